This design comes from an exercise in tuning for small area on the open sky130 flow, not from production work.
Where RTL was checked, it was by simulation tests only, not by an equivalence proof against the original.
The runs stand in the order in which they began. Some may have run side by side, so a run need not build on the results above it, and the first need not be the original design.
Some runs may be left out. An edit can pass the tests and still lose a function that they never use.
Function not checked in runs 5, 6, 8 and 9: the RTL went through the layout flow alone.

--- flow/design.v ---
`default_nettype none
module crc8_calc (
    input  wire        clk,
    input  wire        reset,
    input  wire        clear_i,
    input  wire        valid_i,
    input  wire  [7:0] data_i,
    output logic [7:0] crc_o
);
    localparam logic [7:0] CRC_POLY = 8'h07;
    localparam logic [7:0] CRC_INIT = 8'h00;
    function automatic logic [7:0] crc_step(input logic [7:0] crc, input logic [7:0] data);
        logic [7:0] c;
        c = crc ^ data;
        for (int i = 0; i < 8; i++) begin
            c = c[7] ? ((c << 1) ^ CRC_POLY) : (c << 1);
        end
        crc_step = c;
    endfunction
    always_ff @(posedge clk) begin
        if (reset || clear_i) begin
            crc_o <= CRC_INIT;
        end else if (valid_i) begin
            crc_o <= crc_step(crc_o, data_i);
        end
    end
endmodule
`default_nettype wire
`default_nettype none
module frame_decode #(
    parameter int PAYLOAD_BYTES = 26
) (
    input  wire                        clk,
    input  wire                        reset,
    input  wire                        rx_valid_i,
    input  wire  [7:0]                 rx_data_i,
    output logic                       crc_err_o,
    output logic                       cmd_valid_o,
    output logic [7:0]                 cmd_o,
    output logic [PAYLOAD_BYTES*8-1:0] payload_o
);
    localparam int IDX_W = $clog2(PAYLOAD_BYTES);
    localparam logic [7:0] FRAME_HEADER = 8'hA5;
    localparam logic [1:0] IDLE  = 2'd0;
    localparam logic [1:0] ADDR  = 2'd1;
    localparam logic [1:0] DATA  = 2'd2;
    localparam logic [1:0] CHECK = 2'd3;
    logic [1:0]                 state_q;
    logic [IDX_W-1:0]           idx_q;
    logic                       cmd_valid_q;
    logic [7:0]                 addr_q;
    logic [PAYLOAD_BYTES*8-1:0] payload_q;
    logic [7:0]                 crc;
    logic                       crc_step;
    assign crc_step = rx_valid_i && (state_q == ADDR || state_q == DATA);
    crc8_calc u_crc (
        .clk     (clk),
        .reset   (reset),
        .clear_i (state_q == IDLE),
        .valid_i (crc_step),
        .data_i  (rx_data_i),
        .crc_o   (crc)
    );
    always_ff @(posedge clk) begin
        if (reset) begin
            state_q     <= IDLE;
            idx_q       <= '0;
            cmd_valid_q <= 1'b0;
            crc_err_o   <= 1'b0;
        end else begin
            cmd_valid_q <= 1'b0;
            crc_err_o   <= 1'b0;
            if (rx_valid_i) begin
                case (state_q)
                    IDLE: begin
                        if (rx_data_i == FRAME_HEADER) begin
                            state_q <= ADDR;
                        end
                    end
                    ADDR: begin
                        idx_q   <= '0;
                        state_q <= DATA;
                    end
                    DATA: begin
                        idx_q <= idx_q + 1'b1;
                        if (idx_q == IDX_W'(PAYLOAD_BYTES - 1)) begin
                            state_q <= CHECK;
                        end
                    end
                    default: begin  
                        cmd_valid_q <= (rx_data_i == crc);
                        crc_err_o   <= (rx_data_i != crc);
                        state_q     <= IDLE;
                    end
                endcase
            end
        end
    end
    always_ff @(posedge clk) begin
        if (rx_valid_i && state_q == ADDR) begin
            addr_q <= rx_data_i;
        end
        if (rx_valid_i && state_q == DATA) begin
            for (int i = 0; i < PAYLOAD_BYTES; i++) begin
                if (idx_q == IDX_W'(i)) begin
                    payload_q[i*8 +: 8] <= rx_data_i;
                end
            end
        end
    end
    assign cmd_valid_o = cmd_valid_q;
    assign cmd_o       = addr_q;  
    assign payload_o   = payload_q;
endmodule
`default_nettype wire
`default_nettype none
module cfg_execute #(
    parameter int PAYLOAD_BYTES = 26
) (
    input  wire                        clk,
    input  wire                        reset,
    input  wire                        cmd_valid_i,
    input  wire  [7:0]                 cmd_i,
    input  wire  [PAYLOAD_BYTES*8-1:0] payload_i,
    output logic                       reply_req_o,
    input  wire                        reply_ack_i,
    output logic [1:0]                 reply_bank_o,
    output logic [PAYLOAD_BYTES*8-1:0] reply_image_o,
    output logic [2:0]                 start_o,
    output logic [15:0]                nx_pix_o,
    output logic [15:0]                ny_pix_o,
    output logic [31:0]                pixel_time_o
);
    localparam int NB           = 4;
    localparam int START_CYCLES = 4;
    localparam int CNT_W        = $clog2(START_CYCLES + 1);
    localparam logic [7:0] FILL_BYTE = 8'hF0;  
    localparam logic [7:0] CMD_SCAN       = 8'h00;
    localparam logic [7:0] CMD_CONTROL_I  = 8'h01;
    localparam logic [7:0] CMD_CONTROL_II = 8'h02;
    localparam logic [7:0] CMD_GATE       = 8'h03;
    localparam logic [7:0] CMD_START_I    = 8'h04;
    localparam logic [7:0] CMD_START_II   = 8'h05;
    localparam logic [7:0] CMD_START_III  = 8'h06;
    function automatic int bank_used(input int b);
        case (b)
            0:       bank_used = 16;
            1:       bank_used = 18;
            2:       bank_used = 19;
            default: bank_used = 13;
        endcase
    endfunction
    localparam int BW = PAYLOAD_BYTES * 8;  
    logic [NB*BW-1:0]           bank_q;
    logic [1:0]                 wr_bank;
    logic [1:0]                 rep_bank_q;
    logic                       req_q;
    logic [CNT_W-1:0]           start_cnt_q;
    logic [2:0]                 start_sel;
    logic                       is_cfg;
    logic                       accept;
    assign accept  = cmd_valid_i && (start_o == 3'b000) && !req_q;
    assign wr_bank = cmd_i[1:0];
    always_comb begin
        is_cfg    = 1'b0;
        start_sel = 3'b000;
        case (cmd_i)
            CMD_SCAN, CMD_CONTROL_I, CMD_CONTROL_II, CMD_GATE: is_cfg = 1'b1;
            CMD_START_I:   start_sel = 3'b001;
            CMD_START_II:  start_sel = 3'b010;
            CMD_START_III: start_sel = 3'b100;
            default: ;  
        endcase
    end
    always_ff @(posedge clk) begin
        if (reset) begin
            bank_q <= '0;
        end else if (accept && is_cfg) begin
            for (int b = 0; b < NB; b++) begin
                for (int i = 0; i < PAYLOAD_BYTES; i++) begin
                    if (wr_bank == 2'(b) && i < bank_used(b)) begin
                        bank_q[b*BW + i*8 +: 8] <= payload_i[i*8 +: 8];
                    end
                end
            end
        end
    end
    always_ff @(posedge clk) begin
        if (reset) begin
            rep_bank_q  <= 2'd0;
            req_q       <= 1'b0;
            start_o     <= 3'b000;
            start_cnt_q <= '0;
        end else begin
            if (accept && is_cfg) begin
                rep_bank_q <= wr_bank;
                req_q      <= 1'b1;
            end else if (reply_ack_i) begin
                req_q <= 1'b0;
            end
            if (accept && start_sel != 3'b000) begin
                start_o     <= start_sel;
                start_cnt_q <= CNT_W'(START_CYCLES - 1);
            end else if (start_cnt_q != '0) begin
                start_cnt_q <= start_cnt_q - 1'b1;
            end else begin
                start_o <= 3'b000;
            end
        end
    end
    always_comb begin
        for (int i = 0; i < PAYLOAD_BYTES; i++) begin
            reply_image_o[i*8 +: 8] = FILL_BYTE;
            for (int b = 0; b < NB; b++) begin
                if (rep_bank_q == 2'(b) && i < bank_used(b)) begin
                    reply_image_o[i*8 +: 8] = bank_q[b*BW + i*8 +: 8];
                end
            end
        end
    end
    assign reply_req_o  = req_q;
    assign reply_bank_o = rep_bank_q;
    assign nx_pix_o     = {bank_q[0*8 +: 8], bank_q[1*8 +: 8]};
    assign ny_pix_o     = {bank_q[2*8 +: 8], bank_q[3*8 +: 8]};
    assign pixel_time_o = {bank_q[12*8 +: 8], bank_q[13*8 +: 8],
                           bank_q[14*8 +: 8], bank_q[15*8 +: 8]};
endmodule
`default_nettype wire
`default_nettype none
module reply_result #(
    parameter int PAYLOAD_BYTES = 26
) (
    input  wire                        clk,
    input  wire                        reset,
    input  wire                        reply_req_i,
    output logic                       reply_ack_o,
    input  wire  [1:0]                 reply_bank_i,
    input  wire  [PAYLOAD_BYTES*8-1:0] reply_image_i,  
    output logic                       tx_valid_o,
    output logic [7:0]                 tx_data_o,
    input  wire                        tx_ready_i
);
    localparam int IDX_W = $clog2(PAYLOAD_BYTES);
    localparam logic [7:0] FRAME_HEADER = 8'hA5;
    localparam logic [2:0] IDLE = 3'd0;
    localparam logic [2:0] HEAD = 3'd1;
    localparam logic [2:0] ADDR = 3'd2;
    localparam logic [2:0] DATA = 3'd3;
    localparam logic [2:0] CRC  = 3'd4;
    logic [2:0]                 state_q;
    logic [IDX_W-1:0]           idx_q;
    logic [1:0]                 bank_q;
    logic [PAYLOAD_BYTES*8-1:0] image_q;
    logic [7:0]                 crc;
    logic [7:0]                 image_byte;
    logic                       xfer;
    assign tx_valid_o  = (state_q != IDLE);
    assign xfer        = tx_valid_o && tx_ready_i;
    assign reply_ack_o = (state_q == IDLE) && reply_req_i;  
    always_comb begin
        image_byte = '0;
        for (int i = 0; i < PAYLOAD_BYTES; i++) begin
            if (idx_q == IDX_W'(i)) begin
                image_byte = image_q[i*8 +: 8];
            end
        end
    end
    always_comb begin
        case (state_q)
            HEAD:    tx_data_o = FRAME_HEADER;
            ADDR:    tx_data_o = {6'd0, bank_q};  
            DATA:    tx_data_o = image_byte;
            CRC:     tx_data_o = crc;
            default: tx_data_o = '0;
        endcase
    end
    crc8_calc u_crc (
        .clk     (clk),
        .reset   (reset),
        .clear_i (state_q == IDLE),
        .valid_i (xfer && (state_q == ADDR || state_q == DATA)),
        .data_i  (tx_data_o),
        .crc_o   (crc)
    );
    always_ff @(posedge clk) begin
        if (reset) begin
            state_q <= IDLE;
            idx_q   <= '0;
        end else begin
            case (state_q)
                IDLE: begin
                    if (reply_req_i) begin
                        state_q <= HEAD;
                    end
                end
                HEAD: begin
                    if (xfer) begin
                        state_q <= ADDR;
                    end
                end
                ADDR: begin
                    if (xfer) begin
                        idx_q   <= '0;
                        state_q <= DATA;
                    end
                end
                DATA: begin
                    if (xfer) begin
                        idx_q <= idx_q + 1'b1;
                        if (idx_q == IDX_W'(PAYLOAD_BYTES - 1)) begin
                            state_q <= CRC;
                        end
                    end
                end
                default: begin
                    if (xfer) begin
                        state_q <= IDLE;  
                    end
                end
            endcase
        end
    end
    always_ff @(posedge clk) begin
        if (reply_ack_o) begin
            image_q <= reply_image_i;
            bank_q  <= reply_bank_i;
        end
    end
endmodule
`default_nettype wire
`default_nettype none
module scan_ctrl_top #(
    parameter int PAYLOAD_BYTES = 26
) (
    input  wire         clk,
    input  wire         reset,
    input  wire         rx_valid_i,
    input  wire  [7:0]  rx_data_i,
    output logic        tx_valid_o,
    output logic [7:0]  tx_data_o,
    input  wire         tx_ready_i,
    output logic        crc_err_o,
    output logic [2:0]  start_o,
    output logic [15:0] nx_pix_o,
    output logic [15:0] ny_pix_o,
    output logic [31:0] pixel_time_o
);
    logic                       cmd_valid;
    logic [7:0]                 cmd;
    logic [PAYLOAD_BYTES*8-1:0] payload;
    logic                       reply_req;
    logic                       reply_ack;
    logic [1:0]                 reply_bank;
    logic [PAYLOAD_BYTES*8-1:0] reply_image;
    frame_decode #(.PAYLOAD_BYTES(PAYLOAD_BYTES)) u_decode (
        .clk         (clk),
        .reset       (reset),
        .rx_valid_i  (rx_valid_i),
        .rx_data_i   (rx_data_i),
        .crc_err_o   (crc_err_o),
        .cmd_valid_o (cmd_valid),
        .cmd_o       (cmd),
        .payload_o   (payload)
    );
    cfg_execute #(.PAYLOAD_BYTES(PAYLOAD_BYTES)) u_execute (
        .clk           (clk),
        .reset         (reset),
        .cmd_valid_i   (cmd_valid),
        .cmd_i         (cmd),
        .payload_i     (payload),
        .reply_req_o   (reply_req),
        .reply_ack_i   (reply_ack),
        .reply_bank_o  (reply_bank),
        .reply_image_o (reply_image),
        .start_o       (start_o),
        .nx_pix_o      (nx_pix_o),
        .ny_pix_o      (ny_pix_o),
        .pixel_time_o  (pixel_time_o)
    );
    reply_result #(.PAYLOAD_BYTES(PAYLOAD_BYTES)) u_result (
        .clk           (clk),
        .reset         (reset),
        .reply_req_i   (reply_req),
        .reply_ack_o   (reply_ack),
        .reply_bank_i  (reply_bank),
        .reply_image_i (reply_image),
        .tx_valid_o    (tx_valid_o),
        .tx_data_o     (tx_data_o),
        .tx_ready_i    (tx_ready_i)
    );
endmodule
`default_nettype wire
--- flow/run.sh ---
#!/bin/bash
# synth_recipe.tcl (not shown) runs the flow's synth.tcl, then flattens the netlist and writes it again
# the make line also repeats each setting of config.mk as NAME=value (left out here)
make -C /OpenROAD-flow-scripts/flow DESIGN_CONFIG=/design/flow/config.mk WORK_HOME=/design/flow/orfs CLKGATE_MAP_FILE= SYNTH_SCRIPT=/design/flow/synth_recipe.tcl finish
--- flow/config.mk ---
export PLATFORM = sky130hd
export DESIGN_NAME = scan_ctrl_top
export DESIGN_NICKNAME = scan_ctrl_top
export VERILOG_FILES = /design/flow/design.v
export SDC_FILE = /design/flow/constraint.sdc
export NUM_CORES = 4
export LEC_CHECK = 0
export CAP_MARGIN = 20
export CORE_MARGIN = 2
export CORE_UTILIZATION = 40
export SLEW_MARGIN = 20
--- flow/constraint.sdc ---
create_clock -name core_clock -period 6.0 [get_ports {clk}]
set_input_delay 1.2000 -clock core_clock [delete_from_list [all_inputs] [get_ports {clk}]]
set_output_delay 1.2000 -clock core_clock [all_outputs]
set_load 0.01 [all_outputs]
==> impl_metrics.ini, run 1 <==
[synth]
synth-main-ff-cell = dfxtp_1
synth_area_leaders = dfxtp_1 (32%), edfxtp_1 (26%), nand2_1 (12%)
synth_compound_area_share_pct = 12.4
ys_types = 88
synthArstFlopShare_pct = 0
synth_seq_cells = 884
synthMuxAreaShare_pct = 7.39
synth-seq-area-share_pct = 57.7
yosysWarnings = 4
synth_comb_area_leader = simple AND/OR/NAND/NOR gates
syn_inst = 3624
synth_top_area_share_pct = 31.6
yosys.area.top_type = dfxtp_1
syn_nets = 3654
synth_edf_count = 314
synthXorXnorAreaFrac_pct = 1.12
synthSimpleGateAreaFrac_pct = 16.3
syn_area_mm2 = 0.0361
avgSynthCellArea_um2 = 9.97
synth_most_common_cell = nand2_1
synth_commonest_cells = nand2_1 (1137), a21oi_1 (595), dfxtp_1 (570), edfxtp_1 (314), clkbuf_1 (216)
synth_adder_area_share_pct = 0.623

[floorplan]
fp.dieH_um = 305
die_x_um = 305
die_area_mm2 = 0.0928
num_rows = 110
start_util_pct = 40.3
design.core.area_mm2 = 0.0897
ios = 89

[sta]
tightest_slew_ns = 1.16
max_freq_ghz = 0.173
final-hold-violation-count = 0
setup_viol = 0
setup_tns_ns = 0
fin_crit_sh_pct = 96.3
maxSlewViolCount = 0
period_needed_ns = 5.78
relSlewSlack_pct = 22.6
rsz0062_at_grt = no
skew_ns = 0.0173

[global_routing]
grt_pass1_vias = 25100
grt_max_degree = 218
grt_util_all_layers_pct = 22.3
grt_pass1_wl_um = 160000
antenna_found_initial = 8
overflow = 0

[cts]
clock_path_buffers = 3
clkSinkCount = 884
ctsRootBufferMaster = clkbuf_16
clkLatencyLatePin_ns = 0.65
path_clk_slew_ns = 0.06
cts_buffers = 90
ctsResizeCount = 0
htree_levels = 3
cts-hold-fix-buffers = 0
tritoncts = built
post-cts-setup-buffer-count = 0

[setup_path]
critPathArrivalTime_ns = 4.58
cp_max_fo = 31
crit_top_cell = inv_1
end_kind = output pin
worstSetupStartpointType = flip-flop
cpPeakStageDelay_ns = 0.95
cpLargestDelayFamily = buffers and inverters
cp_cell_sequence = and3_1 > ha_1 > inv_1 > a31oi_1 > nand2_1 > nor4_1 > o21ai_0 > inv_1 > clkdlybuf4s50_1
cpMaxStageDelayCell = dfxtp_1
required_ns = 4.80
timing.critical_path.buf_inv = 3
crit_type = flip-flop to output pin

[detailed_routing]
dr.pass1.iters = 7
dr_total_vias = 26400
ant_nets = 0
routed_via_density = 5.53
drt_first_iter_violations = 2646
drt-wirelength-per-cell_um = 22.1
drc = 0
wirelength_um = 105000

[placement]
gp_congestion = 0.901
hpwlAfterDp_um = 61600
io_buffers = 88

[run]
drv_cap = 0

[cells_and_area]
num-fill-cells = 8480
area_delta_synth_final_pct = 12.1
drive_gt1_share_pct = 10.0
fin_nets = 3551

[status]
status = finished clean

[worst_hold_path]
hold_path_class = flip-flop to flip-flop
==> state kept, by name (all words and copies together) (netlist names), 2 cells and up <==
| signal | flops |
|---|---|
| u_execute.bank_q | 528 |
| u_execute.start_o | 3 |
| u_decode.state_q | 2 |
| u_result.state_q | 3 |
| u_result.image_q | 152 |
| u_result.bank_q | 2 |
| u_decode.addr_q | 8 |
| u_decode.u_crc.crc_o | 8 |
| u_result.u_crc.crc_o | 8 |
| u_decode.idx_q | 5 |
| u_result.idx_q | 5 |
| u_decode.payload_q | 152 |
| u_execute.rep_bank_q | 2 |
| u_execute.start_cnt_q | 3 |
==> logic make-up (layout without fill, tap and decap cells) <==
group,after synthesis,count (layout)
simple gates,1400,1400
fa+ha+maj,18,18
flops,884,884
compound gates,787,787
other cells,0,1
mux,135,135
buf+inv,358,331
xor+xnor,42,42
==> cells in the final DEF (no fill, tap or decap), drive strengths merged, types with 13 or more instances in the layout <==
cell type | netlist | routed
xnor2 | 31 | 31
nor2b | 16 | 16
clkdlybuf4s50 | 0 | 84
o21ai | 47 | 47
nand2b | 22 | 22
ha | 18 | 18
and2 | 14 | 14
edfxtp | 314 | 314
mux2i | 18 | 18
clkbuf | 216 | 123
inv | 24 | 31
dfxtp | 570 | 570
clkinv | 0 | 25
nand3b | 13 | 13
mux4 | 104 | 104
nand2 | 1138 | 1138
a21oi | 595 | 595
nor2 | 63 | 63
nand3 | 21 | 21
or3 | 16 | 16
mux2 | 13 | 13
o22a | 23 | 23
nor3 | 28 | 28
buf | 118 | 55
==> worst register-to-register path, cell delays in order (launching register included) <==
cell and delay [ns]:
dfxtp_1 0.95, and3_1 0.29, ha_1 0.51, inv_1 0.31, a31oi_1 0.26, nand2_1 0.09, nor4_1 0.47, o21ai_0 0.39
xnor2_1 0.39, xnor3_1 0.28, or3_1 0.31, a21oi_1 0.14
==> path summary, 6_finish.rpt <==
check / depth (start not counted) / endpoint / slack [ns] / startpoint
setup reg to reg: 11 / u_result.u_crc.crc_o[4] / 1.54 / u_result.idx_q[3]
hold / removal: 2 / u_execute.bank_q[564] / 0.45 / u_execute.bank_q[564]
hold reg to reg: 2 / u_execute.bank_q[564] / 0.45 / u_execute.bank_q[564]
setup / recovery: 9 / tx_data_o[3] / 0.22 / u_result.idx_q[3]
==> cell type report <==
class | instances | area [um2] | share of cell area [%]
diodes | 1 | 2.50 | 0.00618
multi-input cells | 2382 | 13700 | 33.8
flip-flops and latches | 884 | 20800 | 51.5
clock inverters | 45 | 504 | 1.24
repair buffers | 139 | 1330 | 3.28
inverters | 24 | 90.1 | 0.222
clock buffers | 123 | 2550 | 6.30
well taps | 1176 | 1470 | 3.63
==> stage by stage <==
stage | utilization (%) | setup WS (ns) | hold slack, ns | area [um2] | std cells
after floorplan | - | 0.896 | 0.406 | 36100 | 3624
after global placement | 41.7 | 1.16 | 0.438 | 37400 | 4604
after detailed placement | 41.7 | 1.07 | 0.442 | 37400 | 4604
after CTS | 45.1 | 0.363 | 0.451 | 40500 | 4772
after global routing | 45.1 | 0.0797 | 0.467 | 40500 | 4773
final | 45.1 | 0.219 | 0.451 | 40500 | 4774
==> metal layers <==
metal	wire length, um	vias up	share of wire [%]	GRT usage, %
met5	8	-	0.0076	0
met4	2130	2	2.0	6.10
met3	6800	139	6.5	2.80
met2	50500	825	48	36.7
met1	45800	13200	44	31.0
li1	-	12300	-	-
Power of run 1 is not shown: the default activity estimate is doubtful for this run.
==> run 2, diff against run 1 <==
==> flow/design.v (replaced) <==
`default_nettype none
module scan_ctrl_top (
    input  wire         clk,
    input  wire         reset,
    input  wire         rx_valid_i,
    input  wire  [7:0]  rx_data_i,
    output logic        tx_valid_o,
    output logic [7:0]  tx_data_o,
    input  wire         tx_ready_i,
    output logic        crc_err_o,
    output logic [2:0]  start_o,
    output logic [15:0] nx_pix_o,
    output logic [15:0] ny_pix_o,
    output logic [31:0] pixel_time_o
);
    localparam int SB = 19;  
    function automatic logic [7:0] crc_step(input logic [7:0] crc, input logic [7:0] data);
        logic [7:0] c;
        c = crc ^ data;
        for (int i = 0; i < 8; i++) begin
            c = c[7] ? ((c << 1) ^ 8'h07) : (c << 1);
        end
        crc_step = c;
    endfunction
    logic [4:0] rx_pos;
    logic [7:0] rx_crc;
    logic [2:0] rx_code;    
    logic       cmd_valid;
    always_ff @(posedge clk) begin
        if (reset) begin
            rx_pos    <= 5'd0;
            cmd_valid <= 1'b0;
            crc_err_o <= 1'b0;
        end else begin
            cmd_valid <= 1'b0;
            crc_err_o <= 1'b0;
            if (rx_valid_i) begin
                if (rx_pos == 5'd0) begin
                    if (rx_data_i == 8'hA5) rx_pos <= 5'd1;
                end else if (rx_pos == 5'd28) begin
                    cmd_valid <= (rx_data_i == rx_crc);
                    crc_err_o <= (rx_data_i != rx_crc);
                    rx_pos    <= 5'd0;
                end else begin
                    rx_pos <= rx_pos + 5'd1;
                end
            end
        end
    end
    always_ff @(posedge clk) begin
        if (rx_pos == 5'd0) begin
            rx_crc <= 8'h00;
        end else if (rx_valid_i && rx_pos != 5'd28) begin
            rx_crc <= crc_step(rx_crc, rx_data_i);
        end
        if (rx_valid_i && rx_pos == 5'd1) begin
            rx_code <= (rx_data_i[7:3] == 5'd0) ? rx_data_i[2:0] : 3'd7;
        end
    end
    logic       req_q;
    logic [1:0] pbank;       
    logic [1:0] cnt;
    logic       accept, is_cfg;
    logic       ack;
    assign accept = cmd_valid && (start_o == 3'b000) && !req_q;
    assign is_cfg = !rx_code[2];
    always_ff @(posedge clk) begin
        if (reset) begin
            req_q   <= 1'b0;
            start_o <= 3'b000;
            cnt     <= 2'd0;
        end else begin
            if (accept && is_cfg) begin
                req_q <= 1'b1;
            end else if (ack) begin
                req_q <= 1'b0;
            end
            if (accept && rx_code[2] && rx_code != 3'd7) begin
                start_o <= {rx_code == 3'd6, rx_code == 3'd5, rx_code == 3'd4};
                cnt     <= 2'd3;
            end else if (cnt != 2'd0) begin
                cnt <= cnt - 2'd1;
            end else begin
                start_o <= 3'b000;
            end
        end
    end
    always_ff @(posedge clk) begin
        if (accept && is_cfg) pbank <= rx_code[1:0];
    end
    logic [1:0] s_ptr, t_ptr, p_ptr;
    assign p_ptr = 2'd3 - s_ptr - t_ptr;
    always_ff @(posedge clk) begin
        if (reset) begin
            s_ptr <= 2'd0;
            t_ptr <= 2'd2;
        end else if (accept && is_cfg) begin
            s_ptr <= p_ptr;
        end else if (ack) begin
            t_ptr <= p_ptr;
        end
    end
    logic [SB*8-1:0] slot [3];
    logic            rx_shift, tx_shift;
    logic [4:0]      tx_pos;
    assign rx_shift = rx_valid_i && rx_pos != 5'd0 && rx_pos <= 5'd20;
    always_ff @(posedge clk) begin
        for (int k = 0; k < 3; k++) begin
            if ((rx_shift && s_ptr == 2'(k)) || (tx_shift && t_ptr == 2'(k))) begin
                slot[k] <= {slot[k][(SB-1)*8-1:0], rx_data_i};
            end
        end
    end
    logic [SB*8-1:0] st;
    always_comb begin
        case (s_ptr)
            2'd0:    st = slot[0];
            2'd1:    st = slot[1];
            default: st = slot[2];
        endcase
    end
    always_ff @(posedge clk) begin
        if (reset) begin
            nx_pix_o     <= '0;
            ny_pix_o     <= '0;
            pixel_time_o <= '0;
        end else if (accept && rx_code == 3'd0) begin
            nx_pix_o     <= st[17*8 +: 16];
            ny_pix_o     <= st[15*8 +: 16];
            pixel_time_o <= st[3*8 +: 32];
        end
    end
    logic [1:0] tbank;
    logic [7:0] tx_crc;
    logic [7:0] top;
    logic       xfer;
    logic       in_data;
    logic [4:0] nbytes;
    assign tx_valid_o = (tx_pos != 5'd0);
    assign xfer       = tx_valid_o && tx_ready_i;
    assign ack        = (tx_pos == 5'd0) && req_q;
    assign in_data    = (tx_pos >= 5'd3) && (tx_pos <= 5'd28);
    assign tx_shift   = xfer && in_data;
    always_comb begin
        case (t_ptr)
            2'd0:    top = slot[0][(SB-1)*8 +: 8];
            2'd1:    top = slot[1][(SB-1)*8 +: 8];
            default: top = slot[2][(SB-1)*8 +: 8];
        endcase
    end
    always_comb begin
        case (tbank)
            2'd0:    nbytes = 5'd16;
            2'd1:    nbytes = 5'd18;
            2'd2:    nbytes = 5'd19;
            default: nbytes = 5'd13;
        endcase
    end
    always_comb begin
        if (tx_pos == 5'd1)      tx_data_o = 8'hA5;
        else if (tx_pos == 5'd2) tx_data_o = {6'd0, tbank};
        else if (tx_pos == 5'd29) tx_data_o = tx_crc;
        else if (tx_pos - 5'd3 < nbytes) tx_data_o = top;
        else                     tx_data_o = 8'hF0;
    end
    always_ff @(posedge clk) begin
        if (reset) begin
            tx_pos <= 5'd0;
        end else if (tx_pos == 5'd0) begin
            if (req_q) tx_pos <= 5'd1;
        end else if (xfer) begin
            tx_pos <= (tx_pos == 5'd29) ? 5'd0 : tx_pos + 5'd1;
        end
    end
    always_ff @(posedge clk) begin
        if (ack) tbank <= pbank;
        if (tx_pos == 5'd0) begin
            tx_crc <= 8'h00;
        end else if (xfer && tx_pos >= 5'd2 && tx_pos <= 5'd28) begin
            tx_crc <= crc_step(tx_crc, tx_data_o);
        end
    end
endmodule
`default_nettype wire
==> impl_metrics.ini, run 2 <==
[cells_and_area]
num-fill-cells = 4309
seq_area_mm2 = 0.0160
multi_input_area_mm2 = 0.00424
num_antenna_cells = 0
largest_reg_flops = 456
fin_nets = 1471
final_common_cell = edfxtp_1
drive_gt1_share_pct = 7.75
reg_top3 = slot x456, pixel_time_o x32
area_delta_synth_final_pct = 16.5
top_register = slot
layout_common_cells = edfxtp_1 (463), nor2_1 (238), a21oi_1 (166)
layoutNonFillerInstCount = 2155

[sta]
setup_viol = 0
skew_ns = 0.0204
rsz0062_at_grt = no
max_freq_ghz = 0.202
fin_crit_sh_pct = 82.3
final-hold-violation-count = 0
tightest_slew_ns = 1.20
setup_tns_ns = 0
period_needed_ns = 4.94
relSlewSlack_pct = 20.2
maxSlewViolCount = 0

[global_routing]
grt_util_all_layers_pct = 13.6
top_usage_layer = met2
antenna_found_initial = 0
grt_pass1_wl_um = 57200
grt_pass1_vias = 10200
use_met3_pct = 2.57
overflow = 0
met1_usage_pct = 19.6
use_met2_pct = 20.7
grt_max_degree = 153

[cts]
clock_path_buffers = 3
clkLatencyLatePin_ns = 0.61
tritoncts = built
cts_buffers = 54
ctsResizeCount = 0
cts-hold-fix-buffers = 0
htree_levels = 2
post-cts-setup-buffer-count = 0
ctsRootBufferMaster = clkbuf_16
clkSinkCount = 565
path_clk_slew_ns = 0.06

[synth]
synth_area_leaders = edfxtp_1 (68%), dfxtp_1 (10%), nor2_1 (4.4%)
synth_top_area_share_pct = 67.9
synth-seq-area-share_pct = 77.9
avgSynthCellArea_um2 = 15.1
synth_seq_cells = 565
synth_commonest_cells = edfxtp_1 (463), nor2_1 (238), a21oi_1 (166), dfxtp_1 (102), mux2i_1 (73)
syn_area_mm2 = 0.0205
synth_most_common_cell = edfxtp_1
syn_inst = 1356
yosys.area.top_type = edfxtp_1
syn_nets = 1387
synth-main-ff-cell = edfxtp_1
yosysWarnings = 2
ys_types = 67
synthArstFlopShare_pct = 0
synth_edf_count = 463

[detailed_routing]
dr.pass1.iters = 5
drt-wirelength-per-cell_um = 16.5
dr_total_vias = 10500
wirelength_um = 35600
ant_nets = 0
routed_via_density = 4.88
drt_first_iter_violations = 822
drc = 0

[floorplan]
num_rows = 82
die_area_mm2 = 0.0530
die_x_um = 230
design.core.area_mm2 = 0.0504
start_util_pct = 40.6
fp.dieH_um = 230
ios = 89

[setup_path]
required_ns = 4.80
worstSetupStartpointType = flip-flop
crit_type = flip-flop to output pin
end_kind = output pin
cp_max_fo = 21
critPathArrivalTime_ns = 3.74

[placement]
place_inst = 2056
io_buffers = 88
gp_congestion = 0.822
hpwlAfterDp_um = 20800

[worst_hold_path]
hold_path_class = flip-flop to flip-flop

[run]
drv_cap = 0

[status]
status = finished clean
[run 2: changes by cell type in the layout (fill, tap and decap cells not counted), sizes merged, moves of 104 or more]
cell,change
a21oi,-427
dfxtp,-468
edfxtp,+149
nor2,+175
mux4,-104
nand2,-1118
[run 2: cell families after synthesis]
kind of cell,after synthesis,synth area share (%)
mux,82,4.06
flops,565,77.9
buf+inv,81,1.60
xor+xnor,41,1.79
fa+ha+maj,19,1.16
compound gates,242,6.67
simple gates,326,6.83
[run 2: final timing paths]
path / start / end / slack (ns) / cells past startpoint
min reg2reg: slot[1][10] / slot[1][18] / 0.41 / 0
min: slot[1][10] / slot[1][18] / 0.41 / 0
max reg2reg: tx_pos[2] / slot[2][126] / 2.31 / 8
max: tx_pos[0] / tx_data_o[4] / 1.06 / 5
[run 2: critical path, stage by stage (launching register included)]
cell	delay, ns
dfxtp_1	0.54
ha_1	0.48
nand4_1	0.83
a31oi_1	0.44
a21boi_0	0.26
clkdlybuf4s50_1	0.58
[run 2: area by class of cell]
| type | count | share of cell area, % |
|---|---|---|
| clock buffer | 72 | 6.25 |
| clock inverter | 27 | 1.30 |
| inverter | 14 | 0.220 |
| multi-input combinational | 710 | 17.8 |
| sequential | 565 | 66.9 |
| tap | 672 | 3.52 |
| timing repair buffer | 95 | 4.06 |
[run 2: routing by layer]
metal / wire length [um] / vias up / part of all wire (%)
li1: - / 5176 / -
met1: 17300 / 5061 / 49
met2: 15900 / 216 / 45
met3: 1540 / 53 / 4.3
met4: 851 / 0 / 2.4
met5: 0 / - / 0
[run 2: per-stage QoR]
stage	cell area, um2	setup slack [ns]	utilization (%)	hold WS (ns)
detailed placement	22100	1.71	43.8	0.405
global route	23900	0.828	47.4	0.407
CTS	23900	1.06	47.4	0.403
floorplan	20500	0.190	-	0.400
finish	23900	1.06	47.4	0.409
global placement	22100	1.77	43.8	0.400
Power of run 2 is not shown: the default activity estimate is doubtful for this run.
==> run 3, diff against run 2 <==
--- a/flow/config.mk
+++ b/flow/config.mk
@@ -10,2 +10,4 @@
 export CORE_UTILIZATION = 40
+export CTS_BUF_LIST = sky130_fd_sc_hd__clkbuf_4
+export CTS_CLUSTER_SIZE = 30
 export SLEW_MARGIN = 20
==> impl_metrics.ini, run 3 <==
[sta]
rsz0062_at_grt = no
final-hold-violation-count = 0
tightest_slew_ns = 1.18
setup_viol = 0
period_needed_ns = 5.13
maxSlewViolCount = 0
relSlewSlack_pct = 21.3
setup_tns_ns = 0
skew_ns = 0.0419
fin_crit_sh_pct = 85.5
max_freq_ghz = 0.195

[floorplan]
die_x_um = 230
die_area_mm2 = 0.0530
start_util_pct = 40.6
ios = 89
num_rows = 82
design.core.area_mm2 = 0.0504
fp.dieH_um = 230

[cells_and_area]
utilization_pct = 47.7
largest_reg_flops = 456
top_register = slot
drive_gt1_share_pct = 16.9
fin_nets = 1559
seq_area_mm2 = 0.0160
layout_common_cells = edfxtp_1 (463), nor2_1 (238), clkbuf_4 (224)
multi_input_area_mm2 = 0.00424
layoutNonFillerInstCount = 2314
reg_top3 = slot x456, pixel_time_o x32
final_common_cell = edfxtp_1
area_delta_synth_final_pct = 17.5
num-fill-cells = 4390

[setup_path]
cpLargestDelayFamily = simple AND/OR/NAND/NOR gates
cpMaxStageDelayCell = nand4_1
crit_type = flip-flop to output pin
cp_cell_sequence = ha_1 > nand4_1 > a31oi_1 > a21boi_0 > clkdlybuf4s50_1
worstSetupStartpointType = flip-flop
cpPeakStageDelay_ns = 0.83
cp_max_fo = 21
critPathArrivalTime_ns = 3.93
end_kind = output pin
required_ns = 4.80
timing.critical_path.buf_inv = 1

[cts]
ctsRootBufferMaster = clkbuf_4
clock_path_buffers = 3
cts_buffers = 142
post-cts-setup-buffer-count = 0
ctsResizeCount = 0
clkLatencyLatePin_ns = 0.80
path_clk_slew_ns = 0.07
tritoncts = built
cts-hold-fix-buffers = 0
clkSinkCount = 565
htree_levels = 4

[synth]
synthArstFlopShare_pct = 0
syn_nets = 1387
synth_commonest_cells = edfxtp_1 (463), nor2_1 (238), a21oi_1 (166), dfxtp_1 (102), mux2i_1 (73)
synth_area_leaders = edfxtp_1 (68%), dfxtp_1 (10%), nor2_1 (4.4%)
syn_inst = 1356
synth_seq_cells = 565
avgSynthCellArea_um2 = 15.1
yosysWarnings = 2
synth_edf_count = 463
synth_most_common_cell = edfxtp_1
yosys.area.top_type = edfxtp_1
synth-main-ff-cell = edfxtp_1
synth-seq-area-share_pct = 77.9
ys_types = 67
synth_top_area_share_pct = 67.9
syn_area_mm2 = 0.0205

[placement]
io_buffers = 88
hpwlAfterDp_um = 20800
place_inst = 2056
gp_congestion = 0.822

[global_routing]
grt_pass1_vias = 11000
grt_pass1_wl_um = 58600
overflow = 0
grt_util_all_layers_pct = 14.0
grt_max_degree = 153
antenna_found_initial = 1

[detailed_routing]
ant_nets = 0
drt_first_iter_violations = 820
drt-wirelength-per-cell_um = 15.7
drc = 0
dr.pass1.iters = 5
dr_total_vias = 11000
wirelength_um = 36200
routed_via_density = 4.75

[run]
drv_cap = 0

[status]
status = finished clean

[worst_hold_path]
hold_path_class = flip-flop to flip-flop
## run 3: cell counts after synthesis
Identical to the previous run, type by type.
## run 3: cell type report
class | count | area share, %
Sequential cell | 565 | 66.3
Timing Repair Buffer | 95 | 4.03
Antenna cell | 1 | 0.0104
Clock inverter | 33 | 1.28
Multi-Input combinational cell | 710 | 17.6
Tap cell | 672 | 3.50
Clock buffer | 224 | 6.99
Inverter | 14 | 0.219
## run 3: worst register-to-register path: stages, from the launching register on
cell and delay (ns):
dfxtp_1 0.46, nor3_2 0.65, nand2_1 0.51, and2_1 0.40
nand3_1 0.19, nor2_1 0.06, nand2_1 0.14, o21ai_4 0.08
buf_12 0.21
## run 3: through the flow
stage	worst slack, ns	instance area, um2	hold WS [ns]
6_report	0.869	24000	0.389
5_1_grt	0.544	24000	0.397
4_1_cts	0.784	24000	0.396
3_5_place_dp	1.71	22100	0.405
3_3_place_gp	1.77	22100	0.400
2_1_floorplan	0.190	20500	0.400
## run 3: layer usage
layer  up-vias  global-route usage [%]  part of all wire [%]
li1       5457                       -                     -
met1      5206                    19.2                    48
met2       281                    20.9                    45
met3        55                    4.33                   5.1
met4         0                    5.36                   1.9
met5         -                       0                     0
## run 3: logic make-up (layout without fill, tap and decap cells)
kind of cell | count (synthesis) | count (layout) | synth area share (%)
simple gates | 326 | 326 | 6.83
mux | 82 | 82 | 4.06
other cells | 0 | 1 | 0
buf+inv | 81 | 366 | 1.60
fa+ha+maj | 19 | 19 | 1.16
xor+xnor | 41 | 41 | 1.79
compound gates | 242 | 242 | 6.67
flops | 565 | 565 | 77.9
## run 3: worst paths after layout
path,cells past startpoint,slack [ns],to,startpoint
worst max-delay path,5,0.87,tx_data_o[4],tx_pos[0]
worst min-delay path,0,0.39,slot[2][121],slot[2][113]
worst max register to register,8,2.35,slot[2][141],tx_pos[2]
worst min register to register,0,0.39,slot[2][121],slot[2][113]
Power of run 3 is not shown: the default activity estimate is doubtful for this run.
==> run 4, diff against run 3 <==
--- a/flow/config.mk
+++ b/flow/config.mk
@@ -7,2 +7,3 @@
 export LEC_CHECK = 0
+export ABC_AREA = 1
 export CAP_MARGIN = 20
@@ -10,4 +11,4 @@
 export CORE_UTILIZATION = 40
-export CTS_BUF_LIST = sky130_fd_sc_hd__clkbuf_4
-export CTS_CLUSTER_SIZE = 30
+export CTS_BUF_LIST = sky130_fd_sc_hd__clkbuf_8
+export CTS_CLUSTER_SIZE = 40
 export SLEW_MARGIN = 20
==> impl_metrics.ini, run 4 <==
[sta]
maxSlewViolCount = 0
max_freq_ghz = 0.218
relSlewSlack_pct = 34.3
skew_ns = 0.0237
final-hold-violation-count = 0
setup_viol = 0
hold_ws_ns = 0.408
fin_crit_sh_pct = 76.5
fin_ws_ns = 1.41
rsz0062_at_grt = no
period_needed_ns = 4.59
tightest_slew_ns = 0.985

[synth]
synth-main-ff-cell = edfxtp_1
yosys.area.top_type = edfxtp_1
synth_edf_count = 463
synth_seq_cells = 565
synth_top_area_share_pct = 69.0
ys_types = 43
yosysWarnings = 2
synth_most_common_cell = edfxtp_1
synthArstFlopShare_pct = 0
syn_area_mm2 = 0.0201
syn_inst = 1388
synth_commonest_cells = edfxtp_1 (463), nand2_1 (310), dfxtp_1 (102), o21ai_0 (84), inv_1 (74)
synth-seq-area-share_pct = 79.2
synth_area_leaders = edfxtp_1 (69%), dfxtp_1 (10%), nand2_1 (5.8%)
syn_nets = 1419
avgSynthCellArea_um2 = 14.5

[cts]
htree_levels = 3
path_clk_slew_ns = 0.07
ctsResizeCount = 0
clkSinkCount = 565
post-cts-setup-buffer-count = 0
clkLatencyLatePin_ns = 0.64
clock_path_buffers = 3
tritoncts = built
ctsRootBufferMaster = clkbuf_8
cts_buffers = 88
cts-hold-fix-buffers = 0

[setup_path]
critPathArrivalTime_ns = 3.39
worstSetupStartpointType = flip-flop
reg2reg_from = rx_pos[0]
end_kind = output pin
cp_max_fo = 7
crit_type = flip-flop to output pin
r2r_slack_ns = 2.47
r2r_cells = 9
r2r-end = slot[0][46]
required_ns = 4.80

[placement]
hpwlAfterDp_um = 21300
place_inst = 2108
gp_congestion = 0.838
io_buffers = 88
dp_slack_ns = 1.83

[cells_and_area]
num_antenna_cells = 0
drive_gt1_share_pct = 11.6
top_register = slot
final_common_cell = edfxtp_1
reg_top3 = slot x456, pixel_time_o x32
layout_common_cells = edfxtp_1 (463), nand2_1 (310), inv_1 (105)
layoutNonFillerInstCount = 2273
largest_reg_flops = 456
fin_nets = 1557
area_delta_synth_final_pct = 16.5
utilization_pct = 47.0

[floorplan]
ios = 89
fp.dieH_um = 228
design.core.area_mm2 = 0.0500
num_rows = 82
die_x_um = 228
die_area_mm2 = 0.0522
start_util_pct = 40.3

[status]
status = finished clean

[detailed_routing]
drt-wirelength-per-cell_um = 16.4
wirelength_um = 37400
ant_nets = 0
dr_total_vias = 11000
routed_via_density = 4.86
drt_first_iter_violations = 843
drc = 0
dr.pass1.iters = 5

[global_routing]
grt_max_degree = 153
overflow = 0
antenna_found_initial = 0
grt_util_all_layers_pct = 14.3
grt_pass1_wl_um = 58800
grt_pass1_vias = 10900

[worst_hold_path]
hold_path_class = flip-flop to flip-flop
hold_depth = 0
hp-start = slot[1][60]
min_to = slot[1][68]

[run]
drv_cap = 0
run 4: final cells by class:
| class | count | area (um2) |
|---|---|---|
| clock inverters | 68 | 329 |
| repair buffers | 97 | 986 |
| fillers | 4432 | 26500 |
| inverters | 87 | 333 |
| clock buffers | 97 | 1340 |
| multi-input cells | 687 | 3700 |
| flip-flops and latches | 565 | 15900 |
| well taps | 672 | 841 |
run 4: cells by family (layout without fill, tap and decap cells):
kind of cell               count (synthesis)  after routing  share of synthesized area [%]
DFF                                      565            565                           79.2
xor gates and xnor gates                  22             22                          0.956
adders and majority gates                 19             19                           1.18
AOI/OAI and AO/OA                        205            205                           6.48
and+or+nand+nor                          441            441                           9.50
buffers and inverters                    136            349                           2.73
run 4: worst max-delay path by stage:
stage / from / end / slack, ns / depth (start not counted)
after floorplan: tx_ready_i / slot[1][0] / -2.67 / 4
after global placement: rx_valid_i / slot[0][3] / 1.87 / 5
after detailed placement: rx_valid_i / slot[0][4] / 1.83 / 5
after CTS: tx_pos[0] / tx_data_o[0] / 1.33 / 14
after global routing: tx_pos[0] / tx_data_o[0] / 1.12 / 14
final: tx_pos[0] / tx_data_o[3] / 1.41 / 12
run 4: per-stage QoR:
stage,TNS [ns],cell area (um2)
2_1_floorplan,-811.62,20200
3_5_place_dp,0,21800
4_1_cts,0,23500
5_1_grt,0,23500
6_report,0,23500
3_3_place_gp,0,21800
run 4: per-layer routing:
metal | share of wire [%] | global-route usage, %
met1 | 45 | 19.4
met2 | 46 | 21.7
met3 | 6.1 | 4.09
met4 | 2.9 | 5.78
met5 | 0 | 0
run 4: critical path, stage by stage, from the launching register on:
cell             delay (ns)
dfxtp_1                0.38
ha_1                   0.28
o31ai_1                0.20
o21ai_0                0.15
ha_1                   0.35
nand2_1                0.08
inv_1                  0.04
nand2_1                0.05
nand2_1                0.09
nor3_1                 0.24
o21ai_0                0.14
a21oi_1                0.19
clkdlybuf4s50_1        0.57
Power of run 4 is not shown: the default activity estimate is doubtful for this run.
==> run 5, diff against run 4 <==
--- a/flow/design.v
+++ b/flow/design.v
@@ -90,14 +90,11 @@
     end
-    logic [1:0] s_ptr, t_ptr, p_ptr;
-    assign p_ptr = 2'd3 - s_ptr - t_ptr;
+    logic [2:0] s_oh, t_oh;
     always_ff @(posedge clk) begin
         if (reset) begin
-            s_ptr <= 2'd0;
-            t_ptr <= 2'd2;
+            s_oh <= 3'b001;
         end else if (accept && is_cfg) begin
-            s_ptr <= p_ptr;
-        end else if (ack) begin
-            t_ptr <= p_ptr;
+            s_oh <= {s_oh[1:0], s_oh[2]};
         end
     end
+    assign t_oh = req_q ? {s_oh[1:0], s_oh[2]} : {s_oh[0], s_oh[2:1]};
     logic [SB*8-1:0] slot [3];
@@ -108,3 +105,3 @@
         for (int k = 0; k < 3; k++) begin
-            if ((rx_shift && s_ptr == 2'(k)) || (tx_shift && t_ptr == 2'(k))) begin
+            if ((rx_shift && s_oh[k]) || (tx_shift && t_oh[k])) begin
                 slot[k] <= {slot[k][(SB-1)*8-1:0], rx_data_i};
@@ -115,7 +112,6 @@
     always_comb begin
-        case (s_ptr)
-            2'd0:    st = slot[0];
-            2'd1:    st = slot[1];
-            default: st = slot[2];
-        endcase
+        st = '0;
+        for (int k = 0; k < 3; k++) begin
+            if (s_oh[k]) st = st | slot[k];
+        end
     end
@@ -144,7 +140,6 @@
     always_comb begin
-        case (t_ptr)
-            2'd0:    top = slot[0][(SB-1)*8 +: 8];
-            2'd1:    top = slot[1][(SB-1)*8 +: 8];
-            default: top = slot[2][(SB-1)*8 +: 8];
-        endcase
+        top = '0;
+        for (int k = 0; k < 3; k++) begin
+            if (t_oh[k]) top = top | slot[k][(SB-1)*8 +: 8];
+        end
     end
==> flow/flow/run.sh (new file) <==
#!/bin/bash
set -euo pipefail
export BUFFER_PORTS_ARGS="-buffer_cell sky130_fd_sc_hd__buf_1"
export CTS_ARGS="-sink_clustering_enable -repair_clock_nets -dont_use_dummy_load -buf_list sky130_fd_sc_hd__clkbuf_8 -sink_clustering_size 12 -sink_clustering_max_diameter 300"
bash standard.sh > standard_make.log 2>&1
==> flow/standard.sh (new file) <==
#!/bin/bash
# synth_recipe.tcl (not shown) runs the flow's synth.tcl, then flattens the netlist and writes it again
# the make line also repeats each setting of config.mk as NAME=value (left out here)
make -C /OpenROAD-flow-scripts/flow DESIGN_CONFIG=/design/flow/config.mk WORK_HOME=/design/flow/orfs CLKGATE_MAP_FILE= SYNTH_SCRIPT=/design/flow/synth_recipe.tcl "${@:-finish}"
--- a/flow/config.mk
+++ b/flow/config.mk
@@ -10,5 +10,3 @@
 export CORE_MARGIN = 2
-export CORE_UTILIZATION = 40
-export CTS_BUF_LIST = sky130_fd_sc_hd__clkbuf_8
-export CTS_CLUSTER_SIZE = 40
+export CORE_UTILIZATION = 65
 export SLEW_MARGIN = 20
removed: flow/run.sh
==> impl_metrics.ini, run 5 <==
[setup_path]
timing.critical_path.buf_inv = 3
reg2reg_from = rx_pos[0]
r2r_slack_ns = 2.89
worstSetupStartpointType = flip-flop
cpPeakStageDelay_ns = 0.38
cp_max_fo = 6
r2r_cells = 9
cpLargestDelayFamily = simple AND/OR/NAND/NOR gates
end_kind = output pin
r2r-end = slot[1][147]
cp_cell_sequence = nor3_4 > inv_1 > o21ai_0 > ha_1 > nand2_1 > inv_1 > nand2_1 > nand2_1 > nor2_2 > nand2_1 > nand2_1 > nand2_1 > a21oi_1 > buf_1
crit_top_cell = nand2_1
cpMaxStageDelayCell = nor3_4
critical_path_cell_count = 14
required_ns = 4.80
critPathArrivalTime_ns = 3.05
crit_type = flip-flop to output pin

[synth]
yosysWarnings = 2
synth-seq-area-share_pct = 79.0
yosys.area.top_type = edfxtp_1
synth_top_area_share_pct = 69.0
syn_area_mm2 = 0.0202
synth_commonest_cells = edfxtp_1 (463), nand2_1 (311), dfxtp_1 (101), o21ai_0 (88), inv_1 (77)
synth-main-ff-cell = edfxtp_1
synth_edf_count = 463
synthArstFlopShare_pct = 0
syn_nets = 1420
synth_seq_cells = 564
avgSynthCellArea_um2 = 14.5
synth_area_leaders = edfxtp_1 (69%), dfxtp_1 (10%), nand2_1 (5.8%)
syn_inst = 1390
ys_types = 44
synth_most_common_cell = edfxtp_1

[detailed_routing]
dr_total_vias = 10800
routed_via_density = 5.70
ant_nets = 0
drc = 0
wirelength_um = 35100
drt_first_iter_violations = 1024
dr.pass1.iters = 5
drt-wirelength-per-cell_um = 18.5

[cts]
htree_levels = 2
cts_buffers = 52
clock_path_buffers = 3
tritoncts = built
clkSinkCount = 564
post-cts-setup-buffer-count = 0
clkLatencyLatePin_ns = 0.59
ctsResizeCount = 0
path_clk_slew_ns = 0.08
cts-hold-fix-buffers = 0
ctsRootBufferMaster = clkbuf_8

[run]
drv_cap = 0

[status]
status = finished clean

[global_routing]
grt_max_degree = 153
grt_pass1_wl_um = 56300
overflow = 0
grt_pass1_vias = 10500
grt_util_all_layers_pct = 21.9
antenna_found_initial = 0

[placement]
hpwlAfterDp_um = 20900
io_buffers = 88
gp_congestion = 0.828

[cells_and_area]
num_antenna_cells = 0
drive_gt1_share_pct = 8.49
num-fill-cells = 2055
reg_top3 = slot x456, pixel_time_o x32
utilization_pct = 70.9
multi_input_area_mm2 = 0.00372
fin_nets = 1528
area_delta_synth_final_pct = 7.57
final_common_cell = edfxtp_1
layout_common_cells = edfxtp_1 (463), nand2_1 (311), dfxtp_1 (98)
largest_reg_flops = 456
seq_area_mm2 = 0.0159
top_register = slot

[floorplan]
die_x_um = 180
num_rows = 64
fp.dieH_um = 180
design.core.area_mm2 = 0.0306
ios = 89
die_area_mm2 = 0.0324
start_util_pct = 65.9

[sta]
relSlewSlack_pct = 41.2
tightest_slew_ns = 0.882
max_freq_ghz = 0.235
maxSlewViolCount = 0
fin_crit_sh_pct = 70.8
setup_viol = 0
rsz0062_at_grt = no
final-hold-violation-count = 0
period_needed_ns = 4.25
skew_ns = 0.0607

[worst_hold_path]
hold_depth = 0
hold_path_class = flip-flop to flip-flop
min_to = slot[2][105]
hp-start = slot[2][97]
==> run 5: layout make-up <==
cell class                 count  share of cell area, %
sequential                   564                   73.5
multi-input combinational    693                   17.2
clock buffer                  52                   3.30
tap                          396                   2.29
timing repair buffer         100                   2.26
inverter                      87                   1.53
==> run 5: layer usage <==
metal,wire (um),up-vias,GRT usage [%]
li1,-,5174,-
met1,15800,5210,31.9
met2,16600,330,34.9
met3,1870,62,3.50
met4,821,0,6.45
met5,0,-,0
==> run 5: cells by family (layout without fill, tap and decap cells) <==
kind of cell	count (synthesis)	after routing	share of synthesized area (%)
compound gates	207	207	6.50
xor+xnor	23	23	0.999
fa+ha+maj	18	18	1.12
buf+inv	133	239	2.70
flops	564	564	79.0
simple gates	445	445	9.68
==> run 5: how the worst max path moves through the flow <==
stage | slack [ns] | endpoint | from
2_1_floorplan | -2.82 | slot[2][0] | rx_valid_i
3_3_place_gp | 2.42 | tx_data_o[3] | tx_pos[2]
3_5_place_dp | 2.36 | tx_data_o[3] | tx_pos[2]
4_1_cts | 1.74 | tx_data_o[3] | tx_pos[4]
5_1_grt | 1.44 | tx_data_o[3] | tx_pos[4]
6_report | 1.75 | tx_data_o[3] | tx_pos[4]
==> run 5: per-stage QoR <==
step	setup slack (ns)	cell area (um2)	hold slack [ns]	setup TNS (ns)	std cells
2_1_floorplan	-2.82	20200	0.400	-1284.01	1390
3_3_place_gp	2.42	20900	0.401	0	1839
3_5_place_dp	2.36	20900	0.405	0	1839
4_1_cts	1.74	21700	0.376	0	1891
5_1_grt	1.44	21700	0.377	0	1892
6_report	1.75	21700	0.386	0	1892
==> run 5: worst register-to-register path, delay by kind of cell (launching register included) <==
family                     cells  cell delay, ns
AOI/OAI and AO/OA              2            0.74
adders and majority gates      1            0.22
DFF                            1            0.45
buffers and inverters          4            0.95
and+or+nand+nor                2            0.33
Power of run 5 is not shown: the default activity estimate is doubtful for this run.
==> run 6, diff against run 5 <==
--- a/flow/config.mk
+++ b/flow/config.mk
@@ -10,3 +10,3 @@
 export CORE_MARGIN = 2
-export CORE_UTILIZATION = 65
+export CORE_UTILIZATION = 40
 export SLEW_MARGIN = 20
==> impl_metrics.ini, run 6 <==
[synth]
yosysWarnings = 2
syn_area_mm2 = 0.0202
avgSynthCellArea_um2 = 14.5
synth_edf_count = 463
synth-seq-area-share_pct = 79.0
synth_top_area_share_pct = 69.0
synthArstFlopShare_pct = 0
ys_types = 44
synth_commonest_cells = edfxtp_1 (463), nand2_1 (311), dfxtp_1 (101), o21ai_0 (88), inv_1 (77)
syn_inst = 1390
synth-main-ff-cell = edfxtp_1
synth_most_common_cell = edfxtp_1
syn_nets = 1420
synth_seq_cells = 564
synth_area_leaders = edfxtp_1 (69%), dfxtp_1 (10%), nand2_1 (5.8%)
yosys.area.top_type = edfxtp_1

[sta]
relSlewSlack_pct = 31.6
rsz0062_at_grt = no
setup_viol = 0
maxSlewViolCount = 0
period_needed_ns = 4.23
fin_crit_sh_pct = 70.4
tightest_slew_ns = 1.03
fin_ws_ns = 1.77
max_freq_ghz = 0.237
final-hold-violation-count = 0
skew_ns = 0.0699

[cells_and_area]
layoutNonFillerInstCount = 2169
final_common_cell = edfxtp_1
reg_top3 = slot x456, pixel_time_o x32
seq_area_mm2 = 0.0159
num-fill-cells = 4498
area_delta_synth_final_pct = 9.32
fin_nets = 1529
drive_gt1_share_pct = 8.55
num_antenna_cells = 0
stdcell_area_mm2 = 0.0220
multi_input_area_mm2 = 0.00372
largest_reg_flops = 456
layout_common_cells = edfxtp_1 (463), nand2_1 (311), dfxtp_1 (98)
top_register = slot

[placement]
gp_congestion = 0.805
io_buffers = 88
dp_slack_ns = 2.41
hpwlAfterDp_um = 22500
place_inst = 2117
dpl-instance-area_mm2 = 0.0213

[floorplan]
design.core.area_mm2 = 0.0500
num_rows = 82
die_area_mm2 = 0.0522
fp.dieH_um = 228
ios = 89
die_x_um = 228
start_util_pct = 40.3

[detailed_routing]
topRoutingLayerUsed = met4
drt-wirelength-per-cell_um = 17.0
wl_met1_um = 17200
dr_total_vias = 10800
routed_via_density = 4.98
wirelength_um = 37000
drc = 0
ant_nets = 0
wl_met2_um = 17000
wl_met3_um = 2010
drt_first_iter_violations = 841
dr.pass1.iters = 5

[cts]
clock_path_buffers = 3
tritoncts = built
cts-hold-fix-buffers = 0
clkLatencyLatePin_ns = 0.64
ctsRootBufferMaster = clkbuf_8
clkSinkCount = 564
ctsResizeCount = 0
post-cts-setup-buffer-count = 0
htree_levels = 2
path_clk_slew_ns = 0.08
cts_buffers = 52

[setup_path]
critPathArrivalTime_ns = 3.03
cpMaxStageDelayCell = dfxtp_1
end_kind = output pin
cpLargestDelayFamily = simple AND/OR/NAND/NOR gates
timing.critical_path.buf_inv = 2
cp_max_fo = 6
required_ns = 4.80
worstSetupStartpointType = flip-flop
cp_cell_sequence = nor3_4 > inv_1 > o21ai_0 > ha_1 > a21oi_1 > nand2_1 > nor2_2 > nand3_1 > nand2_1 > nand2_1 > nand2_1 > buf_1
crit_top_cell = nand2_1
crit_type = flip-flop to output pin
startpoint = tx_pos[2]
reg2reg_from = rx_pos[0]
cpPeakStageDelay_ns = 0.41

[global_routing]
antenna_found_initial = 0
overflow = 0
grt_pass1_vias = 10700
grt_util_all_layers_pct = 14.2
grt_max_degree = 153
grt_pass1_wl_um = 59000

[run]
drv_cap = 0

[worst_hold_path]
hold_path_class = flip-flop to flip-flop
hp-start = slot[0][112]

[status]
status = finished clean
## run 6: layer usage
metal,vias to the layer above,track usage (%)
met5,-,0
met2,267,22.2
li1,5182,-
met3,53,3.22
met4,0,4.06
met1,5290,20.1
## run 6: cells by family after synthesis
logic type | count (synthesis) | synth area share (%)
adder cells (fa/ha/maj) | 18 | 1.12
AO/OA/AOI/OAI | 207 | 6.50
XOR/XNOR | 23 | 0.999
buffers and inverters | 133 | 2.70
flip-flops | 564 | 79.0
AND/OR/NAND/NOR | 445 | 9.68
## run 6: stage by stage
stage               util [%]  hold slack [ns]  TNS (ns)
floorplan                  -            0.400  -1284.01
global placement        42.6            0.401         0
detailed placement      42.7            0.405         0
CTS                     44.1            0.383         0
global route            44.1            0.398         0
finish                  44.1            0.396         0
## run 6: final cells by class
cell class                      instances  share of cell area [%]
Clock buffer                           52                    3.25
Inverter                               87                    1.50
Multi-Input combinational cell        693                    16.9
Sequential cell                       564                    72.3
Tap cell                              672                    3.82
Timing Repair Buffer                  101                    2.26
## run 6: worst register-to-register path: stages (launching register included)
cell	delay [ns]
dfxtp_1	0.44
inv_1	0.08
ha_1	0.23
nand3_1	0.22
nand2_1	0.11
inv_1	0.11
o31ai_1	0.08
buf_4	0.18
o21ai_4	0.78
buf_12	0.48
## run 6: worst paths after layout
check / depth (start not counted) / end / slack, ns
setup reg to reg: 9 / slot[2][74] / 2.80
hold / removal: 0 / slot[0][120] / 0.40
hold reg to reg: 0 / slot[0][120] / 0.40
setup / recovery: 12 / tx_data_o[2] / 1.77
Power of run 6 is not shown: the default activity estimate is doubtful for this run.
==> run 7, diff against run 6 <==
--- a/flow/design.v
+++ b/flow/design.v
@@ -27,11 +27,14 @@
     logic [2:0] rx_code;    
+    logic       chk_q;      
+    logic       crc_ok;
     logic       cmd_valid;
+    assign crc_ok    = (rx_crc == 8'h00);
+    assign cmd_valid = chk_q && crc_ok;
+    assign crc_err_o = chk_q && !crc_ok;
     always_ff @(posedge clk) begin
         if (reset) begin
-            rx_pos    <= 5'd0;
-            cmd_valid <= 1'b0;
-            crc_err_o <= 1'b0;
+            rx_pos <= 5'd0;
+            chk_q  <= 1'b0;
         end else begin
-            cmd_valid <= 1'b0;
-            crc_err_o <= 1'b0;
+            chk_q <= rx_valid_i && (rx_pos == 5'd28);
             if (rx_valid_i) begin
@@ -40,5 +43,3 @@
                 end else if (rx_pos == 5'd28) begin
-                    cmd_valid <= (rx_data_i == rx_crc);
-                    crc_err_o <= (rx_data_i != rx_crc);
-                    rx_pos    <= 5'd0;
+                    rx_pos <= 5'd0;
                 end else begin
@@ -52,3 +53,3 @@
             rx_crc <= 8'h00;
-        end else if (rx_valid_i && rx_pos != 5'd28) begin
+        end else if (rx_valid_i) begin
             rx_crc <= crc_step(rx_crc, rx_data_i);
@@ -110,20 +111,15 @@
     end
-    logic [SB*8-1:0] st;
+    logic [2:0]  scan_sel;
+    logic        scan_hold;
+    logic [63:0] scan_q, scan_d;
+    assign scan_sel  = (accept && rx_code == 3'd0 && !reset) ? s_oh : 3'b000;
+    assign scan_hold = !(reset || (accept && rx_code == 3'd0));
     always_comb begin
-        st = '0;
+        scan_d = {64{scan_hold}} & scan_q;
         for (int k = 0; k < 3; k++) begin
-            if (s_oh[k]) st = st | slot[k];
+            scan_d = scan_d | ({64{scan_sel[k]}} & {slot[k][15*8 +: 32], slot[k][3*8 +: 32]});
         end
     end
-    always_ff @(posedge clk) begin
-        if (reset) begin
-            nx_pix_o     <= '0;
-            ny_pix_o     <= '0;
-            pixel_time_o <= '0;
-        end else if (accept && rx_code == 3'd0) begin
-            nx_pix_o     <= st[17*8 +: 16];
-            ny_pix_o     <= st[15*8 +: 16];
-            pixel_time_o <= st[3*8 +: 32];
-        end
-    end
+    always_ff @(posedge clk) scan_q <= scan_d;
+    assign {nx_pix_o, ny_pix_o, pixel_time_o} = scan_q;
     logic [1:0] tbank;
@@ -153,8 +149,9 @@
     end
+    logic [7:0] pay;
+    assign pay = (tx_pos - 5'd3 < nbytes) ? top : 8'hF0;
     always_comb begin
-        if (tx_pos == 5'd1)      tx_data_o = 8'hA5;
-        else if (tx_pos == 5'd2) tx_data_o = {6'd0, tbank};
+        if (tx_pos == 5'd1)       tx_data_o = 8'hA5;
+        else if (tx_pos == 5'd2)  tx_data_o = {6'd0, tbank};
         else if (tx_pos == 5'd29) tx_data_o = tx_crc;
-        else if (tx_pos - 5'd3 < nbytes) tx_data_o = top;
-        else                     tx_data_o = 8'hF0;
+        else                      tx_data_o = pay;
     end
@@ -172,5 +169,5 @@
         if (tx_pos == 5'd0) begin
-            tx_crc <= 8'h00;
-        end else if (xfer && tx_pos >= 5'd2 && tx_pos <= 5'd28) begin
-            tx_crc <= crc_step(tx_crc, tx_data_o);
+            tx_crc <= {4'd0, pbank[1], ^pbank, ^pbank, pbank[0]};
+        end else if (tx_shift) begin
+            tx_crc <= crc_step(tx_crc, pay);
         end
--- a/flow/config.mk
+++ b/flow/config.mk
@@ -10,3 +10,3 @@
 export CORE_MARGIN = 2
-export CORE_UTILIZATION = 40
+export CORE_UTILIZATION = 65
 export SLEW_MARGIN = 20
==> impl_metrics.ini, run 7 <==
[status]
status = finished clean

[worst_hold_path]
hold_path_class = flip-flop to flip-flop

[sta]
final-hold-violation-count = 0
fin_crit_sh_pct = 72.6
setup_viol = 0
max_freq_ghz = 0.230
relSlewSlack_pct = 26.6
hold_ws_ns = 0.394
rsz0062_at_grt = no
tightest_slew_ns = 1.10
maxSlewViolCount = 0
setup_tns_ns = 0
period_needed_ns = 4.36
skew_ns = 0.0404

[placement]
gp_congestion = 0.869
io_buffers = 88
dpl-instance-area_mm2 = 0.0205
hpwlAfterDp_um = 20400
place_inst = 1808

[cts]
cts_buffers = 52
clkLatencyLatePin_ns = 0.59
post-cts-setup-buffer-count = 0
clock_path_buffers = 3
clkSinkCount = 563
tritoncts = built
path_clk_slew_ns = 0.09
ctsRootBufferMaster = clkbuf_8
cts-hold-fix-buffers = 0
htree_levels = 2
ctsResizeCount = 0

[detailed_routing]
dr_total_vias = 10400
drt_first_iter_violations = 815
ant_nets = 0
dr.pass1.iters = 5
drt-wirelength-per-cell_um = 17.8
drc = 0
wirelength_um = 33100
routed_via_density = 5.58

[synth]
synth_most_common_cell = edfxtp_1
synth_edf_count = 467
synth_area_leaders = edfxtp_1 (71%), dfxtp_1 (9.8%), nand2_1 (7.7%)
ys_types = 35
synth_top_area_share_pct = 71.4
synthArstFlopShare_pct = 0
synth-main-ff-cell = edfxtp_1
syn_inst = 1346
avgSynthCellArea_um2 = 14.6
yosysWarnings = 2
synth-seq-area-share_pct = 81.2
yosys.area.top_type = edfxtp_1
synth_seq_cells = 563
synth_commonest_cells = edfxtp_1 (467), nand2_1 (404), dfxtp_1 (96), inv_1 (76), nand4_1 (67)
syn_nets = 1373
syn_area_mm2 = 0.0196

[cells_and_area]
fin_nets = 1499
stdcell_area_mm2 = 0.0212
largest_reg_flops = 456
area_delta_synth_final_pct = 8.11
num_antenna_cells = 0
layoutNonFillerInstCount = 1860
reg_top3 = slot x456, scan_q x64
final_common_cell = edfxtp_1
drive_gt1_share_pct = 5.44
top_register = slot
layout_common_cells = edfxtp_1 (467), nand2_1 (404), dfxtp_1 (96)

[setup_path]
critPathArrivalTime_ns = 3.16
worstSetupStartpointType = flip-flop
cp_cell_sequence = ha_1 > inv_1 > nand2_1 > nand2_1 > o21ai_0 > ha_1 > a21oi_1 > nand2_1 > nor2_2 > nand4_1 > nor2_1 > o21ai_0 > buf_1
cpPeakStageDelay_ns = 0.58
required_ns = 4.80
r2r_slack_ns = 2.38
crit_top_cell = nand2_1
cpMaxStageDelayCell = nor2_2
end_kind = output pin
crit_type = flip-flop to output pin
cp_max_fo = 18

[global_routing]
grt_pass1_vias = 10000
grt_util_all_layers_pct = 21.3
antenna_found_initial = 0
grt_pass1_wl_um = 51700
grt_max_degree = 153
overflow = 0

[floorplan]
design.core.area_mm2 = 0.0297
ios = 89
start_util_pct = 66.1
num_rows = 63
die_area_mm2 = 0.0316
die_x_um = 178
fp.dieH_um = 178

[run]
drv_cap = 0
## run 7: cell count changes in the layout (fill, tap and decap cells not counted), sizes merged, moves of 4 or more
cell and delta:
edfxtp +4, dfxtp -5, nand3 -14, a21oi -14, o21ai -62, a41oi -62, nand4 +65, nand2 +64
inv -7, buf +4
## run 7: cell families after synthesis
kind of cell | share of synthesized area, %
AND/OR/NAND/NOR | 12.2
flip-flops | 81.2
XOR/XNOR | 1.03
AO/OA/AOI/OAI | 2.22
buffers and inverters | 2.45
adder cells (fa/ha/maj) | 0.955
## run 7: final timing paths
check | from | endpoint | depth (start not counted)
worst max register to register | tx_pos[0] | slot[2][123] | 10
worst min-delay path | slot[1][108] | slot[1][116] | 0
worst min register to register | slot[1][108] | slot[1][116] | 0
worst max-delay path | tx_pos[0] | tx_data_o[5] | 13
## run 7: worst max-delay path, delay by kind of cell, from the launching register on
family	cells	cell delay (ns)
AND/OR/NAND/NOR	6	1.18
adder cells (fa/ha/maj)	2	0.54
flip-flops	1	0.37
AO/OA/AOI/OAI	3	0.32
buffers and inverters	2	0.21
## run 7: metal layers
| layer | global-route usage, % | up-vias | routed length (um) |
|---|---|---|---|
| met5 | 0 | - | 0 |
| met3 | 3.51 | 63 | 1700 |
| met1 | 29.5 | 5057 | 14600 |
| li1 | - | 4964 | - |
| met4 | 6.25 | 0 | 728 |
| met2 | 35.3 | 298 | 16000 |
## run 7: final cells by class
class                   instances  area (um2)
clock buffers                  52         716
fillers                      1985        8480
inverters                      78         293
multi-input cells             672        3260
flip-flops and latches        563       15900
well taps                     390         488
repair buffers                105         541
## run 7: stage by stage
| stage | utilization [%] | worst slack [ns] |
|---|---|---|
| 2_1_floorplan | - | -0.215 |
| 3_3_place_gp | 69.0 | 2.17 |
| 3_5_place_dp | 69.1 | 2.18 |
| 4_1_cts | 71.5 | 1.65 |
| 5_1_grt | 71.5 | 1.39 |
| 6_report | 71.5 | 1.64 |
Power of run 7 is not shown: the default activity estimate is doubtful for this run.
==> run 8, diff against run 7 <==
--- a/flow/design.v
+++ b/flow/design.v
@@ -23,2 +23,12 @@
         crc_step = c;
+    endfunction
+    function automatic logic [7:0] crc_mat(input logic [7:0] x);
+        crc_mat[0] = x[0] ^ x[6] ^ x[7];
+        crc_mat[1] = x[0] ^ x[1] ^ x[6];
+        crc_mat[2] = x[0] ^ x[1] ^ x[2] ^ x[6];
+        crc_mat[3] = x[1] ^ x[2] ^ x[3] ^ x[7];
+        crc_mat[4] = x[2] ^ x[3] ^ x[4];
+        crc_mat[5] = x[3] ^ x[4] ^ x[5];
+        crc_mat[6] = x[4] ^ x[5] ^ x[6];
+        crc_mat[7] = x[5] ^ x[6] ^ x[7];
     endfunction
@@ -54,3 +64,3 @@
         end else if (rx_valid_i) begin
-            rx_crc <= crc_step(rx_crc, rx_data_i);
+            rx_crc <= crc_mat(rx_crc ^ rx_data_i);
         end
@@ -171,3 +181,3 @@
         end else if (tx_shift) begin
-            tx_crc <= crc_step(tx_crc, pay);
+            tx_crc <= crc_mat(tx_crc ^ pay);
         end
==> flow/flow/run.sh (replaced) <==
#!/bin/bash
set -euo pipefail
export BUFFER_PORTS_ARGS="-buffer_cell sky130_fd_sc_hd__buf_1"
export CTS_ARGS="-sink_clustering_enable -repair_clock_nets -dont_use_dummy_load -buf_list sky130_fd_sc_hd__clkbuf_8 -sink_clustering_size 18 -sink_clustering_max_diameter 60"
bash standard.sh > standard_make.log 2>&1
--- a/flow/config.mk
+++ b/flow/config.mk
@@ -7,3 +7,3 @@
 export LEC_CHECK = 0
-export ABC_AREA = 1
+export ABC_AREA = 0
 export CAP_MARGIN = 20
==> impl_metrics.ini, run 8 <==
[status]
status = finished clean

[synth]
synth_edf_count = 467
ys_types = 56
syn_nets = 1132
yosys.area.top_type = edfxtp_1
synth_commonest_cells = edfxtp_1 (467), dfxtp_1 (96), nand2_1 (94), o21ai_1 (75), a222oi_1 (71)
synth_most_common_cell = edfxtp_1
synth-seq-area-share_pct = 81.8
synth_area_leaders = edfxtp_1 (72%), dfxtp_1 (9.9%), a222oi_1 (3.6%)
synthArstFlopShare_pct = 0
avgSynthCellArea_um2 = 17.6
synth_top_area_share_pct = 71.9
syn_inst = 1105
synth_seq_cells = 563
yosysWarnings = 2
synth-main-ff-cell = edfxtp_1
syn_area_mm2 = 0.0195

[placement]
gp_congestion = 0.834
hpwlAfterDp_um = 19100
io_buffers = 88

[sta]
setup_viol = 0
skew_ns = 0.0851
maxSlewViolCount = 0
final-hold-violation-count = 0
relSlewSlack_pct = 31.4
max_freq_ghz = 0.225
fin_crit_sh_pct = 74.1
rsz0062_at_grt = no
period_needed_ns = 4.45
setup_tns_ns = 0
tightest_slew_ns = 1.03

[detailed_routing]
dr.pass1.iters = 6
drc = 0
drt_first_iter_violations = 1191
wl_met3_um = 1560
wl_met1_um = 14800
routed_via_density = 5.97
ant_nets = 0
drt-wirelength-per-cell_um = 20.3
dr_total_vias = 9444
topRoutingLayerUsed = met4
wirelength_um = 32100
wl_met2_um = 15000

[cts]
clkLatencyLatePin_ns = 0.58
cts-hold-fix-buffers = 0
post-cts-setup-buffer-count = 0
clkSinkCount = 563
path_clk_slew_ns = 0.10
tritoncts = built
clock_path_buffers = 3
ctsResizeCount = 0
htree_levels = 2
ctsRootBufferMaster = clkbuf_8
cts_buffers = 38

[setup_path]
cp_cell_sequence = ha_1 > nor3_1 > xor2_1 > ha_1 > a21oi_1 > nand2_1 > nor3_1 > a211oi_1 > buf_1
crit_type = flip-flop to output pin
timing.critical_path.buf_inv = 1
cpMaxStageDelayCell = dfxtp_1
cpLargestDelayFamily = simple AND/OR/NAND/NOR gates
worstSetupStartpointType = flip-flop
critPathArrivalTime_ns = 3.25
cp_max_fo = 10
cpPeakStageDelay_ns = 0.53
r2r-end = tx_crc[7]
r2r_slack_ns = 2.66
r2r_cells = 10
required_ns = 4.80
end_kind = output pin
reg2reg_from = tx_pos[0]

[global_routing]
grt_pass1_wl_um = 49700
grt_util_all_layers_pct = 20.6
grt_max_degree = 90
antenna_found_initial = 0
overflow = 0
grt_pass1_vias = 9047

[floorplan]
fp.dieH_um = 177
ios = 89
die_x_um = 177
num_rows = 63
design.core.area_mm2 = 0.0296
start_util_pct = 66.0
die_area_mm2 = 0.0314

[worst_hold_path]
min_to = slot[0][100]
hold_path_class = flip-flop to flip-flop
hp-start = slot[0][92]
hold_depth = 0

[cells_and_area]
drive_gt1_share_pct = 5.88
top_register = slot
largest_reg_flops = 456
num_antenna_cells = 0
fin_nets = 1220
area_delta_synth_final_pct = 6.63
reg_top3 = slot x456, scan_q x64
final_common_cell = edfxtp_1
layout_common_cells = edfxtp_1 (467), nand2_1 (94), dfxtp_1 (93)

[run]
drv_cap = 0
[run 8: cell type report]
class | instances | area [um2]
fillers | 1930 | 8770
flip-flops and latches | 563 | 15900
clock buffers | 38 | 523
multi-input cells | 481 | 3350
well taps | 390 | 488
repair buffers | 97 | 435
inverters | 12 | 45.0
[run 8: metal layers]
layer  vias to the layer above  GRT usage [%]
met5                         -              0
met4                         0           6.51
met3                        53           2.84
met2                       262           32.2
met1                      4665           30.8
li1                       4464              -
[run 8: cells by family (layout without fill, tap and decap cells)]
kind of cell,count (synthesis),count (layout),synth area share [%]
AOI/OAI and AO/OA,200,200,7.39
xor gates and xnor gates,53,53,2.73
adders and majority gates,15,15,0.963
buffers and inverters,61,147,1.23
DFF,563,563,81.8
muxes,29,29,1.71
and+or+nand+nor,184,184,4.20
[run 8: worst max-delay path by stage]
| stage | from | endpoint | slack, ns | cells after the start |
|---|---|---|---|---|
| floorplan | rx_valid_i | slot[2][0] | 0.38 | 3 |
| global placement | rx_valid_i | slot[0][134] | 2.16 | 4 |
| detailed placement | rx_valid_i | slot[0][126] | 2.12 | 4 |
| CTS | tx_pos[0] | tx_data_o[6] | 1.50 | 9 |
| global route | tx_pos[0] | tx_data_o[6] | 1.35 | 9 |
| finish | tx_pos[0] | tx_data_o[6] | 1.55 | 9 |
[run 8: metrics by stage]
step           hold WS (ns)  area (um2)  setup slack [ns]  std cells  util (%)
2_1_floorplan         0.400       19500             0.376       1105         -
3_3_place_gp          0.401       20300              2.16       1543      68.6
3_5_place_dp          0.405       20300              2.12       1543      68.6
4_1_cts               0.372       20800              1.50       1581      70.3
5_1_grt               0.396       20800              1.35       1581      70.3
6_report              0.386       20800              1.55       1581      70.3
Power of run 8 is not shown: the default activity estimate is doubtful for this run.
==> run 9, diff against run 8 <==
--- a/flow/config.mk
+++ b/flow/config.mk
@@ -8,5 +8,5 @@
 export ABC_AREA = 0
-export CAP_MARGIN = 20
+export CAP_MARGIN = 0
 export CORE_MARGIN = 2
 export CORE_UTILIZATION = 65
-export SLEW_MARGIN = 20
+export SLEW_MARGIN = 0
==> impl_metrics.ini, run 9 <==
[cells_and_area]
area_delta_synth_final_pct = 6.63
reg_top3 = slot x456, scan_q x64
layout_common_cells = edfxtp_1 (467), nand2_1 (94), dfxtp_1 (93)
final_common_cell = edfxtp_1
drive_gt1_share_pct = 5.88
largest_reg_flops = 456
fin_nets = 1220
num_antenna_cells = 0
top_register = slot

[synth]
synth-seq-area-share_pct = 81.8
synth_most_common_cell = edfxtp_1
synth_edf_count = 467
synthArstFlopShare_pct = 0
syn_nets = 1132
synth_area_leaders = edfxtp_1 (72%), dfxtp_1 (9.9%), a222oi_1 (3.6%)
synth-main-ff-cell = edfxtp_1
syn_inst = 1105
syn_area_mm2 = 0.0195
synth_seq_cells = 563
synth_commonest_cells = edfxtp_1 (467), dfxtp_1 (96), nand2_1 (94), o21ai_1 (75), a222oi_1 (71)
yosys.area.top_type = edfxtp_1
avgSynthCellArea_um2 = 17.6
ys_types = 56
yosysWarnings = 2
synth_top_area_share_pct = 71.9

[cts]
clkSinkCount = 563
cts_buffers = 38
ctsResizeCount = 0
cts-hold-fix-buffers = 0
htree_levels = 2
ctsRootBufferMaster = clkbuf_8
post-cts-setup-buffer-count = 0
tritoncts = built
path_clk_slew_ns = 0.10
clock_path_buffers = 3
clkLatencyLatePin_ns = 0.58

[detailed_routing]
dr.pass1.iters = 6
wirelength_um = 32100
ant_nets = 0
drc = 0
drt_first_iter_violations = 1191
drt-wirelength-per-cell_um = 20.3
dr_total_vias = 9444
routed_via_density = 5.97

[sta]
period_needed_ns = 4.45
setup_viol = 0
maxSlewViolCount = 0
rsz0062_at_grt = no
final-hold-violation-count = 0
skew_ns = 0.0851
tightest_slew_ns = 1.03
setup_tns_ns = 0
fin_crit_sh_pct = 74.1
max_freq_ghz = 0.225
relSlewSlack_pct = 31.4

[placement]
gp_congestion = 0.834
io_buffers = 88
hpwlAfterDp_um = 19100

[global_routing]
overflow = 0
grt_pass1_vias = 9047
grt_max_degree = 90
grt_util_all_layers_pct = 20.6
grt_pass1_wl_um = 49700
antenna_found_initial = 0

[setup_path]
crit_type = flip-flop to output pin
cpPeakStageDelay_ns = 0.53
critPathArrivalTime_ns = 3.25
cp_cell_sequence = ha_1 > nor3_1 > xor2_1 > ha_1 > a21oi_1 > nand2_1 > nor3_1 > a211oi_1 > buf_1
required_ns = 4.80
cpMaxStageDelayCell = dfxtp_1
worstSetupStartpointType = flip-flop
cp_max_fo = 10
end_kind = output pin

[floorplan]
die_x_um = 177
fp.dieH_um = 177
ios = 89
start_util_pct = 66.0
num_rows = 63
design.core.area_mm2 = 0.0296
die_area_mm2 = 0.0314

[worst_hold_path]
hold_path_class = flip-flop to flip-flop

[run]
drv_cap = 0

[status]
status = finished clean
==> run 9: cell counts after synthesis <==
No cell type changed its count.
==> run 9: worst paths after layout <==
| check | start | endpoint | slack, ns | depth (start not counted) |
|---|---|---|---|---|
| hold reg to reg | slot[0][92] | slot[0][100] | 0.39 | 0 |
| setup reg to reg | tx_pos[0] | tx_crc[7] | 2.66 | 10 |
| hold / removal | slot[0][92] | slot[0][100] | 0.39 | 0 |
| setup / recovery | tx_pos[0] | tx_data_o[6] | 1.55 | 9 |
==> run 9: layer usage <==
layer	track usage [%]	share of wire, %	vias up
met5	0	0	-
met3	2.84	4.9	53
met1	30.8	46	4665
met4	6.51	2.4	0
met2	32.2	47	262
li1	-	-	4464
==> run 9: through the flow <==
stage | util (%) | setup WS, ns | area [um2] | std cells | hold WS [ns]
after global placement | 68.6 | 2.16 | 20300 | 1543 | 0.401
after floorplan | - | 0.376 | 19500 | 1105 | 0.400
after CTS | 70.3 | 1.50 | 20800 | 1581 | 0.372
final | 70.3 | 1.55 | 20800 | 1581 | 0.386
after global routing | 70.3 | 1.35 | 20800 | 1581 | 0.396
after detailed placement | 68.6 | 2.12 | 20300 | 1543 | 0.405
==> run 9: cell type report <==
cell class	instances	area, um2
Multi-Input combinational cell	481	3350
Tap cell	390	488
Inverter	12	45.0
Fill cell	1930	8770
Sequential cell	563	15900
Clock buffer	38	523
Timing Repair Buffer	97	435
==> run 9: cell families (layout without fill, tap and decap cells) <==
family	after synthesis	after routing	synth area share [%]
multiplexers	29	29	1.71
flip-flops	563	563	81.8
AND/OR/NAND/NOR	184	184	4.20
XOR/XNOR	53	53	2.73
buffers and inverters	61	147	1.23
AO/OA/AOI/OAI	200	200	7.39
adder cells (fa/ha/maj)	15	15	0.963
==> run 9: worst max-delay path: cells and delay by family (launching register included) <==
family / cells / cell delay [ns]
AND/OR/NAND/NOR: 3 / 0.79
AO/OA/AOI/OAI: 2 / 0.47
buffers and inverters: 1 / 0.16
flip-flops: 1 / 0.53
adder cells (fa/ha/maj): 2 / 0.60
XOR/XNOR: 1 / 0.16
Power of run 9 is not shown: the default activity estimate is doubtful for this run.
==> run 10, diff against run 9 <==
--- a/flow/design.v
+++ b/flow/design.v
@@ -112,3 +112,2 @@
     logic            rx_shift, tx_shift;
-    logic [4:0]      tx_pos;
     assign rx_shift = rx_valid_i && rx_pos != 5'd0 && rx_pos <= 5'd20;
@@ -134,2 +133,7 @@
     assign {nx_pix_o, ny_pix_o, pixel_time_o} = scan_q;
+    localparam logic [4:0] TX_IDLE = 5'd27;
+    localparam logic [4:0] TX_HEAD = 5'd30;
+    localparam logic [4:0] TX_ADDR = 5'd31;
+    localparam logic [4:0] TX_CRC  = 5'd26;
+    logic [4:0] tx_pos;
     logic [1:0] tbank;
@@ -139,7 +143,10 @@
     logic       in_data;
-    logic [4:0] nbytes;
-    assign tx_valid_o = (tx_pos != 5'd0);
+    logic       idle;
+    logic       pad;
+    logic [7:0] pay;
+    assign idle       = (tx_pos == TX_IDLE);
+    assign tx_valid_o = !idle;
     assign xfer       = tx_valid_o && tx_ready_i;
-    assign ack        = (tx_pos == 5'd0) && req_q;
-    assign in_data    = (tx_pos >= 5'd3) && (tx_pos <= 5'd28);
+    assign ack        = idle && req_q;
+    assign in_data    = (tx_pos < 5'd26);
     assign tx_shift   = xfer && in_data;
@@ -153,15 +160,16 @@
         case (tbank)
-            2'd0:    nbytes = 5'd16;
-            2'd1:    nbytes = 5'd18;
-            2'd2:    nbytes = 5'd19;
-            default: nbytes = 5'd13;
+            2'd0:    pad = (tx_pos >= 5'd16);
+            2'd1:    pad = (tx_pos >= 5'd18);
+            2'd2:    pad = (tx_pos >= 5'd19);
+            default: pad = (tx_pos >= 5'd13);
         endcase
     end
-    logic [7:0] pay;
-    assign pay = (tx_pos - 5'd3 < nbytes) ? top : 8'hF0;
+    assign pay = pad ? 8'hF0 : top;
     always_comb begin
-        if (tx_pos == 5'd1)       tx_data_o = 8'hA5;
-        else if (tx_pos == 5'd2)  tx_data_o = {6'd0, tbank};
-        else if (tx_pos == 5'd29) tx_data_o = tx_crc;
-        else                      tx_data_o = pay;
+        case (tx_pos)
+            TX_HEAD: tx_data_o = 8'hA5;
+            TX_ADDR: tx_data_o = {6'd0, tbank};
+            TX_CRC:  tx_data_o = tx_crc;
+            default: tx_data_o = pay;
+        endcase
     end
@@ -169,7 +177,7 @@
         if (reset) begin
-            tx_pos <= 5'd0;
-        end else if (tx_pos == 5'd0) begin
-            if (req_q) tx_pos <= 5'd1;
+            tx_pos <= TX_IDLE;
+        end else if (idle) begin
+            if (req_q) tx_pos <= TX_HEAD;
         end else if (xfer) begin
-            tx_pos <= (tx_pos == 5'd29) ? 5'd0 : tx_pos + 5'd1;
+            tx_pos <= tx_pos + 5'd1;
         end
@@ -178,3 +186,3 @@
         if (ack) tbank <= pbank;
-        if (tx_pos == 5'd0) begin
+        if (idle) begin
             tx_crc <= {4'd0, pbank[1], ^pbank, ^pbank, pbank[0]};
--- a/flow/config.mk
+++ b/flow/config.mk
@@ -8,5 +8,5 @@
 export ABC_AREA = 0
-export CAP_MARGIN = 0
+export CAP_MARGIN = 20
 export CORE_MARGIN = 2
 export CORE_UTILIZATION = 65
-export SLEW_MARGIN = 0
+export SLEW_MARGIN = 20
==> impl_metrics.ini, run 10 <==
[sta]
relSlewSlack_pct = 26.6
maxSlewViolCount = 0
max_freq_ghz = 0.245
final-hold-violation-count = 0
setup_tns_ns = 0
rsz0062_at_grt = no
setup_viol = 0
period_needed_ns = 4.08
skew_ns = 0.0790
tightest_slew_ns = 1.10
fin_crit_sh_pct = 68.0

[synth]
yosys.area.top_type = edfxtp_1
synth_most_common_cell = edfxtp_1
synth_commonest_cells = edfxtp_1 (467), dfxtp_1 (96), nand2_1 (93), o21ai_0 (86), a222oi_1 (68)
synth_seq_cells = 563
synthArstFlopShare_pct = 0
avgSynthCellArea_um2 = 17.5
synth-main-ff-cell = edfxtp_1
synth_area_leaders = edfxtp_1 (72%), dfxtp_1 (9.9%), a222oi_1 (3.5%)
ys_types = 59
synth_top_area_share_pct = 72.3
syn_nets = 1129
syn_inst = 1109
syn_area_mm2 = 0.0194
yosysWarnings = 2
synth-seq-area-share_pct = 82.2
synth_edf_count = 467

[setup_path]
critPathArrivalTime_ns = 2.88
worstSetupStartpointType = flip-flop
crit_type = flip-flop to output pin
reg2reg_from = rx_crc[3]
startpoint = req_q
end_kind = output pin
cp_max_fo = 13
required_ns = 4.80

[cts]
tritoncts = built
ctsResizeCount = 0
clock_path_buffers = 3
path_clk_slew_ns = 0.10
clkLatencyLatePin_ns = 0.57
clkSinkCount = 563
post-cts-setup-buffer-count = 0
htree_levels = 2
cts_buffers = 40
cts-hold-fix-buffers = 0
ctsRootBufferMaster = clkbuf_8

[global_routing]
grt_pass1_vias = 8944
overflow = 0
grt_max_degree = 81
grt_pass1_wl_um = 50700
antenna_found_initial = 0
grt_util_all_layers_pct = 21.4

[cells_and_area]
reg_top3 = slot x456, scan_q x64
drive_gt1_share_pct = 7.02
seq_area_mm2 = 0.0159
area_delta_synth_final_pct = 6.94
top_register = slot
fin_nets = 1219
multi_input_area_mm2 = 0.00323
layout_common_cells = edfxtp_1 (467), nand2_1 (93), dfxtp_1 (93)
largest_reg_flops = 456
final_common_cell = edfxtp_1
num-fill-cells = 1952
num_antenna_cells = 0

[worst_hold_path]
hp-start = slot[0][22]
hold_path_class = flip-flop to flip-flop

[run]
drv_cap = 0

[floorplan]
start_util_pct = 65.8
die_x_um = 177
die_area_mm2 = 0.0312
fp.dieH_um = 177
num_rows = 63
design.core.area_mm2 = 0.0295
ios = 89

[detailed_routing]
routed_via_density = 6.07
drt-wirelength-per-cell_um = 21.1
ant_nets = 0
drc = 0
drt_first_iter_violations = 1272
dr_total_vias = 9631
wirelength_um = 33500
dr.pass1.iters = 7

[placement]
hpwlAfterDp_um = 20200
io_buffers = 88
gp_congestion = 0.809

[status]
status = finished clean
==> run 10: changes by cell type in the layout (fill, tap and decap cells not counted), moves of 4 or more <==
cell and change:
nor2_1 -4, mux2_1 -12, ha_1 -7, or3b_2 +4, mux2_2 +4, o211ai_1 +5, o21ai_0 +83, buf_4 +6
o21ai_1 -74, xnor2_1 +8, a21oi_1 -12, mux2_4 -4
==> run 10: metrics by stage <==
step | hold slack [ns] | util, % | setup slack [ns] | instance area, um2 | std cells
after global placement | 0.400 | 68.4 | 2.13 | 20200 | 1546
final | 0.386 | 70.3 | 1.92 | 20700 | 1587
after CTS | 0.383 | 70.3 | 1.92 | 20700 | 1586
after detailed placement | 0.405 | 68.4 | 2.04 | 20200 | 1546
after floorplan | 0.400 | - | 0.305 | 19400 | 1109
after global routing | 0.400 | 70.3 | 1.77 | 20700 | 1587
==> run 10: layout make-up <==
| cell class | instances | area share [%] |
|---|---|---|
| inverter | 9 | 0.163 |
| multi-input combinational | 482 | 15.6 |
| clock buffer | 40 | 2.65 |
| timing repair buffer | 103 | 2.35 |
| sequential | 563 | 76.9 |
| tap | 390 | 2.35 |
==> run 10: layer usage <==
layer	routed length, um	global-route usage [%]
met1	15300	32.9
met5	0	0
met3	1750	2.60
met4	587	5.72
met2	15900	33.3
==> run 10: critical path: stages, from the launching register on <==
cell and delay [ns]:
dfxtp_1 0.69, mux2_2 0.47, a222oi_1 0.70, nor2b_1 0.26, o31ai_1 0.08, buf_1 0.14
==> run 10: cells by family after synthesis <==
kind of cell / count (synthesis) / share of synthesized area [%]
adder cells (fa/ha/maj): 8 / 0.516
multiplexers: 15 / 0.845
flip-flops: 563 / 82.2
AND/OR/NAND/NOR: 200 / 4.92
XOR/XNOR: 53 / 2.46
buffers and inverters: 64 / 1.32
AO/OA/AOI/OAI: 206 / 7.72
==> run 10: final timing paths <==
check	end	slack [ns]	depth (start not counted)
max	tx_data_o[7]	1.92	5
max reg2reg	scan_q[34]	2.61	6
min reg2reg	slot[0][30]	0.39	0
min	slot[0][30]	0.39	0
Power of run 10 is not shown: the default activity estimate is doubtful for this run.
==> run 11, diff against run 10 <==
--- a/flow/config.mk
+++ b/flow/config.mk
@@ -10,3 +10,4 @@
 export CORE_MARGIN = 2
-export CORE_UTILIZATION = 65
+export CORE_UTILIZATION = 80
+export PLACE_DENSITY = 0.85
 export SLEW_MARGIN = 20
==> impl_metrics.ini, run 11 <==
[cts]
htree_levels = 2
post-cts-setup-buffer-count = 0
clkLatencyLatePin_ns = 0.58
cts-hold-fix-buffers = 0
clkSinkCount = 563
tritoncts = built
clock_path_buffers = 3
cts_buffers = 38
ctsRootBufferMaster = clkbuf_8
ctsResizeCount = 0
path_clk_slew_ns = 0.10

[floorplan]
design.core.area_mm2 = 0.0236
start_util_pct = 82.1
fp.dieH_um = 160
die_area_mm2 = 0.0255
num_rows = 56
die_x_um = 160
ios = 89

[cells_and_area]
final_common_cell = edfxtp_1
reg_top3 = slot x456, scan_q x64
layout_common_cells = edfxtp_1 (467), nand2_1 (93), dfxtp_1 (93)
num_antenna_cells = 0
area_delta_synth_final_pct = 6.15
num-fill-cells = 937
fin_nets = 1214
top_register = slot
largest_reg_flops = 456
drive_gt1_share_pct = 6.63

[status]
status = finished clean

[sta]
tightest_slew_ns = 1.08
rsz0062_at_grt = no
period_needed_ns = 4.25
final-hold-violation-count = 0
maxSlewViolCount = 0
fin_crit_sh_pct = 70.9
skew_ns = 0.0579
setup_tns_ns = 0
max_freq_ghz = 0.235
setup_viol = 0
relSlewSlack_pct = 28.2

[synth]
syn_nets = 1129
ys_types = 59
syn_area_mm2 = 0.0194
avgSynthCellArea_um2 = 17.5
syn_inst = 1109
synth_most_common_cell = edfxtp_1
synthArstFlopShare_pct = 0
synth_area_leaders = edfxtp_1 (72%), dfxtp_1 (9.9%), a222oi_1 (3.5%)
synth_commonest_cells = edfxtp_1 (467), dfxtp_1 (96), nand2_1 (93), o21ai_0 (86), a222oi_1 (68)
synth-main-ff-cell = edfxtp_1
yosys.area.top_type = edfxtp_1
yosysWarnings = 2
synth_edf_count = 467
synth-seq-area-share_pct = 82.2
synth_top_area_share_pct = 72.3
synth_seq_cells = 563

[global_routing]
grt_pass1_vias = 9938
antenna_found_initial = 0
overflow = 0
grt_util_all_layers_pct = 29.1
grt_max_degree = 87
grt_pass1_wl_um = 56400

[setup_path]
critPathArrivalTime_ns = 3.05
cpPeakStageDelay_ns = 0.84
crit_type = flip-flop to output pin
required_ns = 4.80
cp_max_fo = 16
startpoint = tx_pos[1]
timing.critical_path.buf_inv = 1
cpLargestDelayFamily = compound AO/OA/AOI/OAI gates
worstSetupStartpointType = flip-flop
end_kind = output pin
cpMaxStageDelayCell = a21oi_1
cp_cell_sequence = ha_1 > a211o_1 > o211ai_1 > a21oi_1 > nor2b_1 > o31ai_1 > buf_1
reg2reg_from = rx_pos[0]

[placement]
io_buffers = 88
gp_congestion = 0.837
hpwlAfterDp_um = 22900

[worst_hold_path]
hp-start = slot[2][14]
hold_path_class = flip-flop to flip-flop

[detailed_routing]
drt_first_iter_violations = 1910
wirelength_um = 37300
routed_via_density = 6.82
drt-wirelength-per-cell_um = 24.7
ant_nets = 0
drc = 0
dr_total_vias = 10300
dr.pass1.iters = 9

[run]
drv_cap = 0
run 11: layout make-up:
type	count	area, um2	area share, %
tap	319	399	1.94
inverter	9	33.8	0.164
multi-input combinational	482	3230	15.7
sequential	563	15900	77.5
timing repair buffer	100	453	2.20
clock buffer	38	523	2.54
run 11: routing by layer:
layer / track usage [%] / share of wire, % / vias up
li1: - / - / 4459
met1: 40.4 / 38 / 5050
met2: 48.9 / 50 / 692
met3: 3.74 / 8.7 / 105
met4: 10.2 / 3.5 / 0
met5: 0 / 0 / -
run 11: cell families (layout without fill, tap and decap cells):
logic type,count (synthesis),count (layout),share of synthesized area [%]
muxes,15,15,0.845
xor gates and xnor gates,53,53,2.46
DFF,563,563,82.2
buffers and inverters,64,147,1.32
adders and majority gates,8,8,0.516
AOI/OAI and AO/OA,206,206,7.72
and+or+nand+nor,200,200,4.92
run 11: final timing paths:
kind	endpoint	slack (ns)	depth (start not counted)
worst max-delay path	tx_data_o[7]	1.75	7
worst min-delay path	slot[2][22]	0.37	0
worst max register to register	slot[0][123]	2.66	6
worst min register to register	slot[2][22]	0.37	0
run 11: through the flow:
stage,cell area [um2],util (%),cells,setup slack [ns],hold slack (ns)
2_1_floorplan,19400,-,1109,0.305,0.400
3_3_place_gp,20000,84.9,1472,2.19,0.400
3_5_place_dp,20000,84.9,1472,2.02,0.405
4_1_cts,20600,87.1,1510,1.75,0.367
5_1_grt,20600,87.2,1511,1.51,0.373
6_report,20600,87.2,1511,1.75,0.368
Power of run 11 is not shown: the default activity estimate is doubtful for this run.
==> run 12, diff against run 11 <==
==> flow/flow/run.sh (replaced) <==
#!/bin/bash
set -euo pipefail
export BUFFER_PORTS_ARGS="-buffer_cell sky130_fd_sc_hd__buf_1"
export CTS_ARGS="-sink_clustering_enable -repair_clock_nets -dont_use_dummy_load -buf_list sky130_fd_sc_hd__clkbuf_8 -sink_clustering_size 20 -sink_clustering_max_diameter 50"
bash standard.sh > standard_make.log 2>&1
==> impl_metrics.ini, run 12 <==
[sta]
period_needed_ns = 4.28
fin_ws_ns = 1.72
rsz0062_at_grt = no
relSlewSlack_pct = 26.2
fin_crit_sh_pct = 71.3
skew_ns = 0.0539
maxSlewViolCount = 0
max_freq_ghz = 0.234
tightest_slew_ns = 1.11
setup_tns_ns = 0
setup_viol = 0
final-hold-violation-count = 0

[synth]
synth-seq-area-share_pct = 82.2
synth_edf_count = 467
synth_seq_cells = 563
synthArstFlopShare_pct = 0
ys_types = 59
synth_commonest_cells = edfxtp_1 (467), dfxtp_1 (96), nand2_1 (93), o21ai_0 (86), a222oi_1 (68)
avgSynthCellArea_um2 = 17.5
synth_area_leaders = edfxtp_1 (72%), dfxtp_1 (9.9%), a222oi_1 (3.5%)
syn_area_mm2 = 0.0194
yosysWarnings = 2
syn_inst = 1109
synth_top_area_share_pct = 72.3
synth-main-ff-cell = edfxtp_1
syn_nets = 1129
synth_most_common_cell = edfxtp_1
yosys.area.top_type = edfxtp_1

[floorplan]
ios = 89
start_util_pct = 82.1
fp.dieH_um = 160
design.core.area_mm2 = 0.0236
die_x_um = 160
num_rows = 56
die_area_mm2 = 0.0255

[cells_and_area]
top_register = slot
num_antenna_cells = 0
num-fill-cells = 921
layout_common_cells = edfxtp_1 (467), nand2_1 (93), dfxtp_1 (93)
largest_reg_flops = 456
reg_top3 = slot x456, scan_q x64
fin_nets = 1214
area_delta_synth_final_pct = 6.14
drive_gt1_share_pct = 6.63
final_common_cell = edfxtp_1
stdcell_area_mm2 = 0.0206

[cts]
cts_buffers = 38
ctsResizeCount = 0
path_clk_slew_ns = 0.09
htree_levels = 2
clkLatencyLatePin_ns = 0.56
cts-hold-fix-buffers = 0
tritoncts = built
clkSinkCount = 563
post-cts-setup-buffer-count = 0
ctsRootBufferMaster = clkbuf_8
clock_path_buffers = 3

[placement]
dpl-instance-area_mm2 = 0.0200
dp_slack_ns = 2.02
io_buffers = 88
hpwlAfterDp_um = 22900
gp_congestion = 0.837

[detailed_routing]
drc = 0
routed_via_density = 6.80
dr_total_vias = 10300
dr.pass1.iters = 10
drt-wirelength-per-cell_um = 24.7
ant_nets = 0
wirelength_um = 37400
drt_first_iter_violations = 1903

[setup_path]
critical_path_cell_count = 7
cpMaxStageDelayCell = a21oi_1
end_kind = output pin
required_ns = 4.80
cp_max_fo = 16
cp_cell_sequence = ha_1 > a211o_1 > o211ai_1 > a21oi_1 > nor2b_1 > o31ai_1 > buf_1
cpPeakStageDelay_ns = 0.86
worstSetupStartpointType = flip-flop
crit_type = flip-flop to output pin
timing.critical_path.buf_inv = 1
critPathArrivalTime_ns = 3.08
r2r_cells = 6
r2r_slack_ns = 2.59
cpLargestDelayFamily = compound AO/OA/AOI/OAI gates
reg2reg_from = rx_pos[0]
r2r-end = slot[0][115]

[global_routing]
overflow = 0
antenna_found_initial = 0
grt_util_all_layers_pct = 29.3
grt_pass1_vias = 9950
grt_pass1_wl_um = 56600
grt_max_degree = 87

[worst_hold_path]
min_to = slot[2][93]
hold_path_class = flip-flop to flip-flop
hold_depth = 0
hp-start = slot[2][85]

[status]
status = finished clean

[run]
drv_cap = 0
[run 12: how the worst max path moves through the flow]
| stage | end | slack (ns) | from |
|---|---|---|---|
| floorplan | slot[1][0] | 0.30 | tx_ready_i |
| global placement | slot[0][126] | 2.19 | rx_valid_i |
| detailed placement | slot[0][133] | 2.02 | rx_valid_i |
| CTS | tx_data_o[7] | 1.75 | tx_pos[1] |
| global route | tx_data_o[7] | 1.48 | tx_pos[1] |
| finish | tx_data_o[7] | 1.72 | tx_pos[1] |
[run 12: cell type report]
| class | count | area [um2] | share of cell area [%] |
|---|---|---|---|
| clock buffers | 38 | 523 | 2.54 |
| inverters | 9 | 33.8 | 0.164 |
| multi-input cells | 482 | 3230 | 15.7 |
| flip-flops and latches | 563 | 15900 | 77.5 |
| well taps | 319 | 399 | 1.94 |
| repair buffers | 100 | 449 | 2.18 |
[run 12: per-stage QoR]
step           hold WS [ns]  utilization (%)  instances
6_report              0.402             87.2       1511
3_5_place_dp          0.405             84.9       1472
2_1_floorplan         0.400                -       1109
4_1_cts               0.397             87.1       1510
3_3_place_gp          0.400             84.9       1472
5_1_grt               0.396             87.2       1511
[run 12: kinds of logic (layout without fill, tap and decap cells)]
| logic type | count (synthesis) | in the layout | share of synthesized area, % |
|---|---|---|---|
| AOI/OAI and AO/OA | 206 | 206 | 7.72 |
| DFF | 563 | 563 | 82.2 |
| muxes | 15 | 15 | 0.845 |
| and+or+nand+nor | 200 | 200 | 4.92 |
| buffers and inverters | 64 | 147 | 1.32 |
| xor gates and xnor gates | 53 | 53 | 2.46 |
| adders and majority gates | 8 | 8 | 0.516 |
[run 12: per-layer routing]
metal  routed length, um  vias up  GRT usage [%]  part of all wire, %
li1                    -     4458              -                    -
met1               14100     5034           40.5                   38
met2               19100      693           49.8                   51
met3                3130       95           4.23                  8.4
met4                1090        0           9.17                  2.9
met5                   0        -              0                    0
Power of run 12 is not shown: the default activity estimate is doubtful for this run.

==> static timing again, ports no longer ideal <==
In the flow no input, the clock included, has a driving cell. The finished layouts below were timed again as built, in two steps. Step 1: set_driving_cell puts a clkbuf_16 on clk and a buf_2 on each other input, an assumption about the parent block. Step 2 moves the port delays by t, midway between the first and last clock arrival at a register: inputs arrive t later, outputs are due t later. That takes back most of the time a late clock gives input paths. Slacks: no drivers / after step 1 / after step 2; pairs: no drivers / after step 1.
run | t, ns | setup slack, ns | worst hold slack (ns) | clock arrival spread, ns | cell pins on the clock port's net
run 1 | 0.704 | 0.219 / 0.155 / 0.859 | 0.451 / 0.451 / 0.451 | 0.021 / 0.022 | 1
run 2 | 0.649 | 1.060 / 1.007 / 1.656 | 0.409 / 0.409 / 0.409 | 0.023 / 0.023 | 1
run 3 | 0.834 | 0.869 / 0.821 / 1.655 | 0.389 / 0.389 / 0.389 | 0.054 / 0.054 | 1
run 4 | 0.683 | 1.408 / 1.359 / 1.794 | 0.408 / 0.408 / 0.408 | 0.027 / 0.026 | 1
run 5 | 0.601 | 1.752 / 1.701 / 2.302 | 0.386 / 0.386 / 0.386 | 0.072 / 0.072 | 1
run 6 | 0.657 | 1.775 / 1.725 / 2.382 | 0.396 / 0.396 / 0.396 | 0.070 / 0.070 | 1
run 7 | 0.607 | 1.645 / 1.596 / 2.203 | 0.394 / 0.394 / 0.394 | 0.059 / 0.059 | 1
run 8 | 0.579 | 1.553 / 1.507 / 2.086 | 0.386 / 0.386 / 0.386 | 0.086 / 0.086 | 1
run 9 | 0.579 | 1.553 / 1.507 / 2.086 | 0.386 / 0.386 / 0.386 | 0.086 / 0.086 | 1
run 10 | 0.575 | 1.923 / 1.875 / 2.154 | 0.386 / 0.386 / 0.386 | 0.080 / 0.079 | 1
run 11 | 0.597 | 1.747 / 1.700 / 2.000 | 0.368 / 0.368 / 0.368 | 0.058 / 0.058 | 1
run 12 | 0.585 | 1.721 / 1.675 / 1.997 | 0.402 / 0.402 / 0.402 | 0.063 / 0.063 | 1
After both steps setup and hold are still met in every run listed.
